What follows belongs to an exercise in optimizing a design on an open flow for small area; a production flow would make more cautious choices.
At most, simulation tests tie the RTL to the original design; equivalence was not proved.
Runs are listed by start time; runs that overlapped did not see each other's results, and the first one shown may already differ from the original design.
The series may have gaps, and a smaller design here may also do less where the tests do not look.
No functional check of the RTL was part of run 2.

==> design.v <==
module hls_module_status_monitor #(
    parameter int unsigned      N_CH    = 10,
    parameter int unsigned      CNT_W   = 32,
    parameter logic [N_CH-1:0]  CONT_EN = {N_CH{1'b0}},
    localparam int unsigned     CH_W    = (N_CH > 1) ? $clog2(N_CH) : 1
) (
    input  logic             clock,
    input  logic             reset,
    input  logic             finish,
    input  logic             clear,
    input  logic [N_CH-1:0]  ap_start,
    input  logic [N_CH-1:0]  ap_ready,
    input  logic [N_CH-1:0]  ap_done,
    input  logic [N_CH-1:0]  ap_continue,
    input  logic             rd_en,
    input  logic [CH_W-1:0]  rd_ch,
    input  logic [2:0]       rd_sel,
    output logic             rd_valid,
    output logic [CNT_W-1:0] rd_data,
    output logic             active,
    output logic [N_CH-1:0]  ovf
);
    typedef enum logic [1:0] {
        ST_IDLE = 2'd0,
        ST_BUSY = 2'd1,
        ST_HOLD = 2'd2
    } state_t;
    state_t           state_q     [N_CH];
    state_t           state_nxt   [N_CH];
    logic [CNT_W-1:0] start_q     [N_CH];
    logic [CNT_W-1:0] start_nxt   [N_CH];
    logic [CNT_W-1:0] ready_q     [N_CH];
    logic [CNT_W-1:0] ready_nxt   [N_CH];
    logic [CNT_W-1:0] done_q      [N_CH];
    logic [CNT_W-1:0] done_nxt    [N_CH];
    logic [CNT_W-1:0] busy_q      [N_CH];
    logic [CNT_W-1:0] busy_nxt    [N_CH];
    logic [CNT_W-1:0] stall_q     [N_CH];
    logic [CNT_W-1:0] stall_nxt   [N_CH];
    logic [CNT_W-1:0] max_lat_q   [N_CH];
    logic [CNT_W-1:0] max_lat_nxt [N_CH];
    logic [CNT_W-1:0] lat_q       [N_CH];
    logic [CNT_W-1:0] lat_nxt     [N_CH];
    logic [N_CH-1:0]  ovf_q;
    logic [N_CH-1:0]  ovf_nxt;
    logic             active_q;
    logic             active_nxt;
    logic             opened_q;
    logic             cont;
    logic [CNT_W-1:0] cand;
    logic [CNT_W-1:0] rd_mux_c;
    function automatic logic [CNT_W-1:0] sat(input logic [CNT_W-1:0] v);
        sat = (v == {CNT_W{1'b1}}) ? v : v + CNT_W'(1);
    endfunction
    function automatic logic [0:0] full(input logic [CNT_W-1:0] v);
        full = (v == {CNT_W{1'b1}});
    endfunction
    assign active = active_q;
    assign ovf    = ovf_q;
    always_ff @(posedge clock or negedge reset) begin
        if (!reset) begin
            for (int i = 0; i < N_CH; i++) begin
                state_q[i]   <= ST_IDLE;
                start_q[i]   <= '0;
                ready_q[i]   <= '0;
                done_q[i]    <= '0;
                busy_q[i]    <= '0;
                stall_q[i]   <= '0;
                max_lat_q[i] <= '0;
                lat_q[i]     <= '0;
            end
            ovf_q    <= '0;
            active_q <= 1'b0;
            opened_q <= 1'b0;
            rd_valid <= 1'b0;
            rd_data  <= '0;
        end else begin
            for (int i = 0; i < N_CH; i++) begin
                state_q[i]   <= state_nxt[i];
                start_q[i]   <= start_nxt[i];
                ready_q[i]   <= ready_nxt[i];
                done_q[i]    <= done_nxt[i];
                busy_q[i]    <= busy_nxt[i];
                stall_q[i]   <= stall_nxt[i];
                max_lat_q[i] <= max_lat_nxt[i];
                lat_q[i]     <= lat_nxt[i];
            end
            ovf_q     <= ovf_nxt;
            active_q  <= active_nxt;
            opened_q  <= 1'b1;
            rd_valid  <= rd_en;
            if (rd_en) begin
                rd_data <= rd_mux_c;
            end
        end
    end
    always_comb begin
        for (int i = 0; i < N_CH; i++) begin
            state_nxt[i]   = state_q[i];
            start_nxt[i]   = start_q[i];
            ready_nxt[i]   = ready_q[i];
            done_nxt[i]    = done_q[i];
            busy_nxt[i]    = busy_q[i];
            stall_nxt[i]   = stall_q[i];
            max_lat_nxt[i] = max_lat_q[i];
            lat_nxt[i]     = lat_q[i];
        end
        ovf_nxt     = ovf_q;
        cont        = 1'b1;
        cand        = '0;
        active_nxt  = clear | (~finish & (active_q | ~opened_q));
        for (int i = 0; i < N_CH; i++) begin
            cont = ~CONT_EN[i] | ap_continue[i];
            cand = sat(lat_q[i]);
            case (state_q[i])
                ST_IDLE: begin
                    if (ap_start[i]) begin
                        lat_nxt[i] = CNT_W'(1);
                        if (active_q) begin
                            start_nxt[i] = sat(start_q[i]);
                            ovf_nxt[i]   = ovf_nxt[i] | full(start_q[i]);
                        end
                        if (ap_done[i]) begin
                            if (active_q) begin
                                done_nxt[i] = sat(done_q[i]);
                                ovf_nxt[i]  = ovf_nxt[i] | full(done_q[i]);
                                if (max_lat_q[i] < CNT_W'(1)) begin
                                    max_lat_nxt[i] = CNT_W'(1);
                                end
                            end
                            state_nxt[i] = cont ? ST_IDLE : ST_HOLD;
                        end else begin
                            state_nxt[i] = ST_BUSY;
                        end
                    end
                end
                ST_BUSY: begin
                    lat_nxt[i] = cand;
                    if (active_q) begin
                        busy_nxt[i] = sat(busy_q[i]);
                        ovf_nxt[i]  = ovf_nxt[i] | full(busy_q[i]) | full(lat_q[i]);
                    end
                    if (ap_done[i]) begin
                        if (active_q) begin
                            done_nxt[i] = sat(done_q[i]);
                            ovf_nxt[i]  = ovf_nxt[i] | full(done_q[i]);
                            if (cand > max_lat_q[i]) begin
                                max_lat_nxt[i] = cand;
                            end
                        end
                        state_nxt[i] = cont ? ST_IDLE : ST_HOLD;
                    end
                end
                ST_HOLD: begin
                    if (ap_continue[i]) begin
                        state_nxt[i] = ST_IDLE;
                    end else if (active_q) begin
                        stall_nxt[i] = sat(stall_q[i]);
                        ovf_nxt[i]   = ovf_nxt[i] | full(stall_q[i]);
                    end
                end
                default: state_nxt[i] = ST_IDLE;
            endcase
            if (active_q && ap_ready[i]) begin
                ready_nxt[i] = sat(ready_q[i]);
                ovf_nxt[i]   = ovf_nxt[i] | full(ready_q[i]);
            end
            if (clear) begin
                start_nxt[i]   = '0;
                ready_nxt[i]   = '0;
                done_nxt[i]    = '0;
                busy_nxt[i]    = '0;
                stall_nxt[i]   = '0;
                max_lat_nxt[i] = '0;
                ovf_nxt[i]     = 1'b0;
            end
        end
    end
    always_comb begin
        rd_mux_c = '0;
        if (32'(rd_ch) < N_CH) begin
            case (rd_sel)
                3'd0:    rd_mux_c = start_nxt[rd_ch];
                3'd1:    rd_mux_c = ready_nxt[rd_ch];
                3'd2:    rd_mux_c = done_nxt[rd_ch];
                3'd3:    rd_mux_c = busy_nxt[rd_ch];
                3'd4:    rd_mux_c = stall_nxt[rd_ch];
                3'd5:    rd_mux_c = max_lat_nxt[rd_ch];
                3'd6:    rd_mux_c = CNT_W'(state_nxt[rd_ch]);
                default: rd_mux_c = CNT_W'({ovf_nxt[rd_ch], active_nxt});
            endcase
        end
    end
endmodule
module hls_status_monitor_top (
    input  logic        clock,
    input  logic        reset,
    input  logic        finish,
    input  logic        clear,
    input  logic [9:0]  ap_start,
    input  logic [9:0]  ap_ready,
    input  logic [9:0]  ap_done,
    input  logic [9:0]  ap_continue,
    input  logic        rd_en,
    input  logic [3:0]  rd_ch,
    input  logic [2:0]  rd_sel,
    output logic        rd_valid,
    output logic [15:0] rd_data,
    output logic        active,
    output logic [9:0]  ovf
);
    hls_module_status_monitor #(
        .N_CH(10), .CNT_W(16), .CONT_EN(10'b1011011011)
    ) u_mon (
        .clock(clock), .reset(reset), .finish(finish), .clear(clear),
        .ap_start(ap_start), .ap_ready(ap_ready), .ap_done(ap_done), .ap_continue(ap_continue),
        .rd_en(rd_en), .rd_ch(rd_ch), .rd_sel(rd_sel),
        .rd_valid(rd_valid), .rd_data(rd_data), .active(active), .ovf(ovf)
    );
endmodule
==> run.sh <==
#!/bin/bash
# synth_recipe.tcl (not shown) runs the flow's synth.tcl, then flattens the netlist and writes it again
# the make line also repeats each setting of config.mk as NAME=value (left out here)
make -C /OpenROAD-flow-scripts/flow DESIGN_CONFIG=/design/flow/config.mk WORK_HOME=/design/flow/orfs CLKGATE_MAP_FILE= SYNTH_SCRIPT=/design/flow/synth_recipe.tcl finish
==> config.mk <==
export PLATFORM = sky130hd
export DESIGN_NAME = hls_status_monitor_top
export DESIGN_NICKNAME = hls_status_monitor_top
export VERILOG_FILES = /design/flow/design.v
export SDC_FILE = /design/flow/constraint.sdc
export NUM_CORES = 4
export LEC_CHECK = 0
export CAP_MARGIN = 20
export CORE_MARGIN = 2
export CORE_UTILIZATION = 40
export SLEW_MARGIN = 20
==> constraint.sdc <==
create_clock -name core_clock -period 6.0 [get_ports {clock}]
set_input_delay 1.2000 -clock core_clock [delete_from_list [all_inputs] [get_ports {clock}]]
set_output_delay 1.2000 -clock core_clock [all_outputs]
set_load 0.01 [all_outputs]
==> impl_metrics.toml, run 1 <==
[synthesis]
synth_edf_count = 0
ys_async_sr_fraction = 1.00
ys_warn_count = 17
syn_nets = 8697
synth_ff_type = "dfrtp_1"
synth_area_per_cell_um2 = 8.58
synth_area_mm2 = 0.0723
syn-instance-count = 8425
yosys_register_bits = 1169
ys_types = 107
seq_area_frac_synth = 0.405

[sta]
slew_headroom = 0.213
finalSetupViolCount = 0
min_period_ps = 5730
skew_ps = 68.1
tightest_slew_ps = 1170
max_freq_ghz = 0.175
rsz0062_at_grt = "no"
finalSetupTns_ps = 0
slew_violations = 0
hold_violations = 0
post-route-period-util = 0.954

[die]
dieWidth_um = 429
row_count = 156
start_util = 0.401
die_area_mm2 = 0.184
fp.dieH_um = 429
core_area_mm2 = 0.180
ios = 80

[cts]
cts_tree = "built"
clk_path_buf_depth = 3
htreeDepth = 4
clkSinkCount = 1169
cts.reportedPaths.clkPinSlew_ps = 60
hold_buffers = 0
root_buffer = "clkbuf_16"
insertion_delay_ps = 850
cts_made_buffers = 144

[placed_design]
io_buffer_count = 79
place_hpwl_um = 234000
place_congestion = 1.05
dp_cells = 10800

[critical_path]
path_class = "flop to flop"
cp_max_fo = 19
start_kind = "flop"
crit_arrival_ps = 6380
crit_path_end_kind = "flop"
crit_required_ps = 6660
rr_worst_depth = 18

[detailed_routing]
num_vias = 68600
via_per_inst = 6.22
postRouteAntennaNets = 0
drc = 0
drt_iter0_drc = 7825
wirelength_um = 305000
firstDrtPassIters = 6
wl_per_cell_um = 27.7

[finish]
fin_cells = 11000
nNetsFinal = 8801
layout-drive-gt1-share = 0.0736
area_delta_synth_final_pct = 13.5

[grt]
overflow = 0
grt_pass1_wl_um = 443000
grt_pass1_vias = 65000
grt_antenna_before_repair = 17
grt_start_max_net_pins = 168
grt_usage = 0.323

[min_path]
min_path_type = "primary input to asynchronous set/reset pin"

[outcome]
status = "timing/DRC/antenna clean"

[run]
drv_cap = 0
[final timing paths]
check                                         from                   end  slack [ps]
worst min-delay path                         reset    u_mon.lat_q[5][11]         360
worst min register to register  u_mon.lat_q[6][11]    u_mon.lat_q[6][11]         530
min in group core_clock         u_mon.lat_q[6][11]    u_mon.lat_q[6][11]         530
worst max-delay path             u_mon.lat_q[2][0]      u_mon.rd_data[7]         270
worst max register to register   u_mon.lat_q[2][0]      u_mon.rd_data[7]         270
max in group asynchronous                    reset  u_mon.stall_q[3][12]        4170
[what timing repair did]
item / CTS / global route
resized for setup: 1 / 11
setup endpoints to repair: 1 / 10
setup buffers: 0 / 0
[registers in the layout (all words and copies together) (netlist names)]
name and count:
u_mon.lat_q 160, u_mon.rd_valid 1, u_mon.active_q 1, u_mon.max_lat_q 160
u_mon.done_q 160, u_mon.ovf_q 10, u_mon.rd_data 16, u_mon.opened_q 1
u_mon.ready_q 160, u_mon.stall_q 160, u_mon.state_q 20, u_mon.busy_q 160
u_mon.start_q 160
[layer usage]
metal  vias up  track usage  share of wire
met4         6        0.211          0.076
met1     34000        0.422           0.41
met3       761       0.0638          0.078
li1      30900            -              -
met5         -            0        0.00011
met2      2933        0.486           0.43
[cells by family after synthesis]
kind of cell	count (synthesis)	synth area share
other	1	0.0000519
buffers and inverters	633	0.0336
multiplexers	252	0.0354
adder cells (fa/ha/maj)	220	0.0381
flip-flops	1169	0.405
XOR/XNOR	578	0.0700
AND/OR/NAND/NOR	4016	0.276
AO/OA/AOI/OAI	1556	0.142
[Yosys cell counts, types with 30 or more instances]
cell type | n | area share
nor2_1 | 1466 | 0.076
dfrtp_1 | 1169 | 0.40
nand2_1 | 561 | 0.029
nand3_1 | 449 | 0.031
a21oi_1 | 355 | 0.025
nand4_1 | 344 | 0.030
xnor2_1 | 308 | 0.037
nor3_1 | 300 | 0.021
o21ai_0 | 298 | 0.021
clkbuf_1 | 290 | 0.015
inv_1 | 273 | 0.014
xor2_1 | 270 | 0.033
mux2i_1 | 226 | 0.031
ha_1 | 220 | 0.038
o22ai_1 | 217 | 0.019
nor4_1 | 169 | 0.015
and3_1 | 153 | 0.013
a22o_1 | 118 | 0.014
and4_1 | 95 | 0.012
nand2b_1 | 75 | 0.0065
a31oi_1 | 73 | 0.0063
o221ai_1 | 70 | 0.0085
or3_1 | 58 | 0.0050
and2_1 | 57 | 0.0049
nor2b_1 | 57 | 0.0049
a211oi_1 | 55 | 0.0057
or4_1 | 39 | 0.0041
o211ai_1 | 38 | 0.0039
o21a_1 | 37 | 0.0038
buf_2 | 34 | 0.0024
nor3b_1 | 34 | 0.0035
buf_1 | 31 | 0.0016
or2_2 | 30 | 0.0026
[stage by stage]
stage	setup WS, ps	hold slack [ps]	utilization	area [um^2]
floorplan	1390	466	-	72300
global placement	132	517	0.427	76900
detailed placement	12.1	524	0.427	76900
CTS	96.2	402	0.455	81900
global route	4.35	422	0.455	82000
finish	274	361	0.455	82000
[cell usage in the layout (no fill, tap or decap), types with 226 or more instances in the layout]
cell type,instances
nand3_1,447
xor2_1,270
dfrtp_1,1168
nand2_1,553
inv_1,272
xnor2_1,308
a21oi_1,355
nor2_1,1460
nand4_1,344
nor3_1,296
mux2i_1,226
o21ai_0,298
[worst max-delay path: stages (launching register included)]
cell      delay [ps]
dfrtp_1          430
ha_1             230
nand2_1          160
or4_1            500
or2_1            380
and3_4           240
xor2_1           180
ha_1             310
nand4_1          120
nor3_1           340
a21boi_0         280
o41a_2           420
buf_4            270
nor2_1            50
a21oi_1          290
o221ai_1         180
a31oi_1          550
and4_1           440
o221ai_1         160
[area by class of cell]
| class | count | area [um^2] |
|---|---|---|
| repair buffers | 316 | 2870 |
| well taps | 2370 | 2970 |
| multi-input cells | 6623 | 40800 |
| inverters | 275 | 1030 |
| clock buffers | 199 | 4100 |
| diodes | 8 | 20.0 |
| clock inverters | 62 | 935 |
| flip-flops and latches | 1169 | 29300 |
| fillers | 17600 | 98100 |
Power of run 1 is not shown: the default activity estimate is doubtful for this run.
==> inputs of run 2 (changes only) <==
==> design.v (replaced) <==
module hls_module_status_monitor #(
    parameter int unsigned      N_CH    = 10,
    parameter int unsigned      CNT_W   = 32,
    parameter logic [N_CH-1:0]  CONT_EN = {N_CH{1'b0}},
    localparam int unsigned     CH_W    = (N_CH > 1) ? $clog2(N_CH) : 1
) (
    input  logic             clock,
    input  logic             reset,
    input  logic             finish,
    input  logic             clear,
    input  logic [N_CH-1:0]  ap_start,
    input  logic [N_CH-1:0]  ap_ready,
    input  logic [N_CH-1:0]  ap_done,
    input  logic [N_CH-1:0]  ap_continue,
    input  logic             rd_en,
    input  logic [CH_W-1:0]  rd_ch,
    input  logic [2:0]       rd_sel,
    output logic             rd_valid,
    output logic [CNT_W-1:0] rd_data,
    output logic             active,
    output logic [N_CH-1:0]  ovf
);
    localparam logic [CNT_W-1:0] ONES = {CNT_W{1'b1}};
    function automatic logic [CNT_W-1:0] inc_en(input logic [CNT_W-1:0] v, input logic en);
        logic t;
        t = en;
        for (int b = 0; b < CNT_W; b++) begin
            inc_en[b] = v[b] ^ t;
            t = t & v[b];
        end
    endfunction
    function automatic logic [CNT_W-1:0] cnt_nx(input logic [CNT_W-1:0] v, input logic en, input logic clr);
        logic t;
        t = en;
        for (int b = 0; b < CNT_W; b++) begin
            cnt_nx[b] = (v[b] & ~t & ~clr) | (~v[b] & t & ~clr);
            t = t & v[b];
        end
    endfunction
    function automatic logic [0:0] ge(input logic [CNT_W-1:0] a, input logic [CNT_W-1:0] b);
        logic g;
        g = 1'b1;
        for (int b_ = 0; b_ < CNT_W; b_++)
            g = (a[b_] & ~b[b_]) | ((a[b_] | ~b[b_]) & g);
        ge = g;
    endfunction
    logic             active_q;
    logic             opened_q;
    logic             active_nxt;
    logic [N_CH-1:0]  ovf_q;
    logic [N_CH-1:0]  ovf_nxt;
    logic [CNT_W-1:0] start_q   [N_CH];
    logic [CNT_W-1:0] ready_q   [N_CH];
    logic [CNT_W-1:0] busy_q    [N_CH];
    logic [CNT_W-1:0] stall_q   [N_CH];
    logic [CNT_W-1:0] max_nxt   [N_CH];
    logic [1:0]       state_nxt [N_CH];
    logic [N_CH-1:0]  ev_start, ev_ready, ev_done, ev_busy, ev_stall;
    logic [N_CH-1:0]  dlt_p, dlt_m;
    assign active     = active_q;
    assign ovf        = ovf_q;
    assign active_nxt = clear | (~finish & (active_q | ~opened_q));
    always_ff @(posedge clock or negedge reset) begin
        if (!reset) begin
            active_q <= 1'b0;
            opened_q <= 1'b0;
            ovf_q    <= '0;
        end else begin
            active_q <= active_nxt;
            opened_q <= 1'b1;
            ovf_q    <= ovf_nxt;
        end
    end
    for (genvar c = 0; c < N_CH; c++) begin : g_ch
        logic             st_busy, st_hold;
        logic             nx_busy, nx_hold;
        logic             cont;
        logic [CNT_W-1:0] start_r, ready_r, busy_r, stall_r, max_r, lat_r;
        logic [CNT_W-1:0] cand;
        logic             p_r, m_r;
        logic             f_start, f_ready, f_busy, f_stall, f_lat, f_done;
        logic             e_start, e_ready, e_done, e_busy, e_stall;
        logic             s_eff, d_eff, upd;
        assign cont = ~CONT_EN[c] | ap_continue[c];
        always_comb begin
            nx_busy = st_busy;
            nx_hold = st_hold;
            if (st_busy) begin
                if (ap_done[c]) begin
                    nx_busy = 1'b0;
                    nx_hold = ~cont;
                end
            end else if (st_hold) begin
                if (ap_continue[c]) nx_hold = 1'b0;
            end else if (ap_start[c]) begin
                nx_busy = ~ap_done[c];
                nx_hold = ap_done[c] & ~cont;
            end
        end
        assign e_start = ~st_busy & ~st_hold & ap_start[c];
        assign e_done  = ap_done[c] & (st_busy | (~st_hold & ap_start[c]));
        assign e_busy  = st_busy;
        assign e_ready = ap_ready[c];
        assign e_stall = st_hold & ~ap_continue[c];
        assign f_start = &start_r;
        assign f_ready = &ready_r;
        assign f_busy  = &busy_r;
        assign f_stall = &stall_r;
        assign f_lat   = &lat_r;
        assign f_done  = (~p_r & ~m_r & f_start) | (p_r & (start_r == (ONES - CNT_W'(1))));
        assign cand = inc_en(lat_r, ~f_lat);
        assign upd  = active_q & e_done & ge(lat_r, max_r) & ~(&max_r);
        assign s_eff = active_q & e_start & ~f_start;
        assign d_eff = active_q & e_done & ~f_done;
        always_ff @(posedge clock or negedge reset) begin
            if (!reset) begin
                st_busy <= 1'b0;
                st_hold <= 1'b0;
                lat_r   <= '0;
                start_r <= '0;
                ready_r <= '0;
                busy_r  <= '0;
                stall_r <= '0;
                max_r   <= '0;
                p_r     <= 1'b0;
                m_r     <= 1'b0;
            end else begin
                st_busy <= nx_busy;
                st_hold <= CONT_EN[c] ? nx_hold : 1'b0;
                lat_r   <= nx_busy ? cand : '0;
                start_r <= cnt_nx(start_r, active_q & e_start & ~f_start, clear);
                ready_r <= cnt_nx(ready_r, active_q & e_ready & ~f_ready, clear);
                busy_r  <= cnt_nx(busy_r, active_q & e_busy & ~f_busy, clear);
                stall_r <= CONT_EN[c] ? cnt_nx(stall_r, active_q & e_stall & ~f_stall, clear) : '0;
                if (clear) begin
                    max_r   <= '0;
                    p_r     <= 1'b0;
                    m_r     <= 1'b0;
                end else if (active_q) begin
                    if (upd) max_r <= cand;
                    if (d_eff & ~s_eff) begin
                        p_r <= ~m_r;
                        m_r <= 1'b0;
                    end else if (s_eff & ~d_eff) begin
                        p_r <= 1'b0;
                        m_r <= ~p_r;
                    end
                end
            end
        end
        always_comb begin
            ovf_nxt[c] = ovf_q[c];
            if (active_q)
                ovf_nxt[c] = ovf_q[c] | (e_start & f_start) | (e_ready & f_ready) | (e_done & f_done)
                           | (e_busy & f_busy) | f_lat | (e_stall & f_stall);
            if (clear) ovf_nxt[c] = 1'b0;
        end
        assign start_q[c]   = start_r;
        assign ready_q[c]   = ready_r;
        assign busy_q[c]    = busy_r;
        assign stall_q[c]   = CONT_EN[c] ? stall_r : '0;
        assign max_nxt[c]   = clear ? '0 : (upd ? cand : max_r);
        assign state_nxt[c] = {CONT_EN[c] ? nx_hold : 1'b0, nx_busy};
        assign ev_start[c]  = e_start;
        assign ev_ready[c]  = e_ready;
        assign ev_done[c]   = e_done;
        assign ev_busy[c]   = e_busy;
        assign ev_stall[c]  = CONT_EN[c] ? e_stall : 1'b0;
        assign dlt_p[c]     = p_r;
        assign dlt_m[c]     = m_r;
    end
    logic             in_rng;
    logic [CNT_W-1:0] x_val;
    logic             x_inc, x_p, x_m;
    logic [CNT_W-1:0] y_val;
    logic [CNT_W-1:0] cnt_val;
    logic [CNT_W-1:0] rd_mux_c;
    always_comb begin
        in_rng = (32'(rd_ch) < N_CH);
        x_val  = '0;
        x_inc  = 1'b0;
        x_p    = 1'b0;
        x_m    = 1'b0;
        for (int i = 0; i < N_CH; i++) begin
            if (32'(rd_ch) == i) begin
                case (rd_sel)
                    3'd0: begin x_val = start_q[i]; x_inc = ev_start[i]; end
                    3'd1: begin x_val = ready_q[i]; x_inc = ev_ready[i]; end
                    3'd2: begin x_val = start_q[i]; x_inc = ev_done[i]; x_p = dlt_p[i]; x_m = dlt_m[i]; end
                    3'd3: begin x_val = busy_q[i];  x_inc = ev_busy[i]; end
                    3'd4: begin x_val = stall_q[i]; x_inc = ev_stall[i]; end
                    default: ;
                endcase
            end
        end
        x_inc = x_inc & active_q;
        begin
            logic tp, tm;
            tp = x_p;
            tm = x_m;
            for (int b_ = 0; b_ < CNT_W; b_++) begin
                y_val[b_] = x_val[b_] ^ (tp | tm);
                tp = tp & x_val[b_];
                tm = tm & ~x_val[b_];
            end
        end
        cnt_val = inc_en(y_val, x_inc & ~(&y_val));
        rd_mux_c = '0;
        if (in_rng) begin
            case (rd_sel)
                3'd5:    rd_mux_c = max_nxt[rd_ch];
                3'd6:    rd_mux_c = CNT_W'(state_nxt[rd_ch]);
                3'd7:    rd_mux_c = CNT_W'({ovf_nxt[rd_ch], active_nxt});
                default: rd_mux_c = clear ? '0 : cnt_val;
            endcase
        end
    end
    always_ff @(posedge clock or negedge reset) begin
        if (!reset) rd_valid <= 1'b0;
        else        rd_valid <= rd_en;
    end
    always_ff @(posedge clock) rd_data <= rd_mux_c;
endmodule
module hls_status_monitor_top (
    input  logic        clock,
    input  logic        reset,
    input  logic        finish,
    input  logic        clear,
    input  logic [9:0]  ap_start,
    input  logic [9:0]  ap_ready,
    input  logic [9:0]  ap_done,
    input  logic [9:0]  ap_continue,
    input  logic        rd_en,
    input  logic [3:0]  rd_ch,
    input  logic [2:0]  rd_sel,
    output logic        rd_valid,
    output logic [15:0] rd_data,
    output logic        active,
    output logic [9:0]  ovf
);
    hls_module_status_monitor #(
        .N_CH(10), .CNT_W(16), .CONT_EN(10'b1011011011)
    ) u_mon (
        .clock(clock), .reset(reset), .finish(finish), .clear(clear),
        .ap_start(ap_start), .ap_ready(ap_ready), .ap_done(ap_done), .ap_continue(ap_continue),
        .rd_en(rd_en), .rd_ch(rd_ch), .rd_sel(rd_sel),
        .rd_valid(rd_valid), .rd_data(rd_data), .active(active), .ovf(ovf)
    );
endmodule
--- a/config.mk
+++ b/config.mk
@@ -7,5 +7,6 @@
 export LEC_CHECK = 0
+export ABC_AREA = 1
 export CAP_MARGIN = 20
 export CORE_MARGIN = 2
-export CORE_UTILIZATION = 40
+export CORE_UTILIZATION = 55
 export SLEW_MARGIN = 20
==> run 2 against run 1 <==
Compared with the run above:
- the layout now fails its checks (setup timing)
- routed wire length fell by 36%
- cell count fell by 16%
- final area fell by 21%
- area after synthesis fell by 23%
- die area fell by 44%
- sequential cell count fell by 191
- worst setup slack got worse by 910 ps
==> impl_metrics.toml, run 2 <==
[die]
start_util = 0.554
dieWidth_um = 321
row_count = 116
die_area_mm2 = 0.103
fp.dieH_um = 321
core_area_mm2 = 0.100
ios = 80

[synthesis]
synth_ff_type = "dfrtp_1"
synth_commonest_cells = "nand2_1, inv_1, nor2_1, dfrtp_1, o21ai_0"
ys_async_sr_fraction = 0.984
synth_area_per_cell_um2 = 7.32
synth_top_area_frac = 0.435
seq_area_frac_synth = 0.440
syn-instance-count = 7564
synth_area_mm2 = 0.0554
ys_top_cells_by_area = "dfrtp_1, nand2_1, inv_1"
netlist.top_cell.by_area = "dfrtp_1"
syn_nets = 7781
synth_edf_count = 0
yosys.cell_count.top_type = "nand2_1"
ys_warn_count = 7
yosys_register_bits = 978
ys_types = 61

[grt]
grt_start_max_net_pins = 145
grt_antenna_before_repair = 6
overflow = 0
grt_pass1_wl_um = 297000
grt_pass1_vias = 50200
grt_usage = 0.375

[sta]
finalSetupViolCount = 6
min_period_ps = 6630
slew_violations = 0
finalSetupTns_ps = -2240
fin_hold_ws_ps = 470
slew_headroom = 0.309
tightest_slew_ps = 1030
hold_violations = 0
rsz0062_at_grt = "yes"
max_freq_ghz = 0.151
post-route-period-util = 1.11
timing.final.ws_setup_ps = -632
skew_ps = 18.7

[outcome]
so_faults = "setup timing"
status = "complete, but fails checks"

[critical_path]
crit_required_ps = 6630
worst_path_dominant_cell_family = "adder cells"
rr_endpoint = "u_mon.rd_data[14]"
crit_buf_inv = 8
critPathSlowestCell = "o21ai_1"
max_stage_delay_ps = 270
reg2reg_slack_ps = 10
rr_worst_depth = 38
start_kind = "primary input"
path_common_cell = "ha_4"
crit_arrival_ps = 7260
cp_max_fo = 16
r2r_start = "u_mon.g_ch[0].stall_r[9]"
crit_path_end_kind = "flop"
path_class = "primary input to flop"

[cts]
cts.reportedPaths.clkPinSlew_ps = 60
cts_made_buffers = 107
clkSinkCount = 978
hold_buffers = 0
htreeDepth = 3
root_buffer = "clkbuf_16"
cts_tree = "built"
clk_path_buf_depth = 3
insertion_delay_ps = 710

[detailed_routing]
firstDrtPassIters = 6
wirelength_um = 194000
via_per_inst = 5.77
drc = 0
postRouteAntennaNets = 0
num_vias = 53700
wl_per_cell_um = 20.9
drt_iter0_drc = 6175

[finish]
final_common_cell = "inv_1"
layout_common_cells = "inv_1, nand2_1, nor2_1"
nNetsFinal = 8140
design_area_mm2 = 0.0647
area_delta_synth_final_pct = 16.9
layout-drive-gt1-share = 0.0954

[min_path]
whs_endpoint = "u_mon.g_ch[7].p_r"
min-delay-start = "u_mon.g_ch[7].m_r"
min_path_type = "flop to flop"
min_delay_path_depth = 1

[placed_design]
io_buffer_count = 76
place_hpwl_um = 147000
place_congestion = 1.01
post_dp_cell_area_mm2 = 0.0601

[run]
drv_cap = 0
[run 2: worst max path at each step]
stage	start	to	cells past startpoint
2_1_floorplan	rd_sel[1]	u_mon.rd_data[15]	43
3_3_place_gp	rd_sel[1]	u_mon.rd_data[15]	45
3_5_place_dp	rd_sel[1]	u_mon.rd_data[14]	43
4_1_cts	rd_sel[0]	u_mon.rd_data[14]	47
5_1_grt	rd_sel[0]	u_mon.rd_data[14]	44
6_report	rd_sel[0]	u_mon.rd_data[14]	45
[run 2: stage by stage]
stage / std cells / util / setup WS (ps)
floorplan: 7564 / - / -302
global placement: 9067 / 0.601 / -1880
detailed placement: 9067 / 0.601 / -1900
CTS: 9295 / 0.646 / -598
global route: 9306 / 0.647 / -980
finish: 9308 / 0.647 / -632
[run 2: worst register-to-register path, delay by kind of cell, from the launching register on]
kind | cells | cell delay, ps
AOI/OAI and AO/OA | 5 | 960
adders and majority gates | 15 | 2460
buffers and inverters | 4 | 610
DFF | 1 | 460
and+or+nand+nor | 14 | 1410
[run 2: cell families after synthesis]
group	count (synthesis)	share of synthesized area
and+or+nand+nor	3485	0.272
buffers and inverters	1652	0.114
AOI/OAI and AO/OA	1265	0.133
DFF	978	0.440
adders and majority gates	165	0.0373
xor gates and xnor gates	18	0.00285
other	1	0.0000677
[run 2: timing repair]
action                                  CTS  global route
endpoints found under the setup margin   10            11
pin swaps                                55            46
gates resized for setup                 112            37
setup buffers                            27            13
cloned                                    7             0
[run 2: area by class of cell]
type	count	area, um^2
antenna	2	5.00
clock buffer	150	3130
sequential	978	24400
tap	1298	1620
clock inverter	44	509
fill	8946	35300
inverter	1412	5360
timing repair buffer	489	4410
timing repair inverter	1	8.76
multi-input combinational	4934	25300
[run 2: layer usage]
layer | global-route usage | up-vias | wire (um)
li1 | - | 25400 | -
met1 | 0.521 | 25600 | 83000
met2 | 0.567 | 2151 | 84200
met3 | 0.0654 | 458 | 16000
met4 | 0.188 | 2 | 11000
met5 | 0 | - | 14
Power of run 2 is not shown: the default activity estimate is doubtful for this run.
==> inputs of run 3 (changes only) <==
--- a/design.v
+++ b/design.v
@@ -206,3 +206,11 @@
         end
-        cnt_val = inc_en(y_val, x_inc & ~(&y_val));
+        begin
+            logic t, pre;
+            t   = x_inc & ~(&y_val);
+            pre = 1'b1;
+            for (int b_ = 0; b_ < CNT_W; b_++) begin
+                cnt_val[b_] = y_val[b_] ^ (t & pre);
+                pre = pre & y_val[b_];
+            end
+        end
         rd_mux_c = '0;
==> run 3 against run 2 <==
Compared with the run above:
- now clean on timing, DRC and antenna
- synthesized cell count increased by 1.3%
- sequential cell count unchanged
- first-iteration DRC count decreased by 8.8%
- count of clock-buffer cells in the layout increased by 11
- clock skew increased by 5.9 ps
- largest cell class unchanged
- highest routed layer unchanged
==> impl_metrics.toml, run 3 <==
[synthesis]
synth_area_per_cell_um2 = 7.29
ys_top_cells_by_area = "dfrtp_1, inv_1, nand2_1"
syn_nets = 7869
ys_types = 61
synth_ff_type = "dfrtp_1"
synth_edf_count = 0
yosys.cell_count.top_type = "inv_1"
ys_async_sr_fraction = 0.984
syn-instance-count = 7666
yosys_register_bits = 978
synth_commonest_cells = "inv_1, nand2_1, nor2_1, dfrtp_1, o21ai_0"
ys_warn_count = 7
synth_top_area_frac = 0.431
seq_area_frac_synth = 0.437
synth_area_mm2 = 0.0559
netlist.top_cell.by_area = "dfrtp_1"

[grt]
grt_pass1_vias = 49400
overflow = 0
grt_usage = 0.354
grt_start_max_net_pins = 167
grt_antenna_before_repair = 7
grt_pass1_wl_um = 285000

[critical_path]
worst_path_dominant_cell_family = "adder cells"
cp_max_fo = 4
crit_buf_inv = 0
max_stage_delay_ps = 690
start_kind = "flop"
crit_path_end_kind = "flop"
path_common_cell = "ha_1"
rr_endpoint = "u_mon.rd_data[15]"
r2r_start = "u_mon.g_ch[3].lat_r[8]"
crit_arrival_ps = 6350
crit_required_ps = 6590
rr_worst_depth = 25
path_class = "flop to flop"
critPathSlowestCell = "or4_1"
reg2reg_slack_ps = 240

[cts]
cts-resized-gates = 0
hold_buffers = 0
htreeDepth = 3
insertion_delay_ps = 720
clk_path_buf_depth = 3
cts.reportedPaths.clkPinSlew_ps = 60
clkSinkCount = 978
root_buffer = "clkbuf_16"
cts_tree = "built"
cts_setup_buffers = 0
cts_made_buffers = 108

[die]
start_util = 0.556
fp.dieH_um = 323
die_area_mm2 = 0.104
core_area_mm2 = 0.100
row_count = 116
ios = 80
dieWidth_um = 323

[detailed_routing]
wirelength_um = 185000
wl_per_cell_um = 19.8
firstDrtPassIters = 6
drt_iter0_drc = 5631
num_vias = 53000
drc = 0
via_per_inst = 5.69
postRouteAntennaNets = 0

[sta]
tightest_slew_ps = 1130
rsz0062_at_grt = "no"
slew_headroom = 0.241
max_freq_ghz = 0.174
hold_violations = 0
post-route-period-util = 0.959
fin_hold_ws_ps = 473
skew_ps = 24.6
min_period_ps = 5760
slew_violations = 0
finalSetupViolCount = 0

[placed_design]
place_congestion = 0.962
place_hpwl_um = 137000
io_buffer_count = 76

[finish]
layout_common_cells = "inv_1, nand2_1, nor2_1"
area_delta_synth_final_pct = 13.5
layout-drive-gt1-share = 0.0659
final_util = 0.631
final_common_cell = "inv_1"
nNetsFinal = 8066

[min_path]
min_path_type = "flop to flop"
whs_endpoint = "u_mon.g_ch[3].p_r"
min-delay-start = "u_mon.g_ch[3].m_r"
min_delay_path_depth = 1

[run]
drv_cap = 0

[outcome]
status = "timing/DRC/antenna clean"
==> run 3: worst register-to-register path: cells and delay by family (launching register included) <==
family	cells	cell delay, ps
adder cells (fa/ha/maj)	15	3150
AND/OR/NAND/NOR	8	1700
flip-flops	1	400
AO/OA/AOI/OAI	1	270
XOR/XNOR	1	140
==> run 3: worst max-delay path by stage <==
stage                                       start           endpoint  cells after the start
after detailed placement                rd_sel[0]   u_mon.rd_data[1]                     36
after floorplan            u_mon.g_ch[7].lat_r[8]  u_mon.rd_data[15]                     27
after CTS                 u_mon.g_ch[7].lat_r[15]  u_mon.rd_data[15]                     27
final                      u_mon.g_ch[3].lat_r[8]  u_mon.rd_data[15]                     25
after global placement                  rd_sel[0]   u_mon.rd_data[1]                     36
after global routing       u_mon.g_ch[3].lat_r[9]  u_mon.rd_data[15]                     25
==> run 3: area by class of cell <==
class	count	area, um^2
sequential	978	24400
multi-input combinational	5042	25200
clock inverter	38	549
antenna	4	10.0
timing repair buffer	334	3080
fill	9261	37000
tap	1357	1700
clock buffer	161	3220
inverter	1399	5260
==> run 3: cells by family after synthesis <==
family                   Yosys count  synth area share
XOR/XNOR                          16           0.00278
AO/OA/AOI/OAI                   1264             0.132
flip-flops                       978             0.437
other                              1         0.0000671
AND/OR/NAND/NOR                 3610             0.282
buffers and inverters           1646             0.113
adder cells (fa/ha/maj)          151            0.0338
==> run 3: per-layer routing <==
metal,GRT usage,share of wire
met5,0,0.00022
met4,0.140,0.041
met3,0.0455,0.076
met2,0.542,0.44
met1,0.513,0.44
==> run 3: through the flow <==
stage                     setup TNS [ps]  std cells  area, um^2  setup slack [ps]
after global placement             -23.6       9110       59600             -23.6
after detailed placement           -51.8       9110       59600             -51.8
after CTS                              0       9309       63400               234
after global routing                   0       9309       63400              8.08
after floorplan                        0       7666       55900              1270
final                                  0       9313       63400               243
Power of run 3 is not shown: the default activity estimate is doubtful for this run.
==> inputs of run 4 (changes only) <==
--- a/design.v
+++ b/design.v
@@ -22,3 +22,2 @@
 );
-    localparam logic [CNT_W-1:0] ONES = {CNT_W{1'b1}};
     function automatic logic [CNT_W-1:0] inc_en(input logic [CNT_W-1:0] v, input logic en);
@@ -31,10 +30,2 @@
     endfunction
-    function automatic logic [CNT_W-1:0] cnt_nx(input logic [CNT_W-1:0] v, input logic en, input logic clr);
-        logic t;
-        t = en;
-        for (int b = 0; b < CNT_W; b++) begin
-            cnt_nx[b] = (v[b] & ~t & ~clr) | (~v[b] & t & ~clr);
-            t = t & v[b];
-        end
-    endfunction
     function automatic logic [0:0] ge(input logic [CNT_W-1:0] a, input logic [CNT_W-1:0] b);
@@ -51,7 +42,11 @@
     logic [N_CH-1:0]  ovf_nxt;
-    logic [CNT_W-1:0] start_q   [N_CH];
-    logic [CNT_W-1:0] ready_q   [N_CH];
-    logic [CNT_W-1:0] busy_q    [N_CH];
-    logic [CNT_W-1:0] stall_q   [N_CH];
-    logic [CNT_W-1:0] max_nxt   [N_CH];
+    logic [N_CH-1:0]  rc;
+    logic [7:0]       rs;
+    always_comb begin
+        for (int i = 0; i < N_CH; i++) rc[i] = (32'(rd_ch) == i);
+        for (int k = 0; k < 8; k++)    rs[k] = (rd_sel == 3'(k));
+    end
+    logic [CNT_W-1:0] x_part  [N_CH];    
+    logic [CNT_W-1:0] x_part2 [N_CH];    
+    logic [CNT_W-1:0] max_nxt [N_CH];
     logic [1:0]       state_nxt [N_CH];
@@ -78,3 +73,3 @@
         logic [CNT_W-1:0] start_r, ready_r, busy_r, stall_r, max_r, lat_r;
-        logic [CNT_W-1:0] cand;
+        logic [CNT_W-1:0] start_d, ready_d, busy_d, stall_d;
         logic             p_r, m_r;
@@ -104,10 +99,22 @@
         assign e_stall = st_hold & ~ap_continue[c];
-        assign f_start = &start_r;
-        assign f_ready = &ready_r;
-        assign f_busy  = &busy_r;
-        assign f_stall = &stall_r;
-        assign f_lat   = &lat_r;
-        assign f_done  = (~p_r & ~m_r & f_start) | (p_r & (start_r == (ONES - CNT_W'(1))));
-        assign cand = inc_en(lat_r, ~f_lat);
-        assign upd  = active_q & e_done & ge(lat_r, max_r) & ~(&max_r);
+        hms_cnt_nx #(.W(CNT_W)) u_start (.q(start_r), .en(active_q & e_start), .clr(clear), .d(start_d), .full(f_start));
+        hms_cnt_nx #(.W(CNT_W)) u_ready (.q(ready_r), .en(active_q & e_ready), .clr(clear), .d(ready_d), .full(f_ready));
+        hms_cnt_nx #(.W(CNT_W)) u_busy  (.q(busy_r),  .en(active_q & e_busy),  .clr(clear), .d(busy_d),  .full(f_busy));
+        if (CONT_EN[c]) begin : g_stall
+            hms_cnt_nx #(.W(CNT_W)) u_stall (.q(stall_r), .en(active_q & e_stall), .clr(clear), .d(stall_d), .full(f_stall));
+        end else begin : g_nostall
+            assign stall_d = '0;
+            assign f_stall = 1'b0;
+        end
+        assign f_done  = (~p_r & ~m_r & f_start) | (p_r & (start_r == {{(CNT_W-1){1'b1}}, 1'b0}));
+        logic [CNT_W-1:0] lat_d, max_d;
+        logic             max_ld, max_keep, f_lat_raw;
+        hms_lat_nx #(.W(CNT_W)) u_lat (.q(lat_r), .busy(st_busy), .nbusy(~st_busy), .d(lat_d), .full(f_lat_raw));
+        assign f_lat    = st_busy & f_lat_raw;
+        assign upd      = active_q & e_done & (st_busy ? ge(lat_r, max_r) : ~|max_r);
+        assign max_ld   = upd & ~clear;
+        assign max_keep = ~upd & ~clear;
+        for (genvar b = 0; b < CNT_W; b++) begin : g_mx
+            hms_a22o u_mx (.a1(lat_d[b]), .a2(max_ld), .b1(max_keep), .b2(max_r[b]), .x(max_d[b]));
+        end
         assign s_eff = active_q & e_start & ~f_start;
@@ -118,3 +125,2 @@
                 st_hold <= 1'b0;
-                lat_r   <= '0;
                 start_r <= '0;
@@ -129,9 +135,8 @@
                 st_hold <= CONT_EN[c] ? nx_hold : 1'b0;
-                lat_r   <= nx_busy ? cand : '0;
-                start_r <= cnt_nx(start_r, active_q & e_start & ~f_start, clear);
-                ready_r <= cnt_nx(ready_r, active_q & e_ready & ~f_ready, clear);
-                busy_r  <= cnt_nx(busy_r, active_q & e_busy & ~f_busy, clear);
-                stall_r <= CONT_EN[c] ? cnt_nx(stall_r, active_q & e_stall & ~f_stall, clear) : '0;
+                max_r   <= max_d;
+                start_r <= start_d;
+                ready_r <= ready_d;
+                busy_r  <= busy_d;
+                stall_r <= stall_d;
                 if (clear) begin
-                    max_r   <= '0;
                     p_r     <= 1'b0;
@@ -139,3 +144,2 @@
                 end else if (active_q) begin
-                    if (upd) max_r <= cand;
                     if (d_eff & ~s_eff) begin
@@ -150,2 +154,3 @@
         end
+        always_ff @(posedge clock) lat_r <= lat_d;
         always_comb begin
@@ -157,7 +162,17 @@
         end
-        assign start_q[c]   = start_r;
-        assign ready_q[c]   = ready_r;
-        assign busy_q[c]    = busy_r;
-        assign stall_q[c]   = CONT_EN[c] ? stall_r : '0;
-        assign max_nxt[c]   = clear ? '0 : (upd ? cand : max_r);
+        logic s_start, s_ready, s_busy, s_stall;
+        assign s_start = rc[c] & (rs[0] | rs[2]);
+        assign s_ready = rc[c] & rs[1];
+        assign s_busy  = rc[c] & rs[3];
+        assign s_stall = rc[c] & rs[4];
+        for (genvar b = 0; b < CNT_W; b++) begin : g_rb
+            hms_aoi222 u_sel (.a0(start_r[b]), .b0(s_start), .a1(ready_r[b]), .b1(s_ready),
+                              .a2(busy_r[b]), .b2(s_busy), .y(x_part[c][b]));
+            if (CONT_EN[c]) begin : g_st
+                hms_nand2 u_sel2 (.a(stall_r[b]), .b(s_stall), .y(x_part2[c][b]));
+            end else begin : g_nost
+                assign x_part2[c][b] = 1'b1;
+            end
+        end
+        assign max_nxt[c]   = max_d;
         assign state_nxt[c] = {CONT_EN[c] ? nx_hold : 1'b0, nx_busy};
@@ -171,55 +186,69 @@
     end
-    logic             in_rng;
+    localparam int unsigned N_MG = (N_CH + 2) / 3;
+    logic [CNT_W-1:0] m_part [N_MG];
+    logic [3*N_MG-1:0] s_max;
+    logic [CNT_W-1:0]  m_dat [3*N_MG];
+    for (genvar i = 0; i < 3 * N_MG; i++) begin : g_ms
+        if (i < N_CH) begin : g_v
+            assign s_max[i] = rc[i] & rs[5];
+            assign m_dat[i] = max_nxt[i];
+        end else begin : g_z
+            assign s_max[i] = 1'b0;
+            assign m_dat[i] = '0;
+        end
+    end
+    for (genvar g = 0; g < N_MG; g++) begin : g_mg
+        for (genvar b = 0; b < CNT_W; b++) begin : g_b
+            if (3 * g + 1 >= N_CH) begin : g_1
+                hms_nand2 u_m (.a(m_dat[3*g][b]), .b(s_max[3*g]), .y(m_part[g][b]));
+            end else if (3 * g + 2 >= N_CH) begin : g_2
+                hms_aoi22 u_m (.a0(m_dat[3*g][b]), .b0(s_max[3*g]), .a1(m_dat[3*g+1][b]), .b1(s_max[3*g+1]),
+                               .y(m_part[g][b]));
+            end else begin : g_3
+                hms_aoi222 u_m (.a0(m_dat[3*g][b]), .b0(s_max[3*g]), .a1(m_dat[3*g+1][b]), .b1(s_max[3*g+1]),
+                                .a2(m_dat[3*g+2][b]), .b2(s_max[3*g+2]), .y(m_part[g][b]));
+            end
+        end
+    end
     logic [CNT_W-1:0] x_val;
     logic             x_inc, x_p, x_m;
-    logic [CNT_W-1:0] y_val;
     logic [CNT_W-1:0] cnt_val;
+    logic [CNT_W-1:0] oth_val;
     logic [CNT_W-1:0] rd_mux_c;
     always_comb begin
-        in_rng = (32'(rd_ch) < N_CH);
-        x_val  = '0;
-        x_inc  = 1'b0;
-        x_p    = 1'b0;
-        x_m    = 1'b0;
+        x_val   = '0;
+        x_inc   = 1'b0;
+        x_p     = 1'b0;
+        x_m     = 1'b0;
+        oth_val = '0;
         for (int i = 0; i < N_CH; i++) begin
-            if (32'(rd_ch) == i) begin
-                case (rd_sel)
-                    3'd0: begin x_val = start_q[i]; x_inc = ev_start[i]; end
-                    3'd1: begin x_val = ready_q[i]; x_inc = ev_ready[i]; end
-                    3'd2: begin x_val = start_q[i]; x_inc = ev_done[i]; x_p = dlt_p[i]; x_m = dlt_m[i]; end
-                    3'd3: begin x_val = busy_q[i];  x_inc = ev_busy[i]; end
-                    3'd4: begin x_val = stall_q[i]; x_inc = ev_stall[i]; end
-                    default: ;
-                endcase
-            end
+            x_val = x_val | ~x_part[i] | ~x_part2[i];
+            x_inc = x_inc | (rc[i] & ((rs[0] & ev_start[i]) | (rs[1] & ev_ready[i]) | (rs[2] & ev_done[i])
+                                    | (rs[3] & ev_busy[i]) | (rs[4] & ev_stall[i])));
+            x_p   = x_p | (rc[i] & rs[2] & dlt_p[i]);
+            x_m   = x_m | (rc[i] & rs[2] & dlt_m[i]);
+            oth_val = oth_val | ({CNT_W{rc[i] & rs[6]}} & CNT_W'(state_nxt[i]))
+                              | ({CNT_W{rc[i] & rs[7]}} & CNT_W'({ovf_nxt[i], active_nxt}));
         end
+        for (int g = 0; g < N_MG; g++) oth_val = oth_val | ~m_part[g];
         x_inc = x_inc & active_q;
         begin
-            logic tp, tm;
-            tp = x_p;
-            tm = x_m;
-            for (int b_ = 0; b_ < CNT_W; b_++) begin
-                y_val[b_] = x_val[b_] ^ (tp | tm);
-                tp = tp & x_val[b_];
-                tm = tm & ~x_val[b_];
-            end
-        end
-        begin
-            logic t, pre;
-            t   = x_inc & ~(&y_val);
-            pre = 1'b1;
-            for (int b_ = 0; b_ < CNT_W; b_++) begin
-                cnt_val[b_] = y_val[b_] ^ (t & pre);
-                pre = pre & y_val[b_];
-            end
-        end
-        rd_mux_c = '0;
-        if (in_rng) begin
-            case (rd_sel)
-                3'd5:    rd_mux_c = max_nxt[rd_ch];
-                3'd6:    rd_mux_c = CNT_W'(state_nxt[rd_ch]);
-                3'd7:    rd_mux_c = CNT_W'({ovf_nxt[rd_ch], active_nxt});
-                default: rd_mux_c = clear ? '0 : cnt_val;
-            endcase
+            logic inc1, dec1, inc2, g, sat;
+            logic [CNT_W:0]   q_pre, z_pre;
+            logic [CNT_W-1:0] t;
+            inc1 = (x_p & ~x_inc) | (~x_p & ~x_m & x_inc);
+            dec1 = x_m & ~x_inc;
+            inc2 = x_p & x_inc;
+            q_pre[0] = 1'b1;
+            q_pre[1] = 1'b1;
+            z_pre[0] = 1'b1;
+            for (int i = 1; i <= CNT_W; i++) z_pre[i] = z_pre[i-1] & ~x_val[i-1];
+            for (int i = 2; i <= CNT_W; i++) q_pre[i] = q_pre[i-1] & x_val[i-1];
+            g    = inc2 | (inc1 & x_val[0]);
+            sat  = (inc1 & x_val[0] & q_pre[CNT_W]) | (inc2 & q_pre[CNT_W]);
+            t[0] = inc1 | dec1;
+            for (int i = 1; i < CNT_W; i++) t[i] = (g & q_pre[i]) | (dec1 & z_pre[i]);
+            cnt_val = (x_val ^ t) | {CNT_W{sat}};
         end
+        rd_mux_c = (clear ? '0 : cnt_val) | oth_val;
     end
@@ -231,2 +260,97 @@
 endmodule
+module hms_cnt_nx #(
+    parameter int unsigned W = 16
+) (
+    input  logic [W-1:0] q,
+    input  logic         en,
+    input  logic         clr,
+    output logic [W-1:0] d,
+    output logic         full
+);
+    logic [W:0] c;
+    assign full = &q;
+    assign c[0] = en & ~full;
+    for (genvar i = 0; i < W; i++) begin : g_b
+        if (i % 2 == 0) begin : g_e
+            hms_xnor_nor u_d (.a(q[i]), .b(c[i]), .c(clr), .y(d[i]));
+            if (i < W - 1) begin : g_c
+                hms_nand2 u_n (.a(c[i]), .b(q[i]), .y(c[i+1]));
+                if (i < W - 2) begin : g_c2
+                    hms_and3 u_c (.a(c[i]), .b(q[i]), .c(q[i+1]), .y(c[i+2]));
+                end
+            end
+        end else begin : g_o
+            hms_xor_nor u_d (.a(q[i]), .b(c[i]), .c(clr), .y(d[i]));
+        end
+    end
+endmodule
+module hms_and3 (input logic a, input logic b, input logic c, output logic y);
+    assign y = a & b & c;
+endmodule
+module hms_xnor_nor (input logic a, input logic b, input logic c, output logic y);
+    assign y = ~(c | ~(a ^ b));
+endmodule
+module hms_xor_nor (input logic a, input logic b, input logic c, output logic y);
+    assign y = ~(c | (a ^ b));
+endmodule
+module hms_nand2 (input logic a, input logic b, output logic y);
+    assign y = ~(a & b);
+endmodule
+module hms_aoi222 (input logic a0, input logic b0, input logic a1, input logic b1,
+                   input logic a2, input logic b2, output logic y);
+    assign y = ~((a0 & b0) | (a1 & b1) | (a2 & b2));
+endmodule
+module hms_lat_nx #(
+    parameter int unsigned W = 16
+) (
+    input  logic [W-1:0] q,
+    input  logic         busy,
+    input  logic         nbusy,
+    output logic [W-1:0] d,
+    output logic         full
+);
+    logic [W:0]   c;
+    logic [W-1:0] sn;
+    assign full = &q;
+    assign c[0] = ~full;
+    for (genvar i = 0; i < W; i++) begin : g_b
+        if (i % 2 == 0) begin : g_e
+            hms_xnor2 u_x (.a(q[i]), .b(c[i]), .y(sn[i]));
+            if (i < W - 1) begin : g_c
+                hms_nand2 u_n (.a(c[i]), .b(q[i]), .y(c[i+1]));
+                if (i < W - 2) begin : g_c2
+                    hms_and3 u_c (.a(c[i]), .b(q[i]), .c(q[i+1]), .y(c[i+2]));
+                end
+            end
+        end else begin : g_o
+            hms_xor2 u_x (.a(q[i]), .b(c[i]), .y(sn[i]));
+        end
+        if (i == 0) begin : g_d0
+            hms_nand2 u_d (.a(busy), .b(sn[i]), .y(d[i]));
+        end else begin : g_d
+            hms_nor2 u_d (.a(nbusy), .b(sn[i]), .y(d[i]));
+        end
+    end
+endmodule
+module hms_xnor2 (input logic a, input logic b, output logic y);
+    assign y = ~(a ^ b);
+endmodule
+module hms_xor2 (input logic a, input logic b, output logic y);
+    assign y = a ^ b;
+endmodule
+module hms_nor2 (input logic a, input logic b, output logic y);
+    assign y = ~(a | b);
+endmodule
+module hms_a2bb2o (input logic a1n, input logic a2n, input logic b1, input logic b2, output logic x);
+    assign x = (~a1n & ~a2n) | (b1 & b2);
+endmodule
+module hms_aoi22 (input logic a0, input logic b0, input logic a1, input logic b1, output logic y);
+    assign y = ~((a0 & b0) | (a1 & b1));
+endmodule
+module hms_a22o (input logic a1, input logic a2, input logic b1, input logic b2, output logic x);
+    assign x = (a1 & a2) | (b1 & b2);
+endmodule
+module hms_and2 (input logic a, input logic b, output logic y);
+    assign y = a & b;
+endmodule
 module hls_status_monitor_top (
--- a/config.mk
+++ b/config.mk
@@ -7,3 +7,2 @@
 export LEC_CHECK = 0
-export ABC_AREA = 1
 export CAP_MARGIN = 20
@@ -11,2 +10,7 @@
 export CORE_UTILIZATION = 55
+export CTS_CLUSTER_DIAMETER = 100
+export CTS_CLUSTER_SIZE = 30
+export GPL_TIMING_DRIVEN = 0
 export SLEW_MARGIN = 20
+export SYNTH_HIERARCHICAL = 1
+export SYNTH_MINIMUM_KEEP_SIZE = 0
==> run 4 against run 3 <==
Compared with the run above:
- now fails the layout checks on setup timing
- global-route usage is 1.3 points lower
- via count is 19% lower
- clock skew up 0.90 ps
- largest cell class unchanged
==> impl_metrics.toml, run 4 <==
[synthesis]
synth_edf_count = 0
synth_top_area_frac = 0.398
ys_types = 83
yosys.cell_count.top_type = "nor2_1"
yosys_register_bits = 978
seq_area_frac_synth = 0.468
syn-instance-count = 5333
synth_ff_type = "dfrtp_1"
ys_top_cells_by_area = "dfrtp_1, dfxtp_1, nor2_1"
synth_area_mm2 = 0.0505
synth_commonest_cells = "nor2_1, dfrtp_1, nand2_1, xnor2_1, xor2_1"
netlist.top_cell.by_area = "dfrtp_1"
ys_warn_count = 17
ys_async_sr_fraction = 0.820
synth_area_per_cell_um2 = 9.46
syn_nets = 5385

[sta]
finalSetupViolCount = 7
post-route-period-util = 1.02
tightest_slew_ps = 1300
max_freq_ghz = 0.164
timing.final.ws_setup_ps = -113
slew_headroom = 0.123
rsz0062_at_grt = "no"
skew_ps = 25.5
hold_violations = 0
min_period_ps = 6110
slew_violations = 0

[finish]
area_delta_synth_final_pct = 9.69
nNetsFinal = 5547
layout_common_cells = "nor2_1, dfrtp_1, nand2_1"
layout-drive-gt1-share = 0.0494
final_util = 0.607
final_common_cell = "nor2_1"
design_area_mm2 = 0.0553

[cts]
cts_tree = "built"
clk_path_buf_depth = 3
insertion_delay_ps = 660
hold_buffers = 0
htreeDepth = 2
clkSinkCount = 978
root_buffer = "clkbuf_16"
cts_made_buffers = 42
cts.reportedPaths.clkPinSlew_ps = 120

[grt]
overflow = 0
grt_start_max_net_pins = 128
grt_antenna_before_repair = 5
grt_pass1_wl_um = 245000
grt_usage = 0.341
grt_pass1_vias = 39400

[die]
dieWidth_um = 307
die_area_mm2 = 0.0942
row_count = 111
ios = 80
core_area_mm2 = 0.0912
fp.dieH_um = 307
start_util = 0.553

[detailed_routing]
wl_per_cell_um = 24.5
wirelength_um = 164000
num_vias = 42800
firstDrtPassIters = 14
via_per_inst = 6.38
postRouteAntennaNets = 0
drt_iter0_drc = 5840
drc = 0

[placed_design]
post_dp_cell_area_mm2 = 0.0532
place_hpwl_um = 124000
post-place-ws_ps = -2180
io_buffer_count = 74
place_congestion = 1.02

[min_path]
min_path_type = "primary input to asynchronous set/reset pin"

[critical_path]
crit_end = "u_mon.rd_data[2]"
crit_required_ps = 6550
crit_path_end_kind = "flop"
critPathLaunch = "rd_sel[2]"
rr_worst_depth = 16
path_class = "primary input to flop"
rr_endpoint = "u_mon.g_ch[9].stall_r[15]"
reg2reg_slack_ps = 180
max_stage_delay_ps = 730
crit_chain = "clkdlybuf4s50_1 -> buf_4 -> nand3b_1 -> buf_12 -> buf_6 -> buf_6 -> nor2_4 -> a222oi_1 -> nand4_1 -> nor4_1 -> nand4_1 -> nand3_1 -> nor4_1 -> nand2_1 -> clkbuf_2 -> a21oi_1 -> or2_2"
start_kind = "primary input"
r2r_start = "u_mon.active_q"
crit_arrival_ps = 6660
critPathSlowestCell = "clkdlybuf4s50_1"
cp_max_fo = 19

[run]
drv_cap = 0

[outcome]
so_faults = "setup timing"
status = "complete, but fails checks"
## run 4: Yosys stat by module (local to each module, per instance), excerpt
module,cells inside,copies in the design,area [um^2],flip-flops and latches
hms_nand2,1,514,3.75,0
hms_aoi222,1,208,10.0,0
hms_xor_nor,2,296,12.5,0
hms_xnor_nor,2,296,12.5,0
hms_and3,1,329,6.26,0
hms_xor2,1,80,8.76,0
hms_a22o,1,160,8.76,0
hms_xnor2,1,80,8.76,0
hms_nor2,1,150,3.75,0
## run 4: area by class of cell
class / instances / area [um^2]
timing repair buffer: 121 / 1420
sequential: 978 / 23600
clock buffer: 55 / 1200
clock inverter: 16 / 200
antenna: 2 / 5.00
buffer: 37 / 169
inverter: 153 / 574
fill: 8017 / 35900
multi-input combinational: 4162 / 26700
tap: 1186 / 1480
## run 4: kinds of logic (layout without fill, tap and decap cells)
logic type               after synthesis  after routing  synth area share
AND/OR/NAND/NOR                     2581           2581             0.245
flip-flops                           978            978             0.468
XOR/XNOR                             770            770             0.134
AO/OA/AOI/OAI                        734            734             0.124
buffers and inverters                193            382            0.0145
adder cells (fa/ha/maj)               59             59            0.0122
multiplexers                          17             17           0.00352
other                                  1              3         0.0000743
## run 4: through the flow
step | hold WS, ps | setup TNS, ps | std cells
2_1_floorplan | 431 | 0 | 5333
3_3_place_gp | 495 | - | 6593
3_5_place_dp | 494 | -39000 | 6617
4_1_cts | 357 | 0 | 6705
5_1_grt | 368 | 0 | 6708
6_report | 377 | -502 | 6710
## run 4: routing by layer
| layer | part of all wire | routed length (um) | GRT usage |
|---|---|---|---|
| met1 | 0.44 | 71400 | 0.494 |
| met5 | 0.00023 | 37 | 0 |
| met2 | 0.43 | 71300 | 0.504 |
| met4 | 0.047 | 7640 | 0.151 |
| met3 | 0.084 | 13800 | 0.0571 |
## run 4: worst min path at each step
stage / from / cells after the start / slack, ps / endpoint
3_3_place_gp: u_mon.g_ch[1].st_busy / 1 / 490 / u_mon.g_ch[1].lat_r[0]
5_1_grt: reset / 1 / 370 / u_mon.rd_valid
6_report: reset / 1 / 380 / u_mon.rd_valid
4_1_cts: reset / 1 / 360 / u_mon.rd_valid
2_1_floorplan: u_mon.g_ch[1].st_busy / 1 / 430 / u_mon.g_ch[1].lat_r[0]
3_5_place_dp: u_mon.g_ch[1].st_busy / 1 / 490 / u_mon.g_ch[1].lat_r[0]
## run 4: timing repair
item / 4_1_cts / 5_1_grt
resized for setup: 53 / 70
setup buffers: 19 / 4
endpoints found under the setup margin: 16 / 22
hold endpoints to repair: 0 / 0
pin swaps: 14 / 12
gates cloned: 0 / 0
## run 4: worst max-delay path: cells and delay by family
kind	cells	cell delay (ps)
AND/OR/NAND/NOR	9	2720
buffers and inverters	6	1860
AO/OA/AOI/OAI	2	830
Power of run 4 is not shown: the default activity estimate is doubtful for this run.
==> inputs of run 5 (changes only) <==
--- a/config.mk
+++ b/config.mk
@@ -10,5 +10,6 @@
 export CORE_UTILIZATION = 55
-export CTS_CLUSTER_DIAMETER = 100
-export CTS_CLUSTER_SIZE = 30
+export CTS_CLUSTER_DIAMETER = 90
+export CTS_CLUSTER_SIZE = 25
 export GPL_TIMING_DRIVEN = 0
+export SETUP_SLACK_MARGIN = 0.3
 export SLEW_MARGIN = 20
==> run 5 against run 4 <==
Compared with the run above:
- fmax up 6.9%
- core utilization up 0.13 points
- synthesized cell count unchanged
- count of clock-buffer cells in the layout up 8
- now clean on timing, DRC and antenna
- non-clock buffer count down 1
- final area up 0.22%
- largest cell class unchanged
- critical endpoint is now u_mon.rd_data[3]
- hold slack worse by 21 ps
- via count up 0.24%
- sequential share of layout area down 0.092 points
- worst setup slack better by 390 ps
- critical path depth up 1
==> impl_metrics.toml, run 5 <==
[critical_path]
crit_buf_inv = 7
path_class = "primary input to flop"
crit_path_end_kind = "flop"
critPathSlowestCell = "a222oi_1"
reg2reg_slack_ps = 450
rr_worst_depth = 16
crit_chain = "clkbuf_2 -> clkbuf_4 -> clkbuf_2 -> nand3b_1 -> buf_4 -> buf_6 -> buf_6 -> nor2_4 -> a222oi_1 -> nand4_1 -> nor4_1 -> nand4_1 -> nand3_1 -> nor4_1 -> nand2_1 -> clkbuf_2 -> a21oi_1 -> or2_2"
start_kind = "primary input"
rr_endpoint = "u_mon.g_ch[1].ready_r[15]"
path_common_cell = "clkbuf_2"
crit_arrival_ps = 6280
max_stage_delay_ps = 630
crit_required_ps = 6560
r2r_start = "u_mon.active_q"
worst_path_dominant_cell_family = "simple AND/OR/NAND/NOR gates"
cp_max_fo = 16

[sta]
skew_ps = 27.0
rsz0062_at_grt = "no"
hold_violations = 0
slew_headroom = 0.166
finalSetupViolCount = 0
post-route-period-util = 0.953
max_freq_ghz = 0.175
tightest_slew_ps = 1240
timing.final.ws_setup_ps = 279
min_period_ps = 5720
slew_violations = 0

[cts]
root_buffer = "clkbuf_16"
cts.reportedPaths.clkPinSlew_ps = 100
cts_made_buffers = 49
hold_buffers = 0
htreeDepth = 2
insertion_delay_ps = 680
clkSinkCount = 978
cts_tree = "built"
clk_path_buf_depth = 3

[die]
row_count = 111
dieWidth_um = 307
core_area_mm2 = 0.0912
die_area_mm2 = 0.0942
start_util = 0.553
fp.dieH_um = 307
ios = 80

[synthesis]
ys_async_sr_fraction = 0.820
synth_area_per_cell_um2 = 9.46
synthAdderAreaFrac = 0.0122
ys_types = 83
synth_top_area_frac = 0.398
synth_area_mm2 = 0.0505
ys_top_cells_by_area = "dfrtp_1, dfxtp_1, nor2_1"
synth_compound_area_frac = 0.124
syn_nets = 5385
synth_commonest_cells = "nor2_1, dfrtp_1, nand2_1, xnor2_1, xor2_1"
synthSimpleGateAreaFrac = 0.245
synth_comb_area_leader = "simple AND/OR/NAND/NOR gates"
yosys.cell_count.top_type = "nor2_1"
synth_edf_count = 0
synth_ff_type = "dfrtp_1"
netlist.top_cell.by_area = "dfrtp_1"
seq_area_frac_synth = 0.468
yosys_register_bits = 978
muxShareOfSynthArea = 0.00352
synth_xor_area_frac = 0.134
ys_warn_count = 17
syn-instance-count = 5333

[placed_design]
place_congestion = 1.02
post-place-ws_ps = -2180
io_buffer_count = 74
place_hpwl_um = 124000

[finish]
multi_input_area_mm2 = 0.0267
area_delta_synth_final_pct = 9.93
fillerInstances = 8016
layout_common_cells = "nor2_1, dfrtp_1, nand2_1"
seqCellArea_mm2 = 0.0236
final_common_cell = "nor2_1"
nNetsFinal = 5553
layout-drive-gt1-share = 0.0524

[grt]
grt_usage = 0.342
grt_pass1_wl_um = 246000
overflow = 0
grt_pass1_vias = 39400
grt_start_max_net_pins = 128
grt_antenna_before_repair = 5

[detailed_routing]
wirelength_um = 165000
firstDrtPassIters = 10
via_per_inst = 6.39
drc = 0
postRouteAntennaNets = 0
drt_iter0_drc = 5348
wl_per_cell_um = 24.5
num_vias = 42900

[run]
drv_cap = 0

[min_path]
min_path_type = "primary input to asynchronous set/reset pin"

[outcome]
status = "timing/DRC/antenna clean"
[run 5: cell counts after synthesis]
No cell type changed its count.
[run 5: routing by layer]
metal  track usage  up-vias  wire length (um)
li1              -    19700                 -
met1         0.499    21400             72900
met2         0.509     1593             71200
met3        0.0537      287             12500
met4         0.142        6              7940
met5             0        -                46
[run 5: cell families after synthesis]
logic type | Yosys count
and+or+nand+nor | 2581
DFF | 978
xor gates and xnor gates | 770
AOI/OAI and AO/OA | 734
buffers and inverters | 193
adders and majority gates | 59
muxes | 17
other | 1
[run 5: final cells by class]
class,count,share of cell area
antenna,2,0.0000902
buffer,40,0.00363
clock buffer,63,0.0242
clock inverter,18,0.00332
inverter,153,0.0104
multi-input combinational,4162,0.482
sequential,978,0.425
tap,1186,0.0268
timing repair buffer,117,0.0240
[run 5: per-module statistics from Yosys (local to each module, per instance), excerpt]
| module | copies in the design | flip-flops and latches |
|---|---|---|
| hms_aoi222 | 208 | 0 |
| hms_xor2 | 80 | 0 |
| hms_and3 | 329 | 0 |
| hms_a22o | 160 | 0 |
| hms_nor2 | 150 | 0 |
| hms_nand2 | 514 | 0 |
| hms_xor_nor | 296 | 0 |
| hms_xnor2 | 80 | 0 |
| hms_xnor_nor | 296 | 0 |
[run 5: timing repair]
| item | CTS | global route |
|---|---|---|
| cloned | 0 | 0 |
| setup endpoints to repair | 28 | 25 |
| setup buffers | 19 | 0 |
| pin swaps | 21 | 9 |
| gates resized for setup | 104 | 48 |
| hold endpoints to repair | 0 | 0 |
[run 5: how the worst max path moves through the flow]
stage,start,endpoint,cells past startpoint
2_1_floorplan,rd_sel[2],u_mon.rd_data[15],16
3_3_place_gp,reset,u_mon.g_ch[1].max_r[4],1
3_5_place_dp,rd_sel[2],u_mon.rd_data[2],19
4_1_cts,rd_ch[3],u_mon.rd_data[5],19
5_1_grt,rd_ch[3],u_mon.rd_data[5],19
6_report,rd_sel[2],u_mon.rd_data[3],18
[run 5: through the flow]
| stage | cells | setup TNS [ps] | hold WS [ps] | utilization | area, um^2 |
|---|---|---|---|---|---|
| 2_1_floorplan | 5333 | 0 | 431 | - | 50500 |
| 3_3_place_gp | 6593 | - | 495 | 0.577 | 52700 |
| 3_5_place_dp | 6617 | -39000 | 494 | 0.584 | 53200 |
| 4_1_cts | 6717 | 0 | 332 | 0.606 | 55300 |
| 5_1_grt | 6717 | 0 | 344 | 0.608 | 55500 |
| 6_report | 6719 | 0 | 356 | 0.608 | 55500 |
Power of run 5 is not shown: the default activity estimate is doubtful for this run.
==> inputs of run 6 (changes only) <==
==> flow/run.sh (new file) <==
#!/bin/bash
set -o pipefail
bash standard.sh \
  "CTS_ARGS=-sink_clustering_enable -repair_clock_nets -dont_use_dummy_load -sink_clustering_size 25 -sink_clustering_max_diameter 90" \
  "BUFFER_PORTS_ARGS=-buffer_cell sky130_fd_sc_hd__buf_2" \
  finish > flow_make.log 2>&1
==> standard.sh (new file) <==
#!/bin/bash
# synth_recipe.tcl (not shown) runs the flow's synth.tcl, then flattens the netlist and writes it again
# the make line also repeats each setting of config.mk as NAME=value (left out here)
make -C /OpenROAD-flow-scripts/flow DESIGN_CONFIG=/design/flow/config.mk WORK_HOME=/design/flow/orfs CLKGATE_MAP_FILE= SYNTH_SCRIPT=/design/flow/synth_recipe.tcl "${@:-finish}"
--- a/config.mk
+++ b/config.mk
@@ -10,4 +10,2 @@
 export CORE_UTILIZATION = 55
-export CTS_CLUSTER_DIAMETER = 90
-export CTS_CLUSTER_SIZE = 25
 export GPL_TIMING_DRIVEN = 0
removed: run.sh
==> run 6 against run 5 <==
Compared with the run above:
- still clean
- hold slack better by 140 ps
- first-iteration DRC count grew 16%
- sequential cell count unchanged
- die area unchanged
- critical path type unchanged
- largest cell class unchanged
==> impl_metrics.toml, run 6 <==
[min_path]
min_delay_path_depth = 1
min-delay-start = "u_mon.g_ch[4].st_busy"
min_path_type = "flop to flop"
whs_endpoint = "u_mon.g_ch[4].lat_r[0]"

[grt]
grt_start_max_net_pins = 132
grt_antenna_before_repair = 11
grt_pass1_vias = 39300
grt_pass1_wl_um = 245000
overflow = 0
grt_usage = 0.341

[critical_path]
critPathSlowestCell = "nor2_1"
rr_worst_depth = 18
cp_max_fo = 16
rr_endpoint = "u_mon.rd_data[7]"
crit_arrival_ps = 6310
path_common_cell = "nand2_1"
r2r_start = "u_mon.g_ch[6].lat_r[8]"
max_stage_delay_ps = 940
reg2reg_slack_ps = 510
crit_chain = "buf_2 -> or3b_2 -> clkbuf_2 -> nor2_1 -> a222oi_1 -> nand4_1 -> buf_4 -> nand2_1 -> or4_1 -> a2bb2o_1 -> clkbuf_1 -> nand2_1 -> clkbuf_2 -> o211ai_1 -> o311ai_0 -> nand2_1"
path_class = "primary input to flop"
start_kind = "primary input"
crit_path_end_kind = "flop"
crit_required_ps = 6570

[detailed_routing]
wl_per_cell_um = 24.6
num_vias = 42900
via_per_inst = 6.42
drc = 0
drt_iter0_drc = 6204
wirelength_um = 164000
firstDrtPassIters = 14
postRouteAntennaNets = 0

[cts]
htreeDepth = 2
cts_made_buffers = 48
cts.reportedPaths.clkPinSlew_ps = 100
hold_buffers = 0
cts_tree = "built"
clk_path_buf_depth = 3
clkSinkCount = 978
root_buffer = "clkbuf_16"
insertion_delay_ps = 660

[synthesis]
ys_types = 83
ys_async_sr_fraction = 0.820
synth_ff_type = "dfrtp_1"
synth_area_per_cell_um2 = 9.46
ys_top_cells_by_area = "dfrtp_1, dfxtp_1, nor2_1"
synth_edf_count = 0
yosys_register_bits = 978
synth_area_mm2 = 0.0505
syn-instance-count = 5333
netlist.top_cell.by_area = "dfrtp_1"
syn_nets = 5385
seq_area_frac_synth = 0.468
ys_warn_count = 17
yosys.cell_count.top_type = "nor2_1"
synth_top_area_frac = 0.398
synth_commonest_cells = "nor2_1, dfrtp_1, nand2_1, xnor2_1, xor2_1"

[sta]
hold_violations = 0
skew_ps = 41.8
rsz0062_at_grt = "yes"
slew_headroom = 0.0841
max_freq_ghz = 0.174
fin_hold_ws_ps = 495
tightest_slew_ps = 1360
finalSetupViolCount = 0
post-route-period-util = 0.958
slew_violations = 0
min_period_ps = 5750

[outcome]
status = "timing/DRC/antenna clean"

[die]
core_area_mm2 = 0.0912
die_area_mm2 = 0.0942
ios = 80
fp.dieH_um = 307
dieWidth_um = 307
row_count = 111
start_util = 0.553

[placed_design]
place_congestion = 1.07
io_buffer_count = 74
post_dp_cell_area_mm2 = 0.0528
place_hpwl_um = 123000

[finish]
final_common_cell = "nor2_1"
layout_common_cells = "nor2_1, dfrtp_1, nand2_1"
area_delta_synth_final_pct = 8.10
fillerInstances = 8061
layout-drive-gt1-share = 0.0573
design_area_mm2 = 0.0545
nNetsFinal = 5550
seqCellArea_mm2 = 0.0236
multi_input_area_mm2 = 0.0266

[run]
drv_cap = 0
[run 6: cell counts after synthesis]
Identical to the previous run, type by type.
[run 6: critical path, delay by kind of cell]
| family | cells | cell delay, ps |
|---|---|---|
| AO/OA/AOI/OAI | 4 | 1000 |
| buffers and inverters | 5 | 1410 |
| AND/OR/NAND/NOR | 7 | 2650 |
[run 6: cell type report]
cell class / instances / area share
antenna: 2 / 0.0000918
buffer: 40 / 0.00346
clock buffer: 48 / 0.0220
inverter: 153 / 0.0105
multi-input combinational: 4162 / 0.487
sequential: 978 / 0.433
tap: 1186 / 0.0272
timing repair buffer: 115 / 0.0172
[run 6: through the flow]
stage	TNS [ps]	std cells	utilization	worst slack [ps]
2_1_floorplan	0	5333	-	1000
3_3_place_gp	-	6593	0.573	-14220
3_5_place_dp	-25320	6614	0.579	-1710
6_report	0	6684	0.598	252
5_1_grt	0	6682	0.598	241
4_1_cts	0	6679	0.596	334
[run 6: kinds of logic (layout without fill, tap and decap cells)]
kind of cell / after synthesis / after routing / share of synthesized area
simple gates: 2581 / 2581 / 0.245
flops: 978 / 978 / 0.468
xor+xnor: 770 / 770 / 0.134
compound gates: 734 / 734 / 0.124
buf+inv: 193 / 356 / 0.0145
fa+ha+maj: 59 / 59 / 0.0122
mux: 17 / 17 / 0.00352
other cells: 1 / 3 / 0.0000743
[run 6: how the worst max path moves through the flow]
stage               slack (ps)  cells after the start       from                     end
finish                     250                     16  rd_sel[1]        u_mon.rd_data[5]
global route               240                     20  rd_sel[1]        u_mon.rd_data[5]
CTS                        330                     19  rd_sel[1]        u_mon.rd_data[5]
detailed placement       -1710                     19  rd_sel[2]        u_mon.rd_data[2]
global placement        -14220                      1      reset  u_mon.g_ch[0].max_r[6]
floorplan                 1000                     16  rd_sel[2]       u_mon.rd_data[15]
[run 6: metal layers]
metal,up-vias,GRT usage,routed length [um]
met5,-,0,64
met4,10,0.138,7810
met3,312,0.0480,13200
met2,1719,0.506,71000
met1,21300,0.501,72000
li1,19600,-,-
[run 6: Yosys stat by module, one instance, submodules excluded, excerpt]
| module | flops+latches | times used | cells |
|---|---|---|---|
| hms_xnor_nor | 0 | 296 | 2 |
| hms_nor2 | 0 | 150 | 1 |
| hms_a22o | 0 | 160 | 1 |
| hms_xnor2 | 0 | 80 | 1 |
| hms_xor_nor | 0 | 296 | 2 |
| hms_and3 | 0 | 329 | 1 |
| hms_nand2 | 0 | 514 | 1 |
| hms_aoi222 | 0 | 208 | 1 |
| hms_xor2 | 0 | 80 | 1 |
[run 6: timing repair]
item,in CTS,in global routing
setup buffers,17,2
pin swaps,12,9
gates resized for setup,58,31
endpoints found under the setup margin,33,16
cloned,0,0
Power of run 6 is not shown: the default activity estimate is doubtful for this run.
==> inputs of run 7 (changes only) <==
==> run.sh (new file) <==
#!/bin/bash
# synth_recipe.tcl (not shown) runs the flow's synth.tcl, then flattens the netlist and writes it again
# the make line also repeats each setting of config.mk as NAME=value (left out here)
make -C /OpenROAD-flow-scripts/flow DESIGN_CONFIG=/design/flow/config.mk WORK_HOME=/design/flow/orfs CLKGATE_MAP_FILE= SYNTH_SCRIPT=/design/flow/synth_recipe.tcl finish
--- a/config.mk
+++ b/config.mk
@@ -9,3 +9,5 @@
 export CORE_MARGIN = 2
-export CORE_UTILIZATION = 55
+export CORE_UTILIZATION = 65
+export CTS_CLUSTER_DIAMETER = 90
+export CTS_CLUSTER_SIZE = 25
 export GPL_TIMING_DRIVEN = 0
removed: flow/run.sh
removed: standard.sh
==> run 7 against run 6 <==
Compared with the run above:
- still clean on timing, DRC and antenna
- first-iteration DRC count fell by 4.6%
- via count rose by 2.1%
- global-route usage grew 4.9 points
- area after synthesis unchanged
- hold slack improved by 0.87 ps
- cell count decreased by 2.0%
- sequential cell count is the same
- fmax fell by 0.96%
- routed wire length shrank 3.5%
- clock skew is 22 ps lower
- synthesized cell count unchanged
- highest routed layer unchanged
==> impl_metrics.toml, run 7 <==
[outcome]
status = "timing/DRC/antenna clean"

[synthesis]
seq_area_frac_synth = 0.468
synth_area_per_cell_um2 = 9.46
netlist.top_cell.by_area = "dfrtp_1"
yosys.cell_count.top_type = "nor2_1"
syn-instance-count = 5333
synth_edf_count = 0
syn_nets = 5385
ys_warn_count = 17
ys_async_sr_fraction = 0.820
synth_ff_type = "dfrtp_1"
ys_types = 83
synth_top_area_frac = 0.398
ys_top_cells_by_area = "dfrtp_1, dfxtp_1, nor2_1"
yosys_register_bits = 978
synth_commonest_cells = "nor2_1, dfrtp_1, nand2_1, xnor2_1, xor2_1"
synth_area_mm2 = 0.0505

[placed_design]
place_hpwl_um = 117000
post-place-ws_ps = -2430
io_buffer_count = 74
place_congestion = 1.01

[min_path]
min-delay-start = "u_mon.g_ch[4].st_busy"
min_path_type = "flop to flop"

[grt]
overflow = 0
grt_antenna_before_repair = 2
grt_pass1_wl_um = 238000
grt_pass1_vias = 40100
grt_start_max_net_pins = 138
grt_usage = 0.389

[critical_path]
crit_arrival_ps = 6330
path_class = "primary input to flop"
cp_max_fo = 118
crit_path_end_kind = "flop"
start_kind = "primary input"
crit_required_ps = 6520
r2r_start = "u_mon.active_q"
critPathLaunch = "clear"

[sta]
slew_violations = 0
hold_violations = 0
fin_hold_ws_ps = 496
skew_ps = 20.0
finalSetupViolCount = 0
slew_headroom = 0.122
min_period_ps = 5800
rsz0062_at_grt = "yes"
timing.final.ws_setup_ps = 196
tightest_slew_ps = 1310
post-route-period-util = 0.967
max_freq_ghz = 0.172

[cts]
clk_path_buf_depth = 3
clkSinkCount = 978
cts_tree = "built"
cts.reportedPaths.clkPinSlew_ps = 110
htreeDepth = 2
cts_made_buffers = 46
insertion_delay_ps = 640
root_buffer = "clkbuf_16"

[detailed_routing]
wirelength_um = 158000
drt_iter0_drc = 5918
drc = 0
via_per_inst = 6.69
postRouteAntennaNets = 0
firstDrtPassIters = 17
num_vias = 43800
wl_per_cell_um = 24.2

[finish]
layout_common_cells = "nor2_1, dfrtp_1, nand2_1"
layout-drive-gt1-share = 0.0472
area_delta_synth_final_pct = 8.99
nNetsFinal = 5537
final_common_cell = "nor2_1"

[die]
row_count = 102
die_area_mm2 = 0.0799
dieWidth_um = 283
core_area_mm2 = 0.0772
fp.dieH_um = 283
ios = 80
start_util = 0.653

[run]
drv_cap = 0
-- run 7: cell counts after synthesis --
Identical to the previous run, type by type.
-- run 7: worst paths after layout --
path,end,slack (ps),depth (start not counted)
setup / recovery,u_mon.rd_data[7],200,13
hold / removal,u_mon.g_ch[4].lat_r[0],500,1
setup reg to reg,u_mon.rd_data[7],380,12
hold reg to reg,u_mon.g_ch[4].lat_r[0],500,1
max in group asynchronous,u_mon.g_ch[1].ready_r[14],3670,3
min in group asynchronous,u_mon.g_ch[6].max_r[2],540,1
-- run 7: worst max-delay path, cell delays in order --
cell,delay [ps]
buf_8,320
buf_16,400
clkbuf_2,460
buf_2,390
clkbuf_2,460
clkbuf_4,480
a21oi_2,220
a22o_1,280
a222oi_1,1000
nand4_1,380
and3b_1,310
mux2i_1,70
o21a_1,150
-- run 7: logic make-up (layout without fill, tap and decap cells) --
logic type                 count (synthesis)  count (layout)  synth area share
adders and majority gates                 59              59            0.0122
muxes                                     17              17           0.00352
DFF                                      978             978             0.468
and+or+nand+nor                         2581            2581             0.245
AOI/OAI and AO/OA                        734             734             0.124
other                                      1               4         0.0000743
xor gates and xnor gates                 770             770             0.134
buffers and inverters                    193             365            0.0145
-- run 7: routing by layer --
metal / share of wire / GRT usage / vias to the layer above
met1: 0.42 / 0.567 / 21700
met3: 0.089 / 0.0519 / 350
met2: 0.44 / 0.579 / 2112
met5: 0.000063 / 0 / -
met4: 0.054 / 0.183 / 2
li1: - / - / 19600
-- run 7: metrics by stage --
step	utilization	instance area (um^2)	TNS, ps	cells
2_1_floorplan	-	50500	0	5333
3_3_place_gp	0.680	52500	-	6447
5_1_grt	0.712	55000	0	6545
3_5_place_dp	0.685	52900	-68720	6463
6_report	0.712	55000	0	6548
4_1_cts	0.709	54700	0	6537
-- run 7: what timing repair did --
action	in CTS	in global routing
gates cloned	0	0
endpoints found under the setup margin	65	21
resized for setup	101	56
hold endpoints to repair	0	0
hold buffers	0	0
pin swaps	13	18
setup buffers	7	8
-- run 7: Yosys stat by module (local to each module, per instance), excerpt --
module | cells | flip-flops and latches | area [um^2] | copies in the design
hms_xor2 | 1 | 0 | 8.76 | 80
hms_nor2 | 1 | 0 | 3.75 | 150
hms_xnor2 | 1 | 0 | 8.76 | 80
hms_nand2 | 1 | 0 | 3.75 | 514
hms_xnor_nor | 2 | 0 | 12.5 | 296
hms_xor_nor | 2 | 0 | 12.5 | 296
hms_a22o | 1 | 0 | 8.76 | 160
hms_aoi222 | 1 | 0 | 10.0 | 208
hms_and3 | 1 | 0 | 6.26 | 329
-- run 7: layout make-up --
type | instances | area (um^2)
well taps | 1040 | 1300
diodes | 3 | 7.51
fillers | 5959 | 22200
multi-input cells | 4162 | 26700
clock buffers | 63 | 1340
clock inverters | 5 | 46.3
flip-flops and latches | 978 | 23600
inverters | 153 | 574
plain buffers | 39 | 211
repair buffers | 105 | 1210
Power of run 7 is not shown: the default activity estimate is doubtful for this run.
==> inputs of run 8 (changes only) <==
==> flow/run.sh (new file) <==
#!/bin/bash
set -o pipefail
bash standard.sh \
  "CTS_ARGS=-sink_clustering_enable -repair_clock_nets -dont_use_dummy_load -sink_clustering_size 25 -sink_clustering_max_diameter 90" \
  "BUFFER_PORTS_ARGS=-buffer_cell sky130_fd_sc_hd__buf_2" \
  "RECOVER_POWER=50" \
  finish > flow_make.log 2>&1
==> standard.sh (new file) <==
#!/bin/bash
# synth_recipe.tcl (not shown) runs the flow's synth.tcl, then flattens the netlist and writes it again
# the make line also repeats each setting of config.mk as NAME=value (left out here)
make -C /OpenROAD-flow-scripts/flow DESIGN_CONFIG=/design/flow/config.mk WORK_HOME=/design/flow/orfs CLKGATE_MAP_FILE= SYNTH_SCRIPT=/design/flow/synth_recipe.tcl "${@:-finish}"
--- a/config.mk
+++ b/config.mk
@@ -9,5 +9,3 @@
 export CORE_MARGIN = 2
-export CORE_UTILIZATION = 65
-export CTS_CLUSTER_DIAMETER = 90
-export CTS_CLUSTER_SIZE = 25
+export CORE_UTILIZATION = 55
 export GPL_TIMING_DRIVEN = 0
removed: run.sh
==> run 8 against run 7 <==
Compared with the run above:
- the layout now fails its checks (capacitance limit, slew limit)
- fmax up 0.32%
- hold slack better by 3.5 ps
- global-route usage shrank 4.9 points
- area after synthesis did not move
- routed wire length rose by 3.6%
- first-iteration DRC count shrank 1.6%
- via count fell by 2.3%
- count of clock-buffer cells in the layout shrank 15
- cell count increased by 2.1%
- critical path depth increased by 6
- non-clock buffer count is 11 higher
- die area up 18%
- critical endpoint is now u_mon.rd_data[5]
==> impl_metrics.toml, run 8 <==
[outcome]
status = "complete, but fails checks"
so_faults = "capacitance limit, slew limit"

[sta]
max_freq_ghz = 0.173
post-route-period-util = 0.964
min_period_ps = 5790
slew_headroom = -0.965
tightest_slew_ps = 2950
finalSetupViolCount = 0
rsz0062_at_grt = "yes"
hold_violations = 0
skew_ps = 38.4
slew_violations = 484

[die]
row_count = 111
ios = 80
start_util = 0.553
fp.dieH_um = 307
core_area_mm2 = 0.0912
die_area_mm2 = 0.0942
dieWidth_um = 307

[synthesis]
ys_warn_count = 17
seq_area_frac_synth = 0.468
synth_top_area_frac = 0.398
ys_types = 83
yosys_register_bits = 978
synth_edf_count = 0
syn_nets = 5385
ys_top_cells_by_area = "dfrtp_1, dfxtp_1, nor2_1"
synth_ff_type = "dfrtp_1"
synth_area_per_cell_um2 = 9.46
synth_commonest_cells = "nor2_1, dfrtp_1, nand2_1, xnor2_1, xor2_1"
syn-instance-count = 5333
synth_area_mm2 = 0.0505
yosys.cell_count.top_type = "nor2_1"
netlist.top_cell.by_area = "dfrtp_1"
ys_async_sr_fraction = 0.820

[min_path]
min_delay_path_depth = 1
whs_endpoint = "u_mon.g_ch[9].lat_r[0]"
min-delay-start = "u_mon.g_ch[9].st_busy"
min_path_type = "flop to flop"

[detailed_routing]
drt_iter0_drc = 5822
firstDrtPassIters = 14
via_per_inst = 6.41
drc = 0
wirelength_um = 164000
postRouteAntennaNets = 0
wl_per_cell_um = 24.5
num_vias = 42800

[finish]
layout-drive-gt1-share = 0.0506
area_delta_synth_final_pct = 7.81
final_common_cell = "nor2_1"
seqCellArea_mm2 = 0.0236
multi_input_area_mm2 = 0.0266
fillerInstances = 8088
design_area_mm2 = 0.0544
layout_common_cells = "nor2_1, dfrtp_1, nand2_1"
nNetsFinal = 5550

[cts]
cts_tree = "built"
cts.reportedPaths.clkPinSlew_ps = 100
clkSinkCount = 978
htreeDepth = 2
insertion_delay_ps = 650
root_buffer = "clkbuf_16"
cts_made_buffers = 48
hold_buffers = 0
clk_path_buf_depth = 3

[critical_path]
crit_arrival_ps = 6270
critPathSlowestCell = "a222oi_1"
crit_path_end_kind = "flop"
cp_max_fo = 16
crit_required_ps = 6480
path_class = "primary input to flop"
rr_endpoint = "u_mon.rd_data[7]"
crit_chain = "buf_2 -> clkbuf_2 -> clkbuf_4 -> or2_2 -> clkbuf_8 -> nor2_2 -> a222oi_1 -> nand4_1 -> nor4_2 -> and4_1 -> or4_1 -> nor2_1 -> a2bb2o_1 -> clkbuf_1 -> nand2_1 -> clkbuf_2 -> o211ai_1 -> o311ai_0 -> nand2_1"
start_kind = "primary input"
rr_worst_depth = 18
r2r_start = "u_mon.g_ch[6].lat_r[8]"
max_stage_delay_ps = 590
reg2reg_slack_ps = 520

[grt]
grt_pass1_wl_um = 245000
overflow = 0
grt_antenna_before_repair = 11
grt_usage = 0.341
grt_start_max_net_pins = 132
grt_pass1_vias = 39300

[run]
drv_cap = 5

[placed_design]
place_congestion = 1.07
io_buffer_count = 74
post_dp_cell_area_mm2 = 0.0528
place_hpwl_um = 123000
==> run 8: worst max-delay path, delay by kind of cell <==
family / cells / cell delay, ps
simple gates: 9 / 2310
compound gates: 4 / 1250
buf+inv: 6 / 1480
==> run 8: logic make-up after synthesis <==
kind of cell,synth area share
buffers and inverters,0.0145
DFF,0.468
muxes,0.00352
adders and majority gates,0.0122
AOI/OAI and AO/OA,0.124
other,0.0000743
and+or+nand+nor,0.245
xor gates and xnor gates,0.134
==> run 8: worst max-delay path by stage <==
stage / cells past startpoint / end / slack, ps / start
finish: 19 / u_mon.rd_data[5] / 210 / rd_sel[2]
global route: 3 / u_mon.g_ch[9].max_r[15] / 160 / reset
CTS: 19 / u_mon.rd_data[5] / 330 / rd_sel[1]
detailed placement: 19 / u_mon.rd_data[2] / -1710 / rd_sel[2]
global placement: 1 / u_mon.g_ch[0].max_r[6] / -14220 / reset
floorplan: 16 / u_mon.rd_data[15] / 1000 / rd_sel[2]
==> run 8: metrics by stage <==
step                setup WS (ps)   util  instances  setup TNS, ps  hold WS (ps)
floorplan                    1000      -       5333              0           431
global placement           -14220  0.573       6593              -           494
detailed placement          -1710  0.579       6614         -25320           499
CTS                           334  0.596       6679              0           495
global route                  160  0.596       6682              0           508
finish                        214  0.596       6683              0           499
==> run 8: timing repair <==
action	in CTS	in global routing
setup buffers	17	2
gates resized for setup	58	31
endpoints found under the hold margin	0	0
endpoints found under the setup margin	33	16
pin swaps	12	9
==> run 8: area by class of cell <==
class                      instances  area share
multi-input combinational       4162       0.488
sequential                       978       0.434
tap                             1186      0.0273
clock buffer                      48      0.0221
timing repair buffer             115      0.0147
inverter                         153      0.0106
buffer                            40     0.00347
antenna                            1   0.0000460
==> run 8: modules after synthesis, one instance, submodules excluded, excerpt <==
module / flops+latches / cell area [um^2] / copies in the design / cells inside
hms_a22o: 0 / 8.76 / 160 / 1
hms_and3: 0 / 6.26 / 329 / 1
hms_aoi222: 0 / 10.0 / 208 / 1
hms_nand2: 0 / 3.75 / 514 / 1
hms_nor2: 0 / 3.75 / 150 / 1
hms_xnor2: 0 / 8.76 / 80 / 1
hms_xnor_nor: 0 / 12.5 / 296 / 2
hms_xor2: 0 / 8.76 / 80 / 1
hms_xor_nor: 0 / 12.5 / 296 / 2
==> run 8: per-layer routing <==
metal / track usage / share of wire
met2: 0.506 / 0.43
met1: 0.501 / 0.44
met4: 0.138 / 0.048
met3: 0.0480 / 0.082
met5: 0 / 0.00039
Power of run 8 is not shown: the default activity estimate is doubtful for this run.
==> inputs of run 9 (changes only) <==
--- a/design.v
+++ b/design.v
@@ -50,3 +50,3 @@
     logic [CNT_W-1:0] x_part2 [N_CH];    
-    logic [CNT_W-1:0] max_nxt [N_CH];
+    logic [CNT_W-1:0] max_nxt_n [N_CH];    
     logic [1:0]       state_nxt [N_CH];
@@ -72,3 +72,3 @@
         logic             cont;
-        logic [CNT_W-1:0] start_r, ready_r, busy_r, stall_r, max_r, lat_r;
+        logic [CNT_W-1:0] start_r, ready_r, busy_r, stall_r, max_n_r, lat_r;
         logic [CNT_W-1:0] start_d, ready_d, busy_d, stall_d;
@@ -109,11 +109,13 @@
         assign f_done  = (~p_r & ~m_r & f_start) | (p_r & (start_r == {{(CNT_W-1){1'b1}}, 1'b0}));
-        logic [CNT_W-1:0] lat_d, max_d;
-        logic             max_ld, max_keep, f_lat_raw;
-        hms_lat_nx #(.W(CNT_W)) u_lat (.q(lat_r), .busy(st_busy), .nbusy(~st_busy), .d(lat_d), .full(f_lat_raw));
+        logic [CNT_W-1:0] lat_d, lat_sn, max_n_d;
+        logic             max_ld, max_ld_busy_n, max_hold_n, f_lat_raw;
+        hms_lat_nx #(.W(CNT_W)) u_lat (.q(lat_r), .busy(st_busy), .nbusy(~st_busy), .d(lat_d), .sn(lat_sn), .full(f_lat_raw));
         assign f_lat    = st_busy & f_lat_raw;
-        assign upd      = active_q & e_done & (st_busy ? ge(lat_r, max_r) : ~|max_r);
-        assign max_ld   = upd & ~clear;
-        assign max_keep = ~upd & ~clear;
-        for (genvar b = 0; b < CNT_W; b++) begin : g_mx
-            hms_a22o u_mx (.a1(lat_d[b]), .a2(max_ld), .b1(max_keep), .b2(max_r[b]), .x(max_d[b]));
+        assign upd          = active_q & e_done & (st_busy ? ge(lat_r, ~max_n_r) : &max_n_r);
+        assign max_ld       = upd & ~clear;
+        assign max_ld_busy_n = ~(max_ld & st_busy);
+        assign max_hold_n   = upd | clear;
+        assign max_n_d[0] = (~max_ld | (st_busy & lat_sn[0])) & (max_hold_n | max_n_r[0]);
+        for (genvar b = 1; b < CNT_W; b++) begin : g_mx
+            hms_o22a u_mx (.a1(max_ld_busy_n), .a2(lat_sn[b]), .b1(max_hold_n), .b2(max_n_r[b]), .x(max_n_d[b]));
         end
@@ -129,3 +131,3 @@
                 stall_r <= '0;
-                max_r   <= '0;
+                max_n_r <= '1;
                 p_r     <= 1'b0;
@@ -135,3 +137,3 @@
                 st_hold <= CONT_EN[c] ? nx_hold : 1'b0;
-                max_r   <= max_d;
+                max_n_r <= max_n_d;
                 start_r <= start_d;
@@ -176,3 +178,3 @@
         end
-        assign max_nxt[c]   = max_d;
+        assign max_nxt_n[c] = max_n_d;
         assign state_nxt[c] = {CONT_EN[c] ? nx_hold : 1'b0, nx_busy};
@@ -193,3 +195,3 @@
             assign s_max[i] = rc[i] & rs[5];
-            assign m_dat[i] = max_nxt[i];
+            assign m_dat[i] = max_nxt_n[i];
         end else begin : g_z
@@ -232,3 +234,8 @@
         end
-        for (int g = 0; g < N_MG; g++) oth_val = oth_val | ~m_part[g];
+        begin
+            logic [CNT_W-1:0] m_and;
+            m_and = '1;
+            for (int g = 0; g < N_MG; g++) m_and = m_and & m_part[g];
+            oth_val = oth_val | ({CNT_W{rs[5] & (|rc)}} & m_and);
+        end
         x_inc = x_inc & active_q;
@@ -309,2 +316,3 @@
     output logic [W-1:0] d,
+    output logic [W-1:0] sn,
     output logic         full
@@ -312,3 +320,2 @@
     logic [W:0]   c;
-    logic [W-1:0] sn;
     assign full = &q;
@@ -355,2 +362,5 @@
 endmodule
+module hms_o22a (input logic a1, input logic a2, input logic b1, input logic b2, output logic x);
+    assign x = (a1 | a2) & (b1 | b2);
+endmodule
 module hls_status_monitor_top (
==> run.sh (new file) <==
#!/bin/bash
# synth_recipe.tcl (not shown) runs the flow's synth.tcl, then flattens the netlist and writes it again
# the make line also repeats each setting of config.mk as NAME=value (left out here)
make -C /OpenROAD-flow-scripts/flow DESIGN_CONFIG=/design/flow/config.mk WORK_HOME=/design/flow/orfs CLKGATE_MAP_FILE= SYNTH_SCRIPT=/design/flow/synth_recipe.tcl finish
--- a/config.mk
+++ b/config.mk
@@ -9,3 +9,5 @@
 export CORE_MARGIN = 2
-export CORE_UTILIZATION = 55
+export CORE_UTILIZATION = 65
+export CTS_CLUSTER_DIAMETER = 90
+export CTS_CLUSTER_SIZE = 25
 export GPL_TIMING_DRIVEN = 0
removed: flow/run.sh
removed: standard.sh
==> run 9 against run 8 <==
Compared with the run above:
- the run now finishes clean
- worst setup slack worse by 24 ps
- core utilization is 12 points higher
- via count is 2.3% higher
- register-to-register slack worse by 160 ps
- critical endpoint is now u_mon.rd_data[4]
==> impl_metrics.toml, run 9 <==
[outcome]
status = "timing/DRC/antenna clean"

[synthesis]
ys_async_sr_fraction = 0.820
syn_nets = 5308
synth_edf_count = 0
ys_warn_count = 17
synth_area_mm2 = 0.0501
syn-instance-count = 5256
yosys_register_bits = 978
ys_top_cells_by_area = "dfrtp_1, dfstp_2, dfxtp_1"
synth_ff_type = "dfrtp_1"
ys_types = 77
seq_area_frac_synth = 0.475
synth_commonest_cells = "nor2_1, nand2_1, dfrtp_1, xnor2_1, xor2_1"
yosys.cell_count.top_type = "nor2_1"
netlist.top_cell.by_area = "dfrtp_1"
synth_top_area_frac = 0.321
synth_area_per_cell_um2 = 9.53

[detailed_routing]
postRouteAntennaNets = 0
num_vias = 43800
wl_per_cell_um = 24.2
wirelength_um = 156000
drc = 0
firstDrtPassIters = 15
via_per_inst = 6.79
drt_iter0_drc = 6145

[sta]
tightest_slew_ps = 1300
min_period_ps = 5810
post-route-period-util = 0.968
slew_violations = 0
hold_violations = 0
finalSetupViolCount = 0
slew_headroom = 0.123
skew_ps = 29.3
timing.final.ws_setup_ps = 190
finalSetupTns_ps = 0
rsz0062_at_grt = "yes"
max_freq_ghz = 0.172

[grt]
grt_antenna_before_repair = 4
grt_pass1_vias = 40300
grt_usage = 0.388
grt_pass1_wl_um = 236000
overflow = 0
grt_start_max_net_pins = 132

[critical_path]
crit_arrival_ps = 6280
crit_buf_inv = 4
worst_path_dominant_cell_family = "compound AO/OA/AOI/OAI gates"
max_stage_delay_ps = 920
crit_required_ps = 6470
critPathSlowestCell = "a222oi_1"
crit_chain = "clkdlybuf4s50_1 -> buf_2 -> inv_1 -> nand2_8 -> nor2_2 -> a222oi_1 -> nand4_1 -> nor2_4 -> nand3_1 -> a21oi_1 -> o21ai_1 -> buf_2 -> nand4_1 -> a21boi_0 -> xor2_1 -> o221ai_1"
path_class = "primary input to flop"
r2r_start = "u_mon.active_q"
crit_path_end_kind = "flop"
start_kind = "primary input"
critPathLaunch = "rd_sel[2]"
cp_max_fo = 16

[cts]
clk_path_buf_depth = 3
root_buffer = "clkbuf_16"
clkSinkCount = 978
cts_tree = "built"
cts_made_buffers = 46
cts.reportedPaths.clkPinSlew_ps = 100
hold_buffers = 0
htreeDepth = 2
insertion_delay_ps = 650

[placed_design]
io_buffer_count = 75
place_hpwl_um = 116000
post-place-ws_ps = -1450
place_congestion = 1.09

[die]
dieWidth_um = 282
row_count = 101
start_util = 0.659
die_area_mm2 = 0.0793
core_area_mm2 = 0.0761
ios = 80
fp.dieH_um = 282

[finish]
final_util = 0.713
layout_common_cells = "nor2_1, nand2_1, dfrtp_1"
nNetsFinal = 5449
layout-drive-gt1-share = 0.0666
seqCellArea_mm2 = 0.0238
multi_input_area_mm2 = 0.0263
area_delta_synth_final_pct = 8.26
fillerInstances = 5945
final_common_cell = "nor2_1"

[min_path]
min-delay-start = "u_mon.g_ch[7].st_busy"
min_path_type = "flop to flop"

[run]
drv_cap = 0
## run 9: path summary, 6_finish.rpt
path	to	slack, ps	cells after the start
min	u_mon.g_ch[7].lat_r[0]	430	1
max in group asynchronous	u_mon.g_ch[2].max_n_r[10]	4060	3
min reg2reg	u_mon.g_ch[7].lat_r[0]	430	1
min in group asynchronous	u_mon.g_ch[6].ready_r[9]	500	1
max	u_mon.rd_data[4]	190	16
max reg2reg	u_mon.rd_data[11]	360	10
## run 9: per-module statistics from Yosys, one instance, submodules excluded, a selection
module	times used	flops+latches
hms_xnor_nor	296	0
hms_nor2	150	0
hms_o22a	150	0
hms_and3	329	0
hms_aoi222	208	0
hms_xnor2	80	0
hms_nand2	514	0
hms_xor2	80	0
hms_xor_nor	296	0
## run 9: final cells by class
class / count / share of cell area
flip-flops and latches: 978 / 0.439
well taps: 1030 / 0.0238
clock inverters: 8 / 0.00159
plain buffers: 42 / 0.00346
diodes: 1 / 0.0000461
clock buffers: 64 / 0.0232
repair buffers: 93 / 0.0209
inverters: 39 / 0.00279
multi-input cells: 4197 / 0.486
## run 9: routing by layer
| layer | track usage | up-vias | part of all wire |
|---|---|---|---|
| met2 | 0.571 | 2199 | 0.43 |
| li1 | - | 19600 | - |
| met5 | 0 | - | 0.00010 |
| met1 | 0.544 | 21700 | 0.41 |
| met3 | 0.0631 | 382 | 0.098 |
| met4 | 0.227 | 2 | 0.064 |
## run 9: through the flow
stage               hold slack (ps)  area [um^2]  std cells
global route                    450        54200       6452
finish                          433        54200       6452
floorplan                       409        50100       5256
global placement                416        52100       6361
CTS                             433        54000       6447
detailed placement              420        52600       6375
## run 9: timing repair
item	CTS	global route
gates cloned	0	0
endpoints found under the hold margin	0	0
gates resized for setup	41	41
pin swaps	5	16
setup endpoints to repair	16	16
setup buffers	0	4
## run 9: logic make-up after synthesis
| kind of cell | Yosys count | synth area share |
|---|---|---|
| fa+ha+maj | 24 | 0.00499 |
| other cells | 1 | 0.0000748 |
| buf+inv | 81 | 0.00639 |
| compound gates | 808 | 0.133 |
| xor+xnor | 776 | 0.136 |
| simple gates | 2565 | 0.240 |
| mux | 23 | 0.00497 |
| flops | 978 | 0.475 |
Power of run 9 is not shown: the default activity estimate is doubtful for this run.
==> inputs of run 10 (changes only) <==
==> flow/run.sh (new file) <==
#!/bin/bash
set -o pipefail
bash standard.sh \
  "CTS_ARGS=-sink_clustering_enable -repair_clock_nets -dont_use_dummy_load -sink_clustering_size 25 -sink_clustering_max_diameter 90" \
  "BUFFER_PORTS_ARGS=-buffer_cell sky130_fd_sc_hd__buf_2" \
  finish > flow_make.log 2>&1
==> standard.sh (new file) <==
#!/bin/bash
# synth_recipe.tcl (not shown) runs the flow's synth.tcl, then flattens the netlist and writes it again
# the make line also repeats each setting of config.mk as NAME=value (left out here)
make -C /OpenROAD-flow-scripts/flow DESIGN_CONFIG=/design/flow/config.mk WORK_HOME=/design/flow/orfs CLKGATE_MAP_FILE= SYNTH_SCRIPT=/design/flow/synth_recipe.tcl "${@:-finish}"
--- a/config.mk
+++ b/config.mk
@@ -10,4 +10,2 @@
 export CORE_UTILIZATION = 65
-export CTS_CLUSTER_DIAMETER = 90
-export CTS_CLUSTER_SIZE = 25
 export GPL_TIMING_DRIVEN = 0
removed: run.sh
==> run 10 against run 9 <==
Compared with the run above:
- cell count shrank 0.46%
- global-route usage grew 0.24 points
- first-iteration DRC count grew 0.41%
- core utilization shrank 0.97 points
- area after synthesis is the same
- die area is the same
- still clean on timing, DRC and antenna
==> impl_metrics.toml, run 10 <==
[sta]
finalSetupViolCount = 0
tightest_slew_ps = 1310
skew_ps = 37.1
slew_violations = 0
post-route-period-util = 0.986
rsz0062_at_grt = "yes"
min_period_ps = 5920
max_freq_ghz = 0.169
slew_headroom = 0.116
hold_violations = 0

[synthesis]
ys_warn_count = 17
ys_async_sr_fraction = 0.820
synth_top_area_frac = 0.321
syn_nets = 5308
synth_area_mm2 = 0.0501
syn-instance-count = 5256
yosys.cell_count.top_type = "nor2_1"
seq_area_frac_synth = 0.475
yosys_register_bits = 978
netlist.top_cell.by_area = "dfrtp_1"
synth_edf_count = 0
ys_top_cells_by_area = "dfrtp_1, dfstp_2, dfxtp_1"
synth_ff_type = "dfrtp_1"
synth_commonest_cells = "nor2_1, nand2_1, dfrtp_1, xnor2_1, xor2_1"
synth_area_per_cell_um2 = 9.53
ys_types = 77

[critical_path]
rr_endpoint = "u_mon.rd_data[12]"
crit_arrival_ps = 6390
rr_worst_depth = 10
crit_required_ps = 6470
reg2reg_slack_ps = 360
r2r_start = "u_mon.active_q"
crit_path_end_kind = "flop"
start_kind = "primary input"
path_class = "primary input to flop"
critPathLaunch = "clear"
cp_max_fo = 122

[grt]
grt_start_max_net_pins = 144
overflow = 0
grt_usage = 0.390
grt_pass1_vias = 40200
grt_pass1_wl_um = 237000
grt_antenna_before_repair = 10

[detailed_routing]
drc = 0
wirelength_um = 157000
met2WireLength_um = 68400
via_per_inst = 6.76
highest_layer = "met5"
firstDrtPassIters = 17
num_vias = 43400
postRouteAntennaNets = 0
drt_iter0_drc = 6170
wl_met1_um = 63400
wl_met3_um = 15300
wl_per_cell_um = 24.4

[cts]
cts_tree = "built"
cts_setup_buffers = 0
clk_path_buf_depth = 3
hold_buffers = 0
cts.reportedPaths.clkPinSlew_ps = 100
htreeDepth = 2
cts_made_buffers = 46
insertion_delay_ps = 650
clkSinkCount = 978
root_buffer = "clkbuf_16"

[placed_design]
dp_cells = 6375
post_dp_cell_area_mm2 = 0.0522
io_buffer_count = 75
place_congestion = 1.06
place_hpwl_um = 116000

[min_path]
min_path_type = "primary input to asynchronous set/reset pin"

[run]
drv_cap = 0

[finish]
layout-drive-gt1-share = 0.0729
nNetsFinal = 5445
layout_common_cells = "nor2_1, nand2_1, dfrtp_1"
design_area_mm2 = 0.0535
final_util = 0.703
multi_input_area_mm2 = 0.0262
fillerInstances = 6020
final_common_cell = "nor2_1"
area_delta_synth_final_pct = 6.78
fin_cells = 6422
seqCellArea_mm2 = 0.0238

[die]
core_area_mm2 = 0.0761
fp.dieH_um = 282
dieWidth_um = 282
start_util = 0.659
row_count = 101
ios = 80
die_area_mm2 = 0.0793

[outcome]
status = "timing/DRC/antenna clean"
run 10: cell counts after synthesis:
No cell type changed its count.
run 10: through the flow:
| step | setup TNS (ps) | hold slack, ps | setup slack, ps |
|---|---|---|---|
| 2_1_floorplan | 0 | 409 | 1440 |
| 3_3_place_gp | - | 416 | -13400 |
| 3_5_place_dp | -14140 | 427 | -1130 |
| 4_1_cts | 0 | 402 | 263 |
| 5_1_grt | 0 | 432 | 271 |
| 6_report | 0 | 429 | 81.4 |
run 10: worst max-delay path by stage:
stage                                  endpoint  cells past startpoint
after floorplan               u_mon.rd_data[12]                     15
after CTS                     u_mon.rd_data[13]                     15
after global placement    u_mon.g_ch[0].st_hold                      1
after detailed placement      u_mon.rd_data[15]                     15
final                         u_mon.rd_data[12]                     11
after global routing          u_mon.rd_data[13]                     11
run 10: layout make-up:
type                            instances  area share
Inverter                               39     0.00290
Buffer                                 42     0.00344
Sequential cell                       978       0.445
Tap cell                             1030      0.0241
Clock buffer                           46      0.0215
Antenna cell                            1   0.0000468
Multi-Input combinational cell       4197       0.490
Timing Repair Buffer                   89      0.0135
run 10: critical path: stages:
cell	delay [ps]
buf_8	130
buf_16	220
buf_16	300
inv_1	430
clkbuf_2	520
clkbuf_1	760
nand2_1	620
o22a_1	360
a222oi_1	890
nand4_1	270
o221ai_1	540
run 10: logic make-up (layout without fill, tap and decap cells):
family	after synthesis	count (layout)	synth area share
buffers and inverters	81	216	0.00639
AOI/OAI and AO/OA	808	808	0.133
DFF	978	978	0.475
muxes	23	23	0.00497
adders and majority gates	24	24	0.00499
other	1	2	0.0000748
xor gates and xnor gates	776	776	0.136
and+or+nand+nor	2565	2565	0.240
run 10: per-module statistics from Yosys, one instance, submodules excluded, excerpt:
module	flops+latches	cells	area, um^2
hms_xor_nor	0	2	12.5
hms_o22a	0	1	8.76
hms_and3	0	1	6.26
hms_aoi222	0	1	10.0
hms_xor2	0	1	8.76
hms_xnor_nor	0	2	12.5
hms_nor2	0	1	3.75
hms_nand2	0	1	3.75
hms_xnor2	0	1	8.76
run 10: routing by layer:
layer,global-route usage,up-vias
met1,0.541,21500
met5,0,-
met3,0.0745,406
met4,0.205,8
met2,0.585,2058
li1,-,19500
run 10: repair_timing:
item,4_1_cts,5_1_grt
endpoints found under the hold margin,0,0
resized for setup,16,34
gates cloned,0,0
endpoints found under the setup margin,16,15
pin swaps,3,5
Power of run 10 is not shown: the default activity estimate is doubtful for this run.
==> inputs of run 11 (changes only) <==
--- a/config.mk
+++ b/config.mk
@@ -9,3 +9,3 @@
 export CORE_MARGIN = 2
-export CORE_UTILIZATION = 65
+export CORE_UTILIZATION = 70
 export GPL_TIMING_DRIVEN = 0
==> run 11 against run 10 <==
Compared with the run above:
- still clean on timing, DRC and antenna
- via count up 2.0%
- cell count decreased by 1.1%
- register-to-register slack better by 140 ps
- clock skew grew 18 ps
- count of clock-buffer cells in the layout did not move
- fmax increased by 1.9%
- global-route usage increased by 2.1 points
- critical endpoint is now u_mon.rd_data[11]
==> impl_metrics.toml, run 11 <==
[sta]
post-route-period-util = 0.968
skew_ps = 54.8
slew_headroom = 0.132
slew_violations = 0
finalSetupViolCount = 0
rsz0062_at_grt = "no"
timing.final.ws_setup_ps = 191
max_freq_ghz = 0.172
hold_violations = 0
finalSetupTns_ps = 0
min_period_ps = 5810
tightest_slew_ps = 1290

[die]
dieWidth_um = 272
die_area_mm2 = 0.0737
row_count = 98
start_util = 0.705
core_area_mm2 = 0.0711
ios = 80
fp.dieH_um = 272

[detailed_routing]
firstDrtPassIters = 14
num_vias = 44300
wirelength_um = 155000
wl_per_cell_um = 24.4
drc = 0
via_per_inst = 6.98
drt_iter0_drc = 6472
postRouteAntennaNets = 0

[cts]
hold_buffers = 0
cts_made_buffers = 46
insertion_delay_ps = 650
cts_tree = "built"
htreeDepth = 2
cts.reportedPaths.clkPinSlew_ps = 100
clk_path_buf_depth = 3
root_buffer = "clkbuf_16"
clkSinkCount = 978

[finish]
area_delta_synth_final_pct = 6.63
fin_cells = 6349
fillerInstances = 5194
design_area_mm2 = 0.0534
layout-drive-gt1-share = 0.0719
nNetsFinal = 5448
layout_common_cells = "nor2_1, nand2_1, dfrtp_1"
final_common_cell = "nor2_1"

[synthesis]
syn-instance-count = 5256
netlist.top_cell.by_area = "dfrtp_1"
yosys.cell_count.top_type = "nor2_1"
ys_async_sr_fraction = 0.820
synth_commonest_cells = "nor2_1, nand2_1, dfrtp_1, xnor2_1, xor2_1"
ys_top_cells_by_area = "dfrtp_1, dfstp_2, dfxtp_1"
yosys_register_bits = 978
synth_area_per_cell_um2 = 9.53
synth_top_area_frac = 0.321
synth_ff_type = "dfrtp_1"
ys_warn_count = 17
syn_nets = 5308
synth_edf_count = 0
synth_area_mm2 = 0.0501
seq_area_frac_synth = 0.475
ys_types = 77

[placed_design]
dp_cells = 6295
io_buffer_count = 75
post-place-ws_ps = -1160
place_congestion = 1.07
place_hpwl_um = 115000
post_dp_cell_area_mm2 = 0.0521

[critical_path]
crit_buf_inv = 5
r2r_start = "u_mon.g_ch[6].st_busy"
crit_chain = "buf_8 -> buf_16 -> inv_1 -> clkbuf_2 -> clkbuf_1 -> nand2_1 -> o22a_1 -> a222oi_1 -> nand4_1 -> o221ai_1"
critPathLaunch = "clear"
cp_max_fo = 133
crit_required_ps = 6450
start_kind = "primary input"
worst_path_dominant_cell_family = "buffers and inverters"
critPathSlowestCell = "clkbuf_1"
crit_arrival_ps = 6260
path_class = "primary input to flop"
max_stage_delay_ps = 800
crit_path_end_kind = "flop"

[min_path]
min-delay-start = "u_mon.g_ch[5].st_busy"
min_path_type = "flop to flop"

[outcome]
status = "timing/DRC/antenna clean"

[grt]
grt_pass1_wl_um = 236000
grt_usage = 0.411
grt_antenna_before_repair = 12
grt_pass1_vias = 40700
grt_start_max_net_pins = 134
overflow = 0

[run]
drv_cap = 0
[run 11: cell count changes in the layout (fill, tap and decap cells not counted), moves of 2 or more]
cell,delta
nor4_1,-2
nor2_2,-9
clkinvlp_4,-2
nor4_2,+3
diode_2,+4
inv_1,+2
nor2_1,+9
buf_4,+3
[run 11: Yosys stat by module, one instance, submodules excluded, a selection]
module        flops+latches  cells  copies in the design  area, um^2
hms_xor2                  0      1                    80        8.76
hms_xnor2                 0      1                    80        8.76
hms_nand2                 0      1                   514        3.75
hms_and3                  0      1                   329        6.26
hms_aoi222                0      1                   208        10.0
hms_o22a                  0      1                   150        8.76
hms_xnor_nor              0      2                   296        12.5
hms_nor2                  0      1                   150        3.75
hms_xor_nor               0      2                   296        12.5
[run 11: worst paths after layout]
check / endpoint / slack (ps) / cells past startpoint
max: u_mon.rd_data[11] / 190 / 10
min: u_mon.g_ch[5].lat_r[0] / 400 / 1
max reg2reg: u_mon.rd_data[11] / 500 / 14
min reg2reg: u_mon.g_ch[5].lat_r[0] / 400 / 1
max in group asynchronous: u_mon.g_ch[3].max_n_r[15] / 3620 / 4
min in group asynchronous: u_mon.g_ch[6].busy_r[1] / 490 / 1
[run 11: cell type report]
cell class / instances / area, um^2 / share of cell area
inverter: 39 / 148 / 0.00276
multi-input combinational: 4197 / 26200 / 0.490
antenna: 5 / 12.5 / 0.000234
tap: 950 / 1190 / 0.0222
buffer: 42 / 183 / 0.00342
clock buffer: 46 / 1150 / 0.0215
sequential: 978 / 23800 / 0.445
timing repair buffer: 92 / 763 / 0.0143
[run 11: cell families (layout without fill, tap and decap cells)]
logic type,Yosys count,after routing,synth area share
AND/OR/NAND/NOR,2565,2565,0.240
flip-flops,978,978,0.475
AO/OA/AOI/OAI,808,808,0.133
XOR/XNOR,776,776,0.136
buffers and inverters,81,219,0.00639
adder cells (fa/ha/maj),24,24,0.00499
multiplexers,23,23,0.00497
other,1,6,0.0000748
[run 11: per-stage QoR]
stage	hold WS, ps	utilization
6_report	398	0.751
2_1_floorplan	409	-
5_1_grt	426	0.751
4_1_cts	395	0.749
3_3_place_gp	414	0.727
3_5_place_dp	420	0.732
[run 11: timing repair]
action,in CTS,in global routing
pin swaps,2,5
setup buffers,3,0
gates resized for setup,14,26
setup endpoints to repair,16,16
[run 11: layer usage]
layer | track usage | vias up | share of wire
li1 | - | 19600 | -
met1 | 0.571 | 21800 | 0.39
met2 | 0.609 | 2449 | 0.44
met3 | 0.0837 | 445 | 0.10
met4 | 0.228 | 10 | 0.065
met5 | 0 | - | 0.00041
Power of run 11 is not shown: the default activity estimate is doubtful for this run.

==> re-timing with driven ports <==
Ports are ideal in the flow. The routed layouts listed here were re-timed in OpenROAD. Step 1, drivers: a clkbuf_16 drives clock and a buf_2 each remaining input, both assumed. Step 2 also shifts input and output timing later by t, the mid clock arrival at the registers, as if the neighbouring blocks saw the same clock. Slacks: ideal ports / drivers / drivers and shift; pairs: ideal ports / drivers.
| run | t (ns) | slack for setup (ns) | worst hold slack (ns) | worst setup path after step 2 | worst slew at a driven data input, ns |
|---|---|---|---|---|---|
| run 1 | 0.908 | 0.274 / 0.274 / -0.087 | 0.361 / 0.331 / 0.531 | input to register | 0.18 |
| run 2 | 0.775 | -0.632 / -0.652 / -1.427 | 0.470 / 0.470 / 0.470 | input to register | 0.12 |
| run 3 | 0.776 | 0.243 / 0.243 / -0.145 | 0.473 / 0.473 / 0.473 | input to register | 0.14 |
| run 4 | 0.720 | -0.113 / -0.069 / -0.789 | 0.377 / 0.366 / 0.493 | input to register | 0.10 |
| run 5 | 0.734 | 0.279 / 0.322 / -0.413 | 0.356 / 0.346 / 0.506 | input to register | 0.10 |
| run 6 | 0.707 | 0.252 / 0.201 / -0.506 | 0.495 / 0.495 / 0.495 | input to register | 0.13 |
| run 7 | 0.708 | 0.196 / 0.214 / -0.494 | 0.496 / 0.496 / 0.496 | input to register | 0.12 |
| run 8 | 0.705 | 0.214 / 0.156 / -0.549 | 0.499 / 0.499 / 0.499 | input to register | 0.13 |
| run 9 | 0.710 | 0.190 / 0.232 / -0.478 | 0.433 / 0.433 / 0.433 | input to register | 0.14 |
| run 10 | 0.701 | 0.081 / 0.117 / -0.584 | 0.429 / 0.431 / 0.435 | input to register | 0.14 |
| run 11 | 0.693 | 0.191 / 0.221 / -0.471 | 0.398 / 0.398 / 0.398 | input to register | 0.12 |
The setup slack of run 2, which loses most, moves by -0.020 ns with the drivers and by -0.795 ns with both steps.
